Background: an optimization exercise with open tools, aiming at small area, a short achievable clock period and few clock cycles per item. Do not read the settings as production practice. Only simulation tests tie the RTL to the original design; equivalence was not proved. The runs stand in the order in which they began. Some may have run side by side, so a run need not build on the results above it, and the first need not be the original design. The series may have gaps, and a smaller design here may also do less where the tests do not look. Power figures rest on the tool's default switching activity, not on a simulated workload.

--- flow/design.v ---
module phos_fec_v1_adc_zs_scanner #(
    parameter  int ADC_BITS     = 12,
    parameter  int ADC_CHIPS    = 2,
    parameter  int ADC_CHIP_NCH = 32,
    localparam int ADC_NCH      = ADC_CHIPS * ADC_CHIP_NCH,
    localparam int CH_W         = $clog2(ADC_NCH),
    localparam int WORD_W       = 1 + CH_W + ADC_BITS
) (
    input  logic                        clk_i,
    input  logic                        rst_n_i,
    input  logic [ADC_NCH*ADC_BITS-1:0] adc_pdata_i,
    input  logic                        adc_valid_i,
    input  logic                        trig_i,
    input  logic                        zs_en_i,
    input  logic [ADC_BITS-1:0]         thr_i,
    input  logic                        ped_we_i,
    input  logic [CH_W-1:0]             ped_addr_i,
    input  logic [ADC_BITS-1:0]         ped_data_i,
    output logic                        m_valid_o,
    input  logic                        m_ready_i,
    output logic [WORD_W-1:0]           m_data_o,
    output logic                        busy_o,
    output logic [15:0]                 evt_cnt_o,
    output logic [15:0]                 drop_cnt_o
);
    typedef enum logic [1:0] {
        ST_IDLE,
        ST_ARM,
        ST_SCAN,
        ST_EOE
    } state_t;
    state_t state_q, state_d;
    logic [ADC_NCH-1:0][ADC_BITS-1:0] snap_q, snap_d;
    logic [ADC_NCH-1:0][ADC_BITS-1:0] ped_q, ped_d;
    logic                             zs_q, zs_d;
    logic [ADC_BITS-1:0]              thr_q, thr_d;
    logic [CH_W-1:0]                  ch_q, ch_d;
    logic [CH_W:0]                    nword_q, nword_d;
    logic                             m_valid_q, m_valid_d;
    logic [WORD_W-1:0]                m_data_q, m_data_d;
    logic [15:0]                      evt_q, evt_d;
    logic [15:0]                      drop_q, drop_d;
    logic [ADC_BITS-1:0] cur_smp;
    logic [ADC_BITS-1:0] cur_ped;
    logic [ADC_BITS-1:0] diff;
    logic                pass;
    logic                accept;
    logic                busy;
    logic                last_ch;
    always_comb begin
        cur_smp = snap_q[ch_q];
        cur_ped = ped_q[ch_q];
        diff    = (cur_ped > cur_smp) ? '0 : (cur_smp - cur_ped);
        pass    = !zs_q || (diff > thr_q);
        accept  = !m_valid_q || m_ready_i;
        busy    = (state_q != ST_IDLE) || m_valid_q;
        last_ch = (ch_q == CH_W'(ADC_NCH - 1));
    end
    always_comb begin
        state_d   = state_q;
        snap_d    = snap_q;
        ped_d     = ped_q;
        zs_d      = zs_q;
        thr_d     = thr_q;
        ch_d      = ch_q;
        nword_d   = nword_q;
        m_valid_d = m_valid_q;
        m_data_d  = m_data_q;
        evt_d     = evt_q;
        drop_d    = drop_q;
        if (m_valid_q && m_ready_i) begin
            m_valid_d = 1'b0;
        end
        if (ped_we_i) begin
            ped_d[ped_addr_i] = ped_data_i;
        end
        if (trig_i && busy && (drop_q != 16'hFFFF)) begin
            drop_d = drop_q + 16'd1;
        end
        case (state_q)
            ST_IDLE: begin
                if (trig_i && !busy) begin
                    state_d = ST_ARM;
                end
            end
            ST_ARM: begin
                if (adc_valid_i) begin
                    snap_d  = adc_pdata_i;
                    zs_d    = zs_en_i;
                    thr_d   = thr_i;
                    ch_d    = '0;
                    nword_d = '0;
                    state_d = ST_SCAN;
                end
            end
            ST_SCAN: begin
                if (!pass || accept) begin
                    if (pass) begin
                        m_valid_d = 1'b1;
                        m_data_d  = {1'b0, ch_q, diff};
                        nword_d   = nword_q + 1'b1;
                    end
                    if (last_ch) begin
                        ch_d    = '0;
                        state_d = ST_EOE;
                    end else begin
                        ch_d = ch_q + 1'b1;
                    end
                end
            end
            ST_EOE: begin
                if (accept) begin
                    m_valid_d = 1'b1;
                    m_data_d  = {1'b1, {CH_W{1'b0}}, ADC_BITS'(nword_q)};
                    evt_d     = evt_q + 16'd1;
                    state_d   = ST_IDLE;
                end
            end
            default: begin
                state_d = ST_IDLE;
            end
        endcase
    end
    always_ff @(posedge clk_i or negedge rst_n_i) begin
        if (!rst_n_i) begin
            state_q   <= ST_IDLE;
            snap_q    <= '0;
            ped_q     <= '0;
            zs_q      <= 1'b0;
            thr_q     <= '0;
            ch_q      <= '0;
            nword_q   <= '0;
            m_valid_q <= 1'b0;
            m_data_q  <= '0;
            evt_q     <= '0;
            drop_q    <= '0;
        end else begin
            state_q   <= state_d;
            snap_q    <= snap_d;
            ped_q     <= ped_d;
            zs_q      <= zs_d;
            thr_q     <= thr_d;
            ch_q      <= ch_d;
            nword_q   <= nword_d;
            m_valid_q <= m_valid_d;
            m_data_q  <= m_data_d;
            evt_q     <= evt_d;
            drop_q    <= drop_d;
        end
    end
    assign m_valid_o  = m_valid_q;
    assign m_data_o   = m_data_q;
    assign busy_o     = busy;
    assign evt_cnt_o  = evt_q;
    assign drop_cnt_o = drop_q;
endmodule
--- flow/run.sh ---
#!/bin/bash
# synth_recipe.tcl (not shown) runs the flow's synth.tcl, then flattens the netlist and writes it again
# the make line also repeats each setting of config.mk as NAME=value (left out here)
make -C /OpenROAD-flow-scripts/flow DESIGN_CONFIG=/design/flow/config.mk WORK_HOME=/design/flow/orfs CLKGATE_MAP_FILE= SYNTH_SCRIPT=/design/flow/synth_recipe.tcl finish
--- flow/config.mk ---
export PLATFORM = sky130hd
export DESIGN_NAME = phos_fec_v1_adc_zs_scanner
export DESIGN_NICKNAME = phos_fec_v1_adc_zs_scanner
export VERILOG_FILES = /design/flow/design.v
export SDC_FILE = /design/flow/constraint.sdc
export NUM_CORES = 4
export LEC_CHECK = 0
export CAP_MARGIN = 20
export CORE_MARGIN = 2
export CORE_UTILIZATION = 40
export SLEW_MARGIN = 20
--- flow/constraint.sdc ---
create_clock -name core_clock -period 7.0 [get_ports {clk_i}]
set_input_delay 1.4000 -clock core_clock [delete_from_list [all_inputs] [get_ports {clk_i}]]
set_output_delay 1.4000 -clock core_clock [all_outputs]
set_load 0.01 [all_outputs]
==> results of run 1 <==
[registers in the layout (all words and copies together), names as in the netlist]
register,cells
state_q,2
ch_q,6
thr_q,12
m_data_q,19
zs_q,1
evt_q,16
m_valid_q,1
nword_q,7
drop_q,16
ped_q,768
snap_q,768
[metrics by stage]
stage	utilization (%)	hold WS (ns)	std cells	total power, mW	setup slack (ns)
after CTS	50.7	0.480	9290	39.3	0.0487
after global placement	47.4	0.457	8965	29.1	0.232
after detailed placement	47.4	0.467	8965	29.4	0.0721
final	50.8	0.473	9346	39.5	0.379
after global routing	50.8	0.495	9330	41.1	0.0228
after floorplan	-	0.444	5680	23.5	0.571
[layout make-up]
class                   instances  area [um^2]
fillers                     16200        92300
flip-flops and latches       1616        40500
multi-input cells            3633        33600
repair buffers               1196        11700
clock buffers                 244         5050
well taps                    2495         3120
clock inverters                81         1070
diodes                         51          128
inverters                      30          115
[power by group through the flow]
stage | combinational (mW) | clock, mW | sequential, mW
finish | 14.0 | 9.87 | 15.7
global route | 14.8 | 10.4 | 16.0
CTS | 13.8 | 9.96 | 15.6
detailed placement | 13.8 | 0 | 15.7
global placement | 13.5 | 0 | 15.6
floorplan | 8.98 | 0 | 14.6
[repair_timing]
item	CTS	global route
endpoints found under the setup margin	0	27
setup buffers	0	4
gates resized for setup	0	6
[worst min-delay path by stage]
stage                                 startpoint                      end  depth (start not counted)
after global routing      ped_q[151]$_DFFE_PN0P_   ped_q[151]$_DFFE_PN0P_                          1
after CTS                 ped_q[222]$_DFFE_PN0P_   ped_q[222]$_DFFE_PN0P_                          2
after detailed placement  ped_q[222]$_DFFE_PN0P_   ped_q[222]$_DFFE_PN0P_                          2
after floorplan           ped_q[109]$_DFFE_PN0P_   ped_q[109]$_DFFE_PN0P_                          2
final                                    rst_n_i  snap_q[500]$_DFFE_PN0P_                          1
after global placement    ped_q[222]$_DFFE_PN0P_   ped_q[222]$_DFFE_PN0P_                          2
[worst reg2reg max path: cells and delay by family, from the launching register on]
family / cells / cell delay [ns]
simple gates: 6 / 1.38
buf+inv: 3 / 0.87
flops: 1 / 0.42
mux: 1 / 0.22
compound gates: 12 / 3.06
fa+ha+maj: 2 / 0.52
[kinds of logic after synthesis]
family                     Yosys count  share of synthesized area (%)
AOI/OAI and AO/OA                 1331                           13.1
xor gates and xnor gates            53                          0.645
adders and majority gates           42                          0.716
buffers and inverters              431                           2.26
DFF                               1616                           53.6
muxes                             1337                           24.7
and+or+nand+nor                    870                           5.05
[synth_stat cells, drive strengths merged, types with 8 or more instances]
master,n
a21o,24
o31ai,18
xor2,20
a31oi,10
nand3,59
mux4,336
dfrtp,1616
mux2,834
and2,12
and3,17
o21ai,285
nor2b,14
nand2,453
o22ai,77
buf,109
ha,40
inv,29
or2,14
xnor2,33
a22oi,8
o211ai,12
nor2,184
mux2i,167
a221o,22
o221ai,50
a211oi,21
a21oi,147
a32o,8
nand4,22
nand2b,12
o311ai,8
a22o,296
nor3,59
clkbuf,292
o2bb2ai,291
or3,8
[per-layer routing]
metal  GRT usage (%)  share of wire (%)
met1            43.8                 40
met2            49.9                 45
met3            9.39                 10
met4            15.7                5.2
met5               0              0.088
==> flow_summary.json, run 1 <==
{
  "post-route-min-period_ns": 6.62,
  "areaGrowthSynthToFinish_pct": 26.2,
  "coreArea_mm2": 0.188,
  "crit_start": "ch_q[0]$_DFFE_PN0P_",
  "syn_area_mm2": 0.0755,
  "final_area_mm2": 0.0953,
  "skew_ns": 0.0303,
  "nets": 7501,
  "avgSynthCellArea_um2": 13.3,
  "synth_edf_count": 0,
  "critical_path.cell_chain": "buf_4, buf_12, buf_4, mux2i_1, o21ai_0, o22ai_1, nor3_1, a21oi_1, o21ai_1, ha_1, nand2_1, a21boi_0, a31oi_1, a211o_2, nor2_1, ha_1, nor2b_1, o21a_1, o21a_1, o21ai_0, nand3_1, a21o_1, or2_2, o41ai_1",
  "ant_nets": 0,
  "clock_latency_ns": 0.85,
  "mostFrequentLayoutCell": "dfrtp_1",
  "drive_above_1_share_pct": 27.9,
  "overflow": 0,
  "cts_hold_buf": 0,
  "relSlewSlack_pct": 18.9,
  "status": "complete, no violations",
  "final.period_utilization_pct": 94.6,
  "r2r-end": "ch_q[5]$_DFFE_PN0P_",
  "final_cell_mix": "dfrtp_1 (1610), clkdlybuf4s50_1 (855), mux2_2 (834), nand2_1 (449), mux4_2 (336)",
  "rsz0062_at_grt": "no",
  "antenna_found_initial": 84,
  "path_buf_inv": 3,
  "clockPowerShare_pct": 25.0,
  "synth_seq_cells": 1616,
  "die_x_um": 438,
  "switching_power_mw": 13.3,
  "netlist_top_cells_area": "dfrtp_1 (54%), mux2_2 (12%), mux4_2 (10%), a22o_1 (3.4%), o2bb2ai_1 (3.4%)",
  "vias": 58300,
  "viasPerCell": 6.24,
  "power_density_mw_per_mm2": 415,
  "timing.rr.start": "ch_q[0]$_DFFE_PN0P_",
  "slew_violations": 0,
  "syn_nets": 6527,
  "start_kind": "flop",
  "cp_slowest_cell": "nor3_1",
  "die_area_mm2": 0.192,
  "ys.flop_type": "dfrtp_1",
  "swShare_pct": 33.8,
  "io_buffer_count": 857,
  "r2r_slack_ns": 0.38,
  "drtIter0Drc": 7255,
  "endpoint": "ch_q[5]$_DFFE_PN0P_",
  "crit_cells": 24,
  "gp_congestion": 0.992,
  "seqPwrFrac_pct": 39.7,
  "setup_viol": 0,
  "postSynth.asyncResetShare_pct": 100,
  "cp.arrival_ns": 7.32,
  "yosysTopAreaCellShare_pct": 53.6,
  "grt_pass1_wl_um": 452000,
  "cts_buffers": 177,
  "grt_max_degree": 197,
  "crit_path_end_kind": "flop",
  "yosysUniqueCellTypes": 86,
  "clkTransAtPathRegs_ns": 0.06,
  "cts_tree": "built",
  "die_h_um": 438,
  "fmax_mhz": 151,
  "placed_cell_area_mm2": 0.0890,
  "synth_seq_area_share_pct": 53.6,
  "irDropWorstVdd_mv": 0.234,
  "num_rows": 159,
  "cts_root_buf": "clkbuf_16",
  "path_max_fanout": 21,
  "tightest_slew_ns": 1.20,
  "power.leakage_nw": 39.2,
  "rr_worst_depth": 24,
  "initial_core_util_pct": 40.2,
  "critPathKind": "flop to flop",
  "pwr-share-comb_pct": 35.4,
  "yosysTopAreaCell": "dfrtp_1",
  "post-route-drc-count": 0,
  "syn_inst": 5680,
  "avgRoutedWirePerCell_um": 34.6,
  "cts_num_sinks": 1616,
  "crit_family": "compound AO/OA/AOI/OAI gates",
  "tns_ns": 0,
  "hpwl_um": 236000,
  "drt-total-wl_um": 324000,
  "cp.required_ns": 7.70,
  "slowest_delay_ns": 0.54,
  "hp-class": "input pin to asynchronous set/reset pin",
  "first_pass_iters": 6,
  "grt_pass1_vias": 58400,
  "num_io_pins": 858,
  "ctsLongestPathBuffers": 3,
  "hold_viol": 0,
  "internal_power_mw": 26.2,
  "yosysWarnings": 1,
  "max-cap-violations": 0,
  "cts_max_level": 4,
  "grt.total_usage_pct": 33.0
}
Testbench counts, summed over its fixed seeds: cycles 81,600, events 1,200.
==> run 2: changes to the inputs <==
==> flow/design.v (replaced) <==
module phos_fec_v1_adc_zs_scanner #(
    parameter  int ADC_BITS     = 12,
    parameter  int ADC_CHIPS    = 2,
    parameter  int ADC_CHIP_NCH = 32,
    localparam int ADC_NCH      = ADC_CHIPS * ADC_CHIP_NCH,
    localparam int CH_W         = $clog2(ADC_NCH),
    localparam int WORD_W       = 1 + CH_W + ADC_BITS
) (
    input  logic                        clk_i,
    input  logic                        rst_n_i,
    input  logic [ADC_NCH*ADC_BITS-1:0] adc_pdata_i,
    input  logic                        adc_valid_i,
    input  logic                        trig_i,
    input  logic                        zs_en_i,
    input  logic [ADC_BITS-1:0]         thr_i,
    input  logic                        ped_we_i,
    input  logic [CH_W-1:0]             ped_addr_i,
    input  logic [ADC_BITS-1:0]         ped_data_i,
    output logic                        m_valid_o,
    input  logic                        m_ready_i,
    output logic [WORD_W-1:0]           m_data_o,
    output logic                        busy_o,
    output logic [15:0]                 evt_cnt_o,
    output logic [15:0]                 drop_cnt_o
);
    logic                             busy_q;
    logic                             arm_q;
    logic                             scan_q;
    logic                             m_valid_q;
    logic [15:0]                      evt_q;
    logic [15:0]                      drop_q;
    logic [ADC_NCH-1:0][ADC_BITS-1:0] ped_q;
    logic [ADC_NCH-1:0][ADC_BITS-1:0] diff_q;
    logic [ADC_NCH-1:0]               mask_q;
    logic [CH_W:0]                    nword_q;
    logic [WORD_W-1:0]                m_data_q;
    logic [ADC_NCH-1:0][ADC_BITS-1:0] diff_in;
    logic [ADC_NCH-1:0]               pass_in;
    always_comb begin
        for (int c = 0; c < ADC_NCH; c++) begin
            logic [ADC_BITS-1:0] s, p;
            logic [ADC_BITS:0]   d;
            s          = adc_pdata_i[c*ADC_BITS +: ADC_BITS];
            p          = ped_q[c];
            d          = {1'b0, s} - {1'b0, p};
            diff_in[c] = d[ADC_BITS] ? '0 : d[ADC_BITS-1:0];
            pass_in[c] = !zs_en_i || (diff_in[c] > thr_i);
        end
    end
    logic [ADC_NCH-1:0] below;     
    logic [ADC_NCH-1:0] first;     
    logic [ADC_BITS-1:0] sel_diff;
    logic [CH_W-1:0]     sel_ch;
    logic                any;
    always_comb begin
        below[0] = 1'b0;
        for (int i = 1; i < ADC_NCH; i++) below[i] = below[i-1] | mask_q[i-1];
        first    = mask_q & ~below;
        any      = |mask_q;
        sel_diff = '0;
        sel_ch   = '0;
        for (int i = 0; i < ADC_NCH; i++) begin
            sel_diff = sel_diff | ({ADC_BITS{first[i]}} & diff_q[i]);
            sel_ch   = sel_ch   | ({CH_W{first[i]}} & CH_W'(i));
        end
    end
    logic accept, trig_ok, snap, step, eoe_done;
    assign accept   = !m_valid_q || m_ready_i;
    assign trig_ok  = trig_i && !busy_q;
    assign snap     = arm_q && adc_valid_i;
    assign step     = scan_q && accept;
    assign eoe_done = m_valid_q && m_ready_i && m_data_q[WORD_W-1];
    always_ff @(posedge clk_i or negedge rst_n_i) begin
        if (!rst_n_i) begin
            busy_q    <= 1'b0;
            arm_q     <= 1'b0;
            scan_q    <= 1'b0;
            m_valid_q <= 1'b0;
            evt_q     <= '0;
            drop_q    <= '0;
            ped_q     <= '0;
        end else begin
            if (ped_we_i) ped_q[ped_addr_i] <= ped_data_i;
            if (trig_i && busy_q && (drop_q != 16'hFFFF)) drop_q <= drop_q + 16'd1;
            if (trig_ok)       busy_q <= 1'b1;
            else if (eoe_done) busy_q <= 1'b0;
            if (trig_ok)   arm_q <= 1'b1;
            else if (snap) arm_q <= 1'b0;
            if (snap) scan_q <= 1'b1;
            else if (step && !any) scan_q <= 1'b0;
            if (step) begin
                m_valid_q <= 1'b1;
                if (!any) evt_q <= evt_q + 16'd1;
            end else if (m_ready_i) begin
                m_valid_q <= 1'b0;
            end
        end
    end
    always_ff @(posedge clk_i) begin
        if (snap) begin
            diff_q  <= diff_in;
            mask_q  <= pass_in;
            nword_q <= '0;
        end else if (step) begin
            mask_q  <= mask_q & below;
            if (any) nword_q <= nword_q + 1'b1;
        end
        if (step) begin
            if (any) m_data_q <= {1'b0, sel_ch, sel_diff};
            else     m_data_q <= {1'b1, {CH_W{1'b0}}, ADC_BITS'(nword_q)};
        end
    end
    assign m_valid_o  = m_valid_q;
    assign m_data_o   = m_data_q;
    assign busy_o     = busy_q;
    assign evt_cnt_o  = evt_q;
    assign drop_cnt_o = drop_q;
endmodule
==> flow_summary.json, run 2 <==
{
  "placed_cell_area_mm2": 0.134,
  "cts_tree": "built",
  "skew_ns": 0.0785,
  "grt_max_degree": 128,
  "internal_power_mw": 30.6,
  "num_rows": 198,
  "io_buffer_count": 857,
  "syn_inst": 12100,
  "max-cap-violations": 0,
  "crit_family": "simple AND/OR/NAND/NOR gates",
  "crit_cells": 12,
  "seq_area_mm2": 0.0458,
  "cts_hold_buf": 0,
  "antenna_found_initial": 136,
  "die_area_mm2": 0.297,
  "tns_ns": 0,
  "die_x_um": 545,
  "viasPerCell": 6.25,
  "cts_root_buf": "clkbuf_16",
  "start_kind": "flop",
  "slew_violations": 0,
  "cts_setup_buffers": 0,
  "rr_worst_depth": 12,
  "synth_seq_cells": 1662,
  "fmax_mhz": 162,
  "num_io_pins": 858,
  "switching_power_mw": 23.1,
  "status": "complete, no violations",
  "hold_viol": 0,
  "first_pass_iters": 9,
  "multi_input_area_mm2": 0.0668,
  "syn_area_mm2": 0.117,
  "seqPwrFrac_pct": 28.2,
  "post_cts_resize_count": 0,
  "final.period_utilization_pct": 88.4,
  "synth_common_cells": "ha_1 (1547), inv_1 (974), nor2_1 (882)",
  "post-route-drc-count": 0,
  "power_density_mw_per_mm2": 382,
  "yosysTopAreaCell": "edfxtp_1",
  "drive_above_1_share_pct": 7.88,
  "swShare_pct": 43.0,
  "yosysTopAreaCellShare_pct": 21.9,
  "areaGrowthSynthToFinish_pct": 20.3,
  "clock_latency_ns": 0.94,
  "irDropWorstVdd_mv": 0.191,
  "ctsLongestPathBuffers": 4,
  "synth_seq_area_share_pct": 39.2,
  "cp_slowest_cell": "a2111oi_2",
  "yosysUniqueCellTypes": 101,
  "grt.total_usage_pct": 40.1,
  "mostFrequentLayoutCell": "ha_1",
  "cp.required_ns": 7.54,
  "final_cell_mix": "ha_1 (1547), inv_1 (963), nand2_1 (870), nor2_1 (866), clkdlybuf4s50_1 (854)",
  "cp.arrival_ns": 6.72,
  "path_max_fanout": 12,
  "syn_nets": 14500,
  "hp-class": "input pin to asynchronous set/reset pin",
  "ys.flop_type": "edfxtp_1",
  "rsz0062_at_grt": "no",
  "cts_buffers": 204,
  "reg_top3": "diff_q (768), ped_q (768), mask_q (64)",
  "postSynth.asyncResetShare_pct": 48.4,
  "netlist_top_cells_area": "edfxtp_1 (22%), dfrtp_1 (17%), ha_1 (17%), o21ai_0 (3.5%), a22o_1 (3.5%)",
  "critical_path.cell_chain": "or4_1, nor3_1, buf_4, and4_1, buf_4, a22oi_1, nand2_1, a2111oi_2, nand4_1, a211o_1, nor4_1, nand4_1",
  "nets": 15700,
  "yosysMostFrequentCell": "ha_1",
  "finalWorstSetupSlack_ns": 0.813,
  "post-place-ws_ns": 0.467,
  "clockPowerShare_pct": 20.9,
  "clkTransAtPathRegs_ns": 0.06,
  "overflow": 0,
  "gp_congestion": 1.06,
  "pwr-share-comb_pct": 50.9,
  "setup_viol": 0,
  "synth_edf_count": 851,
  "avgSynthCellArea_um2": 9.67,
  "die_h_um": 545,
  "cts_max_level": 4,
  "path_buf_inv": 2,
  "final_area_mm2": 0.141,
  "post-route-min-period_ns": 6.19,
  "avgRoutedWirePerCell_um": 35.1,
  "tightest_slew_ns": 1.39,
  "whs_ns": 0.444,
  "grt_pass1_vias": 99400,
  "ant_nets": 0,
  "power.leakage_nw": 59.7,
  "coreArea_mm2": 0.291,
  "slowest_delay_ns": 1.04,
  "crit_path_end_kind": "flop",
  "vias": 109000,
  "drtIter0Drc": 17100,
  "hpwl_um": 479000,
  "initial_core_util_pct": 40.2,
  "cts_num_sinks": 1662,
  "yosysWarnings": 1,
  "drt-total-wl_um": 612000,
  "n_fill_cell": 27700,
  "final_util_pct": 48.4,
  "relSlewSlack_pct": 7.66,
  "critPathKind": "flop to flop",
  "grt_pass1_wl_um": 816000
}
## run 2: cell count changes after synthesis, sizes merged, moves of 556 or more
cell	before	now
a21oi	147	703
edfxtp	0	851
inv	29	976
ha	40	1547
dfrtp	1616	804
mux2	834	2
nor2	184	892
## run 2: logic make-up after synthesis
logic type               share of synthesized area [%]
multiplexers                                     0.250
XOR/XNOR                                          4.21
AO/OA/AOI/OAI                                     18.8
buffers and inverters                             4.20
flip-flops                                        39.2
AND/OR/NAND/NOR                                   15.7
adder cells (fa/ha/maj)                           17.7
## run 2: per-layer routing
layer | vias to the layer above | track usage, % | share of wire, %
met4 | 76 | 25.1 | 7.2
li1 | 47000 | - | -
met2 | 7657 | 55.0 | 39
met3 | 1477 | 12.6 | 14
met5 | - | 0 | 0.12
met1 | 52900 | 54.3 | 40
## run 2: worst register-to-register path, cell delays in order (launching register included)
cell and delay, ns:
edfxtp_1 0.61, or4_1 0.71, nor3_1 0.16, buf_4 0.22
and4_1 0.28, buf_4 0.25, a22oi_1 0.46, nand2_1 0.13
a2111oi_2 1.04, nand4_1 0.48, a211o_1 0.47, nor4_1 0.59
nand4_1 0.41
## run 2: worst paths after layout
path,startpoint,end,slack (ns)
setup reg to reg,mask_q[2]$_DFFE_PP_,m_data_q[8]$_SDFFCE_PP0P_,0.81
setup / recovery,mask_q[2]$_DFFE_PP_,m_data_q[8]$_SDFFCE_PP0P_,0.81
max in group asynchronous,rst_n_i,ped_q[187]$_DFFE_PN0P_,4.74
min in group core_clock,ped_q[10]$_DFFE_PN0P_,ped_q[10]$_DFFE_PN0P_,0.47
hold / removal,rst_n_i,ped_q[88]$_DFFE_PN0P_,0.44
hold reg to reg,ped_q[10]$_DFFE_PN0P_,ped_q[10]$_DFFE_PN0P_,0.47
## run 2: power groups by stage
stage	sequential, mW	combinational (mW)	clock (mW)
after floorplan	14.3	17.9	0
after global routing	15.3	29.8	11.6
final	15.2	27.3	11.2
after detailed placement	15.2	26.3	0
after global placement	15.2	26.2	0
after CTS	15.0	26.6	11.2
## run 2: area by class of cell
cell class	count	area share [%]
inverter	976	2.63
sequential	1662	32.6
tap	3900	3.47
clock buffer	267	4.01
multi-input combinational	9149	47.5
timing repair buffer	1307	8.85
clock inverter	106	0.841
antenna	89	0.158
## run 2: per-stage QoR
step / total power [mW] / std cells
3_5_place_dp: 41.5 / 17000
4_1_cts: 52.8 / 17400
6_report: 53.7 / 17500
5_1_grt: 56.7 / 17400
3_3_place_gp: 41.4 / 17000
2_1_floorplan: 32.2 / 12100
Testbench counts for the RTL of run 2, summed over its fixed seeds: cycles 12,467, events 1,200.
==> run 3: changes to the inputs <==
==> flow/design.v (replaced) <==
module phos_fec_v1_adc_zs_scanner #(
    parameter  int ADC_BITS     = 12,
    parameter  int ADC_CHIPS    = 2,
    parameter  int ADC_CHIP_NCH = 32,
    localparam int ADC_NCH      = ADC_CHIPS * ADC_CHIP_NCH,
    localparam int CH_W         = $clog2(ADC_NCH),
    localparam int WORD_W       = 1 + CH_W + ADC_BITS
) (
    input  logic                        clk_i,
    input  logic                        rst_n_i,
    input  logic [ADC_NCH*ADC_BITS-1:0] adc_pdata_i,
    input  logic                        adc_valid_i,
    input  logic                        trig_i,
    input  logic                        zs_en_i,
    input  logic [ADC_BITS-1:0]         thr_i,
    input  logic                        ped_we_i,
    input  logic [CH_W-1:0]             ped_addr_i,
    input  logic [ADC_BITS-1:0]         ped_data_i,
    output logic                        m_valid_o,
    input  logic                        m_ready_i,
    output logic [WORD_W-1:0]           m_data_o,
    output logic                        busy_o,
    output logic [15:0]                 evt_cnt_o,
    output logic [15:0]                 drop_cnt_o
);
    localparam int B = ADC_BITS;
    logic                        busy_q;       
    logic                        arm_q;        
    logic                        scan_q;       
    logic                        sel_v_q;      
    logic                        m_valid_q;
    logic [15:0]                 evt_q;
    logic [15:0]                 drop_q;
    logic [ADC_NCH-1:0][B-1:0]   ped_q;
    logic [ADC_NCH-1:0][B-1:0]   snap_q;
    logic [ADC_NCH-1:0]          mask_q;
    logic [CH_W:0]               nword_q;
    logic                        sel_eoe_q;
    logic [CH_W-1:0]             sel_ch_q;
    logic [B-1:0]                sel_smp_q;
    logic [B-1:0]                sel_ped_q;
    logic [WORD_W-1:0]           m_data_q;
    logic [B-1:0]        thr_n;
    logic [ADC_NCH-1:0]  pass_in;
    assign thr_n = ~thr_i;
    for (genvar c = 0; c < ADC_NCH; c++) begin : g_ch
        phos_fec_v1_adc_zs_pass #(.B(B)) u_pass (
            .s_i     (adc_pdata_i[c*B +: B]),
            .pn_i    (~ped_q[c]),
            .thr_n_i (thr_n),
            .zs_en_i (zs_en_i),
            .pass_o  (pass_in[c])
        );
    end
    logic [ADC_NCH-1:0] below;
    logic [ADC_NCH-1:0] first;
    logic               any;
    phos_fec_v1_adc_zs_lowest #(.N(ADC_NCH)) u_lowest (
        .mask_i  (mask_q),
        .below_o (below),
        .first_o (first),
        .any_o   (any)
    );
    logic [B-1:0]    pick_smp, pick_ped;
    logic [CH_W-1:0] pick_ch;
    phos_fec_v1_adc_zs_select #(.N(ADC_NCH), .B(B)) u_select (
        .onehot_i (first), 
        .smp_i    (snap_q),
        .ped_i    (ped_q),
        .smp_o    (pick_smp),
        .ped_o    (pick_ped),
        .ch_o     (pick_ch)
    );
    logic [B:0]   sub;
    logic [B-1:0] diff;
    assign sub  = {1'b0, sel_smp_q} - {1'b0, sel_ped_q};
    assign diff = sub[B] ? '0 : sub[B-1:0];
    logic adv, trig_ok, eoe_done;
    assign adv      = !m_valid_q || m_ready_i;            
    assign trig_ok  = trig_i && !busy_q;
    assign eoe_done = m_valid_q && m_ready_i && m_data_q[WORD_W-1];
    always_ff @(posedge clk_i or negedge rst_n_i) begin
        if (!rst_n_i) begin
            busy_q    <= 1'b0;
            arm_q     <= 1'b0;
            scan_q    <= 1'b0;
            sel_v_q   <= 1'b0;
            m_valid_q <= 1'b0;
            evt_q     <= '0;
            drop_q    <= '0;
            ped_q     <= '0;
        end else begin
            if (ped_we_i) ped_q[ped_addr_i] <= ped_data_i;
            if (trig_i && busy_q && (drop_q != 16'hFFFF)) drop_q <= drop_q + 16'd1;
            if (trig_ok)       busy_q <= 1'b1;
            else if (eoe_done) busy_q <= 1'b0;
            if (trig_ok)          arm_q <= 1'b1;
            else if (adc_valid_i) arm_q <= 1'b0;
            if (arm_q && adc_valid_i)   scan_q <= 1'b1;
            else if (adv && !any)       scan_q <= 1'b0;
            if (adv) begin
                sel_v_q   <= scan_q;
                m_valid_q <= sel_v_q;
                if (sel_v_q && sel_eoe_q) evt_q <= evt_q + 16'd1;
            end
        end
    end
    always_ff @(posedge clk_i) begin
        if (arm_q) begin
            snap_q  <= adc_pdata_i;
            mask_q  <= pass_in;
            nword_q <= '0;
        end else if (scan_q && adv) begin
            mask_q  <= mask_q & below;
            if (any) nword_q <= nword_q + 1'b1;
        end
        if (adv) begin
            sel_eoe_q <= !any;
            sel_ch_q  <= pick_ch;
            sel_smp_q <= pick_smp;
            sel_ped_q <= pick_ped;
            if (sel_eoe_q) m_data_q <= {1'b1, {CH_W{1'b0}}, B'(nword_q)};
            else           m_data_q <= {1'b0, sel_ch_q, diff};
        end
    end
    assign m_valid_o  = m_valid_q;
    assign m_data_o   = m_data_q;
    assign busy_o     = busy_q;
    assign evt_cnt_o  = evt_q;
    assign drop_cnt_o = drop_q;
endmodule
module phos_fec_v1_adc_zs_pass #(
    parameter int B = 12
) (
    input  logic [B-1:0] s_i,
    input  logic [B-1:0] pn_i,
    input  logic [B-1:0] thr_n_i,
    input  logic         zs_en_i,
    output logic         pass_o
);
    logic [B-1:0] sm, cy;
    logic [B:0]   g, p;
    always_comb begin
        sm = s_i ^ pn_i ^ thr_n_i;
        cy = (s_i & pn_i) | (s_i & thr_n_i) | (pn_i & thr_n_i);
        g[0] = sm[0];           
        p[0] = 1'b1;
        for (int i = 1; i < B; i++) begin
            g[i] = sm[i] & cy[i-1];
            p[i] = sm[i] | cy[i-1];
        end
        g[B] = 1'b0;            
        p[B] = cy[B-1];
        for (int d = 1; d <= B; d = d * 2) begin
            logic [B:0] g2, p2;
            g2 = g;
            p2 = p;
            for (int i = 0; i <= B; i++) begin
                if ((i / d) % 2 == 1) begin
                    g2[i] = g[i] | (p[i] & g[(i / d) * d - 1]);
                    p2[i] = p[i] & p[(i / d) * d - 1];
                end
            end
            g = g2;
            p = p2;
        end
        pass_o = !zs_en_i || g[B];
    end
endmodule
module phos_fec_v1_adc_zs_lowest #(
    parameter int N = 64
) (
    input  logic [N-1:0] mask_i,
    output logic [N-1:0] below_o,
    output logic [N-1:0] first_o,
    output logic         any_o
);
    always_comb begin
        logic [N-1:0] o;
        o = mask_i;
        for (int d = 1; d < N; d = d * 2) begin
            logic [N-1:0] o2;
            o2 = o;
            for (int i = 0; i < N; i++)
                if ((i / d) % 2 == 1) o2[i] = o[i] | o[(i / d) * d - 1];
            o = o2;
        end
        below_o = {o[N-2:0], 1'b0};
        any_o   = o[N-1];
        first_o = mask_i & ~below_o;
    end
endmodule
module phos_fec_v1_adc_zs_select #(
    parameter  int N = 64,
    parameter  int B = 12,
    localparam int W = $clog2(N)
) (
    input  logic [N-1:0]        onehot_i,
    input  logic [N-1:0][B-1:0] smp_i,
    input  logic [N-1:0][B-1:0] ped_i,
    output logic [B-1:0]        smp_o,
    output logic [B-1:0]        ped_o,
    output logic [W-1:0]        ch_o
);
    always_comb begin
        smp_o = '0;
        ped_o = '0;
        ch_o  = '0;
        for (int i = 0; i < N; i++) begin
            smp_o = smp_o | ({B{onehot_i[i]}} & smp_i[i]);
            ped_o = ped_o | ({B{onehot_i[i]}} & ped_i[i]);
            ch_o  = ch_o  | ({W{onehot_i[i]}} & W'(i));
        end
    end
endmodule
--- a/flow/config.mk
+++ b/flow/config.mk
@@ -10,2 +10,6 @@
 export CORE_UTILIZATION = 40
+export SETUP_SLACK_MARGIN = 4.0
 export SLEW_MARGIN = 20
+export SYNTH_HIERARCHICAL = 1
+export SYNTH_MINIMUM_KEEP_SIZE = 0
+export TNS_END_PERCENT = 5
==> flow_summary.json, run 3 <==
{
  "status": "complete, no violations",
  "synth_common_cells": "inv_1 (2751), edfxtp_1 (882), dfrtp_1 (805)",
  "start_kind": "flop",
  "synth_seq_cells": 1694,
  "hold_viol": 0,
  "io_buffer_count": 857,
  "yosysTopAreaCellShare_pct": 24.4,
  "nets": 13200,
  "cts_root_buf": "clkbuf_16",
  "first_pass_iters": 8,
  "gp_congestion": 1.07,
  "die_area_mm2": 0.276,
  "die_h_um": 525,
  "crit_path_end_kind": "flop",
  "die_x_um": 525,
  "yosysWarnings": 10,
  "ctsLongestPathBuffers": 4,
  "yosysUniqueCellTypes": 107,
  "post-route-drc-count": 0,
  "synth_seq_area_share_pct": 43.0,
  "clock_latency_ns": 0.94,
  "power.leakage_nw": 61.4,
  "ant_nets": 0,
  "coreArea_mm2": 0.271,
  "drt-total-wl_um": 581000,
  "yosysTopAreaCell": "edfxtp_1",
  "areaGrowthSynthToFinish_pct": 27.4,
  "syn_nets": 11800,
  "cts_hold_buf": 0,
  "ys.flop_type": "edfxtp_1",
  "tightest_slew_ns": 1.28,
  "hpwl_um": 448000,
  "hp-class": "flop to flop",
  "avgRoutedWirePerCell_um": 37.7,
  "viasPerCell": 6.18,
  "clkTransAtPathRegs_ns": 0.06,
  "yosysMostFrequentCell": "inv_1",
  "hold_depth": 1,
  "overflow": 0,
  "cts_tree": "built",
  "vias": 95400,
  "reg_top3": "ped_q (768), snap_q (768), mask_q (64)",
  "drtIter0Drc": 12900,
  "critPathKind": "flop to flop",
  "relSlewSlack_pct": 14.9,
  "postSynth.asyncResetShare_pct": 47.5,
  "post-route-min-period_ns": 4.40,
  "final_cell_mix": "inv_1 (2734), edfxtp_1 (882), clkdlybuf4s50_1 (849), dfrtp_1 (804), a22o_1 (783)",
  "initial_core_util_pct": 40.2,
  "synth_edf_count": 882,
  "cts_buffers": 201,
  "mostFrequentLayoutCell": "inv_1",
  "rsz0062_at_grt": "yes",
  "cp.arrival_ns": 5.07,
  "fmax_mhz": 227,
  "tns_ns": 0,
  "num_io_pins": 858,
  "syn_area_mm2": 0.109,
  "dp_cells": 14700,
  "avgSynthCellArea_um2": 10.7,
  "syn_inst": 10200,
  "n_fill_cell": 24100,
  "whs_ns": 0.463,
  "slew_violations": 0,
  "netlist_top_cells_area": "edfxtp_1 (24%), dfrtp_1 (19%), fa_1 (14%), inv_1 (9.5%), a22o_1 (6.4%)",
  "power_density_mw_per_mm2": 332,
  "setup_viol": 0,
  "drive_above_1_share_pct": 17.1,
  "grt_pass1_wl_um": 770000,
  "fin_cells": 15400,
  "rr_worst_depth": 13,
  "path_max_fanout": 13,
  "cp.required_ns": 7.67,
  "cts_num_sinks": 1694,
  "num_rows": 191,
  "antenna_found_initial": 90,
  "grt.total_usage_pct": 40.7,
  "final_util_pct": 51.2,
  "final.period_utilization_pct": 62.8,
  "max-cap-violations": 0,
  "grt_max_degree": 157,
  "cts_max_level": 4,
  "skew_ns": 0.0622,
  "irDropWorstVdd_mv": 0.188,
  "grt_pass1_vias": 92900
}
==> run 3: changes by cell type in the layout (fill, tap and decap cells not counted), sizes merged, moves of 384 or more <==
cell	previous run	this run
maj3	0	384
nand2	880	405
ha	1547	23
o21ai	816	362
a21oi	703	117
inv	984	2829
nor2	892	242
a21o	480	5
fa	65	770
a221oi	53	448
==> run 3: worst paths after layout <==
path,startpoint,endpoint,slack (ns)
setup / recovery,mask_q[1]$_DFFE_PP_,sel_smp_q[7]$_DFFE_PN_,2.60
hold / removal,evt_q[15]$_DFFE_PN0P_,evt_q[15]$_DFFE_PN0P_,0.46
setup reg to reg,mask_q[1]$_DFFE_PP_,sel_smp_q[7]$_DFFE_PN_,2.60
hold reg to reg,evt_q[15]$_DFFE_PN0P_,evt_q[15]$_DFFE_PN0P_,0.46
max in group asynchronous,rst_n_i,ped_q[78]$_DFFE_PN0P_,4.60
min in group asynchronous,rst_n_i,ped_q[25]$_DFFE_PN0P_,0.51
==> run 3: cell type report <==
cell class	instances	area, um^2	area share (%)
sequential	1694	46800	33.8
multi-input combinational	5247	53000	38.2
antenna	66	165	0.119
timing repair buffer	1595	16300	11.7
clock inverter	105	1260	0.914
tap	3570	4470	3.23
inverter	2883	11000	7.92
clock buffer	262	5620	4.06
==> run 3: what timing repair did <==
item                                    4_1_cts  5_1_grt
pin swaps                                   113       96
resized for setup                           575      224
gates cloned                                 19       11
setup buffers                               198       84
endpoints found under the setup margin     1005     1009
==> run 3: logic make-up (layout without fill, tap and decap cells) <==
family,Yosys count,after routing,share of synthesized area [%]
buf+inv,3269,4845,11.9
compound gates,2449,2451,18.2
flops,1694,1694,43.0
simple gates,1551,1555,8.05
fa+ha+maj,1177,1177,18.2
xor+xnor,54,54,0.473
mux,9,9,0.0863
other cells,1,67,0.00345
==> run 3: per-layer routing <==
metal | vias to the layer above | track usage, % | share of wire, %
li1 | 38100 | - | -
met1 | 48800 | 53.0 | 38
met2 | 6846 | 57.8 | 41
met3 | 1522 | 12.2 | 12
met4 | 56 | 28.1 | 8.4
met5 | - | 0 | 0.081
==> run 3: critical path: stages (launching register included) <==
cell,delay (ns)
edfxtp_1,0.47
nor4_4,0.07
buf_12,0.15
buf_4,0.14
nand3_4,0.18
nor3_4,0.07
buf_12,0.15
buf_4,0.17
and3_4,0.26
buf_6,0.18
a22o_1,0.24
a221oi_1,0.22
nand4_1,0.97
or4_1,0.85
==> run 3: through the flow <==
step	instance area, um^2	power [mW]	setup slack, ns
3_3_place_gp	124000	32.3	0.295
4_1_cts	136000	44.9	2.96
2_1_floorplan	109000	25.5	0.362
5_1_grt	138000	47.7	2.65
3_5_place_dp	124000	32.9	0.369
6_report	138000	46.0	2.60
==> run 3: report_power, final <==
group,switching (mW),internal [mW]
Clock,4.64,6.59
Combinational,10.6,7.56
Sequential,3.35,13.3
Total,18.6,27.4
Testbench counts for the RTL of run 3, summed over its fixed seeds: cycles 13,667, events 1,200.
==> run 4: changes to the inputs <==
--- a/flow/design.v
+++ b/flow/design.v
@@ -73,6 +73,14 @@
     );
-    logic [B:0]   sub;
     logic [B-1:0] diff;
-    assign sub  = {1'b0, sel_smp_q} - {1'b0, sel_ped_q};
-    assign diff = sub[B] ? '0 : sub[B-1:0];
+    phos_fec_v1_adc_zs_diff #(.B(B)) u_diff (
+        .s_i    (sel_smp_q),
+        .p_i    (sel_ped_q),
+        .diff_o (diff)
+    );
+    logic [ADC_NCH-1:0] ped_wr;
+    phos_fec_v1_adc_zs_decode #(.N(ADC_NCH)) u_decode (
+        .we_i   (ped_we_i),
+        .addr_i (ped_addr_i),
+        .wr_o   (ped_wr)
+    );
     logic adv, trig_ok, eoe_done;
@@ -92,3 +100,4 @@
         end else begin
-            if (ped_we_i) ped_q[ped_addr_i] <= ped_data_i;
+            for (int c = 0; c < ADC_NCH; c++)
+                if (ped_wr[c]) ped_q[c] <= ped_data_i;
             if (trig_i && busy_q && (drop_q != 16'hFFFF)) drop_q <= drop_q + 16'd1;
@@ -195,3 +204,4 @@
     parameter  int B = 12,
-    localparam int W = $clog2(N)
+    localparam int W = $clog2(N),
+    localparam int G = N / 8
 ) (
@@ -204,2 +214,50 @@
 );
+    logic [G-1:0][2*B+3:0] part;     
+    for (genvar g = 0; g < G; g++) begin : g_grp
+        phos_fec_v1_adc_zs_select8 #(.B(B)) u_sel8 (
+            .onehot_i (onehot_i[g*8 +: 8]),
+            .smp_i    (smp_i[g*8 +: 8]),
+            .ped_i    (ped_i[g*8 +: 8]),
+            .part_o   (part[g])
+        );
+    end
+    phos_fec_v1_adc_zs_merge #(.G(G), .B(B)) u_merge (
+        .part_i (part),
+        .smp_o  (smp_o),
+        .ped_o  (ped_o),
+        .ch_o   (ch_o)
+    );
+endmodule
+module phos_fec_v1_adc_zs_select8 #(
+    parameter int B = 12
+) (
+    input  logic [7:0]        onehot_i,
+    input  logic [7:0][B-1:0] smp_i,
+    input  logic [7:0][B-1:0] ped_i,
+    output logic [2*B+3:0]    part_o
+);
+    logic [B-1:0] smp, ped;
+    logic [2:0]   ch;
+    always_comb begin
+        smp = '0;
+        ped = '0;
+        ch  = '0;
+        for (int i = 0; i < 8; i++) begin
+            smp = smp | ({B{onehot_i[i]}} & smp_i[i]);
+            ped = ped | ({B{onehot_i[i]}} & ped_i[i]);
+            ch  = ch  | ({3{onehot_i[i]}} & 3'(i));
+        end
+        part_o = {|onehot_i, ch, ped, smp};
+    end
+endmodule
+module phos_fec_v1_adc_zs_merge #(
+    parameter  int G = 8,
+    parameter  int B = 12,
+    localparam int W = $clog2(G) + 3
+) (
+    input  logic [G-1:0][2*B+3:0] part_i,
+    output logic [B-1:0]          smp_o,
+    output logic [B-1:0]          ped_o,
+    output logic [W-1:0]          ch_o
+);
     always_comb begin
@@ -208,8 +266,55 @@
         ch_o  = '0;
-        for (int i = 0; i < N; i++) begin
-            smp_o = smp_o | ({B{onehot_i[i]}} & smp_i[i]);
-            ped_o = ped_o | ({B{onehot_i[i]}} & ped_i[i]);
-            ch_o  = ch_o  | ({W{onehot_i[i]}} & W'(i));
-        end
-    end
-endmodule
+        for (int g = 0; g < G; g++) begin
+            smp_o = smp_o | part_i[g][B-1:0];
+            ped_o = ped_o | part_i[g][2*B-1:B];
+            ch_o  = ch_o  | {({($clog2(G)){part_i[g][2*B+3]}} & $clog2(G)'(g)), part_i[g][2*B+2:2*B]};
+        end
+    end
+endmodule
+module phos_fec_v1_adc_zs_diff #(
+    parameter int B = 12
+) (
+    input  logic [B-1:0] s_i,
+    input  logic [B-1:0] p_i,
+    output logic [B-1:0] diff_o
+);
+    logic [B-1:0] g, p, x, c;
+    always_comb begin
+        x = s_i ^ ~p_i;
+        g = s_i & ~p_i;
+        p = s_i | ~p_i;
+        g[0] = g[0] | p[0];
+        for (int d = 1; d < B; d = d * 2) begin
+            logic [B-1:0] g2, p2;
+            g2 = g;
+            p2 = p;
+            for (int i = 0; i < B; i++) begin
+                if ((i / d) % 2 == 1) begin
+                    g2[i] = g[i] | (p[i] & g[(i / d) * d - 1]);
+                    p2[i] = p[i] & p[(i / d) * d - 1];
+                end
+            end
+            g = g2;
+            p = p2;
+        end
+        c = {g[B-2:0], 1'b1};
+        diff_o = g[B-1] ? (x ^ c) : '0;
+    end
+endmodule
+module phos_fec_v1_adc_zs_decode #(
+    parameter  int N = 64,
+    localparam int W = $clog2(N)
+) (
+    input  logic         we_i,
+    input  logic [W-1:0] addr_i,
+    output logic [N-1:0] wr_o
+);
+    logic [7:0] hi, lo;
+    always_comb begin
+        for (int i = 0; i < 8; i++) begin
+            hi[i] = we_i && (addr_i[5:3] == 3'(i));
+            lo[i] = (addr_i[2:0] == 3'(i));
+        end
+        for (int c = 0; c < N; c++) wr_o[c] = hi[c / 8] && lo[c % 8];
+    end
+endmodule
==> flow/flow/run.sh (new file) <==
#!/bin/bash
set -euo pipefail
bash standard.sh "BUFFER_PORTS_ARGS=-buffer_cell sky130_fd_sc_hd__buf_2" finish > flow_make.log 2>&1
==> flow/standard.sh (new file) <==
#!/bin/bash
# synth_recipe.tcl (not shown) runs the flow's synth.tcl, then flattens the netlist and writes it again
# the make line also repeats each setting of config.mk as NAME=value (left out here)
make -C /OpenROAD-flow-scripts/flow DESIGN_CONFIG=/design/flow/config.mk WORK_HOME=/design/flow/orfs CLKGATE_MAP_FILE= SYNTH_SCRIPT=/design/flow/synth_recipe.tcl "${@:-finish}"
removed: flow/run.sh
==> flow_summary.json, run 4 <==
{
  "status": "complete, no violations",
  "cts_max_level": 4,
  "coreArea_mm2": 0.259,
  "cp.required_ns": 7.62,
  "start_kind": "flop",
  "syn_area_mm2": 0.104,
  "clock_latency_ns": 0.90,
  "finalWorstSetupSlack_ns": 3.42,
  "syn_nets": 12200,
  "syn_inst": 10600,
  "viasPerCell": 5.62,
  "vias": 85300,
  "ant_nets": 0,
  "antenna_found_initial": 129,
  "cts_buffers": 197,
  "avgRoutedWirePerCell_um": 28.6,
  "first_pass_iters": 8,
  "reg_top3": "ped_q (768), snap_q (768), mask_q (64)",
  "final_cell_mix": "inv_1 (2743), nand2_1 (1092), o21ai_0 (902), edfxtp_1 (882), buf_2 (845)",
  "rsz0062_at_grt": "yes",
  "clkTransAtPathRegs_ns": 0.06,
  "areaGrowthSynthToFinish_pct": 16.8,
  "avgSynthCellArea_um2": 9.80,
  "die_h_um": 514,
  "num_rows": 187,
  "cp_slowest_cell": "nor4_4",
  "relSlewSlack_pct": 22.2,
  "grt_max_degree": 197,
  "skew_ns": 0.0700,
  "final.period_utilization_pct": 51.2,
  "post-route-drc-count": 0,
  "grtUsageMet1_pct": 40.2,
  "max-cap-violations": 0,
  "cts_root_buf": "clkbuf_16",
  "n_fill_cell": 24300,
  "grt_pass1_wl_um": 595000,
  "drtIter0Drc": 9843,
  "grt.total_usage_pct": 31.6,
  "slowest_delay_ns": 0.58,
  "critPathKind": "flop to flop",
  "critPathMostFrequentCell": "nor4_4",
  "drive_above_1_share_pct": 15.8,
  "seq_area_mm2": 0.0468,
  "power_density_mw_per_mm2": 289,
  "hpwl_um": 327000,
  "ctsLongestPathBuffers": 3,
  "post-route-min-period_ns": 3.58,
  "grt_busiest_layer": "met2",
  "crit_path_end_kind": "flop",
  "initial_core_util_pct": 40.1,
  "critical_path.cell_chain": "nor4_4, buf_4, nand4_4, nor3_4, buf_6, and4b_4, bufbuf_16, a22oi_1, nand4_1, nor4_4, nand2_1",
  "drt-total-wl_um": 434000,
  "cts_hold_buf": 0,
  "post-place-ws_ns": 2.26,
  "irDropWorstVdd_mv": 0.306,
  "nets": 13100,
  "tightest_slew_ns": 1.17,
  "met2_usage_pct": 48.4,
  "hold_viol": 0,
  "overflow": 0,
  "fmax_mhz": 279,
  "die_area_mm2": 0.264,
  "multi_input_area_mm2": 0.0461,
  "power.leakage_nw": 53.7,
  "die_x_um": 514,
  "setup_viol": 0,
  "yosysWarnings": 13,
  "cts_num_sinks": 1694,
  "path_max_fanout": 12,
  "slew_violations": 0,
  "tns_ns": 0,
  "hp-class": "flop to flop",
  "io_buffer_count": 857,
  "grt_pass1_vias": 83400,
  "gp_congestion": 1.00,
  "met3_usage_pct": 5.69,
  "cp.arrival_ns": 4.20,
  "mostFrequentLayoutCell": "inv_1",
  "cts_tree": "built",
  "num_io_pins": 858
}
run 4: through the flow:
step	area, um^2	hold WS [ns]	util, %	cells	total power [mW]
floorplan	104000	0.421	-	10600	20.2
global placement	113000	0.465	43.4	14600	23.6
detailed placement	113000	0.468	43.5	14600	24.0
CTS	121000	0.481	46.5	15000	35.0
global route	121000	0.503	46.9	15100	36.8
finish	122000	0.478	46.9	15200	35.1
run 4: layout make-up:
class | instances | area share (%)
flip-flops and latches | 1694 | 38.5
multi-input cells | 5725 | 37.9
inverters | 2760 | 8.67
repair buffers | 1129 | 5.81
clock inverters | 94 | 0.882
well taps | 3402 | 3.50
repair inverters | 4 | 0.0329
clock buffers | 278 | 4.56
diodes | 78 | 0.161
run 4: critical path, delay by kind of cell (launching register included):
family,cells,cell delay (ns)
AO/OA/AOI/OAI,1,0.41
buffers and inverters,3,0.62
flip-flops,1,0.54
AND/OR/NAND/NOR,7,1.70
run 4: per-layer routing:
metal,vias to the layer above,share of wire (%)
met4,28,8.6
met2,4661,44
li1,36800,-
met3,1029,9.1
met1,42800,38
met5,-,0.036
run 4: final timing paths:
| kind | startpoint | to | slack [ns] | depth (start not counted) |
|---|---|---|---|---|
| max in group asynchronous | rst_n_i | ped_q[268]$_DFFE_PN0P_ | 4.72 | 2 |
| max | mask_q[31]$_DFFE_PP_ | sel_ped_q[9]$_DFFE_PN_ | 3.42 | 11 |
| max reg2reg | mask_q[31]$_DFFE_PP_ | sel_ped_q[9]$_DFFE_PN_ | 3.42 | 11 |
| min in group asynchronous | rst_n_i | drop_q[10]$_DFFE_PN0P_ | 0.54 | 1 |
| min reg2reg | evt_q[15]$_DFFE_PN0P_ | evt_q[15]$_DFFE_PN0P_ | 0.48 | 1 |
| min | evt_q[15]$_DFFE_PN0P_ | evt_q[15]$_DFFE_PN0P_ | 0.48 | 1 |
run 4: report_power, final:
| part | leakage, nW | switching [mW] | internal [mW] |
|---|---|---|---|
| logic | 33.6 | 6.47 | 3.87 |
| clock network | 3.24 | 4.59 | 6.21 |
| registers | 16.9 | 1.30 | 12.7 |
| total | 53.7 | 12.4 | 22.7 |
run 4: timing repair:
| item | 4_1_cts | 5_1_grt |
|---|---|---|
| gates cloned | 9 | 12 |
| pin swaps | 73 | 25 |
| resized for setup | 165 | 73 |
| setup buffers | 37 | 24 |
| endpoints found under the setup margin | 121 | 143 |
Testbench counts for the RTL of run 4, summed over its fixed seeds: cycles 13,667, events 1,200.
==> run 5: changes to the inputs <==
--- a/flow/design.v
+++ b/flow/design.v
@@ -25,3 +25,5 @@
 );
-    localparam int B = ADC_BITS;
+    localparam int B  = ADC_BITS;
+    localparam int NG = 4;                  
+    localparam int GC = ADC_NCH / NG;       
     logic                        busy_q;       
@@ -34,4 +36,9 @@
     logic [ADC_NCH-1:0][B-1:0]   ped_q;
+    logic [NG-1:1]               pend_q;       
+    logic [NG-1:1]               eval_q;       
+    logic [GC-1:0][NG-1:0]       usel_q;       
     logic [ADC_NCH-1:0][B-1:0]   snap_q;
     logic [ADC_NCH-1:0]          mask_q;
+    logic                        zs_q;
+    logic [B-1:0]                thr_q;
     logic [CH_W:0]               nword_q;
@@ -42,12 +49,25 @@
     logic [WORD_W-1:0]           m_data_q;
+    logic [NG-1:0]       gsel;
     logic [B-1:0]        thr_n;
-    logic [ADC_NCH-1:0]  pass_in;
-    assign thr_n = ~thr_i;
-    for (genvar c = 0; c < ADC_NCH; c++) begin : g_ch
+    logic                zs;
+    logic [GC-1:0]       pass_u;
+    assign gsel  = {eval_q, arm_q};
+    assign thr_n = arm_q ? ~thr_i : ~thr_q;
+    assign zs    = arm_q ? zs_en_i : zs_q;
+    for (genvar j = 0; j < GC; j++) begin : g_unit
+        logic [B-1:0] s_u, pn_u;
+        phos_fec_v1_adc_zs_umux #(.B(B), .NG(NG)) u_umux (
+            .sel_i   (usel_q[j]),
+            .adc_i   (adc_pdata_i[j*B +: B]),
+            .snap1_i ({snap_q[3*GC+j], snap_q[2*GC+j], snap_q[GC+j]}),
+            .ped_i   ({ped_q[3*GC+j], ped_q[2*GC+j], ped_q[GC+j], ped_q[j]}),
+            .s_o     (s_u),
+            .pn_o    (pn_u)
+        );
         phos_fec_v1_adc_zs_pass #(.B(B)) u_pass (
-            .s_i     (adc_pdata_i[c*B +: B]),
-            .pn_i    (~ped_q[c]),
+            .s_i     (s_u),
+            .pn_i    (pn_u),
             .thr_n_i (thr_n),
-            .zs_en_i (zs_en_i),
-            .pass_o  (pass_in[c])
+            .zs_en_i (zs),
+            .pass_o  (pass_u[j])
         );
@@ -66,3 +86,3 @@
     phos_fec_v1_adc_zs_select #(.N(ADC_NCH), .B(B)) u_select (
-        .onehot_i (first), 
+        .mask_i   (mask_q),
         .smp_i    (snap_q),
@@ -85,2 +105,9 @@
     );
+    logic [NG-1:0] gany;
+    logic          ready;                  
+    always_comb begin
+        for (int k = 0; k < NG; k++) gany[k] = |mask_q[k*GC +: GC];
+        ready = gany[0];
+        for (int k = 1; k < NG; k++) ready = ready | (gany[k] & !pend_q[k]);
+    end
     logic adv, trig_ok, eoe_done;
@@ -99,3 +126,11 @@
             ped_q     <= '0;
+            pend_q    <= '0;
+            eval_q    <= '0;
+            usel_q    <= '0;
         end else begin
+            for (int j = 0; j < GC; j++) begin
+                usel_q[j][0] <= trig_ok || (usel_q[j][0] && !adc_valid_i);
+                usel_q[j][1] <= usel_q[j][0] && adc_valid_i;
+                for (int k = 2; k < NG; k++) usel_q[j][k] <= usel_q[j][k-1];
+            end
             for (int c = 0; c < ADC_NCH; c++)
@@ -109,4 +144,11 @@
             else if (adv && !any)       scan_q <= 1'b0;
+            if (arm_q && adc_valid_i) begin
+                pend_q <= '1;
+                eval_q <= 1;
+            end else begin
+                pend_q <= pend_q & ~eval_q;
+                eval_q <= eval_q << 1;
+            end
             if (adv) begin
-                sel_v_q   <= scan_q;
+                sel_v_q   <= scan_q && (ready || !any);
                 m_valid_q <= sel_v_q;
@@ -119,7 +161,13 @@
             snap_q  <= adc_pdata_i;
-            mask_q  <= pass_in;
+            zs_q    <= zs_en_i;
+            thr_q   <= thr_i;
+            mask_q  <= {{(ADC_NCH-GC){1'b1}}, pass_u};
             nword_q <= '0;
-        end else if (scan_q && adv) begin
-            mask_q  <= mask_q & below;
-            if (any) nword_q <= nword_q + 1'b1;
+        end else begin
+            if (scan_q && adv && ready) begin
+                mask_q  <= mask_q & below;
+                nword_q <= nword_q + 1'b1;
+            end
+            for (int k = 1; k < NG; k++)
+                if (eval_q[k]) mask_q[k*GC +: GC] <= pass_u;
         end
@@ -207,3 +255,3 @@
 ) (
-    input  logic [N-1:0]        onehot_i,
+    input  logic [N-1:0]        mask_i,
     input  logic [N-1:0][B-1:0] smp_i,
@@ -217,3 +265,3 @@
         phos_fec_v1_adc_zs_select8 #(.B(B)) u_sel8 (
-            .onehot_i (onehot_i[g*8 +: 8]),
+            .mask_i   (mask_i[g*8 +: 8]),
             .smp_i    (smp_i[g*8 +: 8]),
@@ -233,3 +281,3 @@
 ) (
-    input  logic [7:0]        onehot_i,
+    input  logic [7:0]        mask_i,
     input  logic [7:0][B-1:0] smp_i,
@@ -238,2 +286,3 @@
 );
+    logic [7:0]   oh;
     logic [B-1:0] smp, ped;
@@ -241,2 +290,3 @@
     always_comb begin
+        for (int i = 0; i < 8; i++) oh[i] = mask_i[i] && !(|(mask_i & ((8'd1 << i) - 8'd1)));
         smp = '0;
@@ -245,7 +295,7 @@
         for (int i = 0; i < 8; i++) begin
-            smp = smp | ({B{onehot_i[i]}} & smp_i[i]);
-            ped = ped | ({B{onehot_i[i]}} & ped_i[i]);
-            ch  = ch  | ({3{onehot_i[i]}} & 3'(i));
+            smp = smp | ({B{oh[i]}} & smp_i[i]);
+            ped = ped | ({B{oh[i]}} & ped_i[i]);
+            ch  = ch  | ({3{oh[i]}} & 3'(i));
         end
-        part_o = {|onehot_i, ch, ped, smp};
+        part_o = {|mask_i, ch, ped, smp};
     end
@@ -262,3 +312,6 @@
 );
+    logic [G-1:0] gany, goh;
     always_comb begin
+        for (int g = 0; g < G; g++) gany[g] = part_i[g][2*B+3];
+        for (int g = 0; g < G; g++) goh[g] = gany[g] && !(|(gany & ((G'(1) << g) - G'(1))));
         smp_o = '0;
@@ -267,5 +320,5 @@
         for (int g = 0; g < G; g++) begin
-            smp_o = smp_o | part_i[g][B-1:0];
-            ped_o = ped_o | part_i[g][2*B-1:B];
-            ch_o  = ch_o  | {({($clog2(G)){part_i[g][2*B+3]}} & $clog2(G)'(g)), part_i[g][2*B+2:2*B]};
+            smp_o = smp_o | ({B{goh[g]}} & part_i[g][B-1:0]);
+            ped_o = ped_o | ({B{goh[g]}} & part_i[g][2*B-1:B]);
+            ch_o  = ch_o  | ({W{goh[g]}} & {$clog2(G)'(g), part_i[g][2*B+2:2*B]});
         end
@@ -319,2 +372,23 @@
     end
+endmodule
+module phos_fec_v1_adc_zs_umux #(
+    parameter int B  = 12,
+    parameter int NG = 4
+) (
+    input  logic [NG-1:0]        sel_i,
+    input  logic [B-1:0]         adc_i,
+    input  logic [NG-1:1][B-1:0] snap1_i,
+    input  logic [NG-1:0][B-1:0] ped_i,
+    output logic [B-1:0]         s_o,
+    output logic [B-1:0]         pn_o
+);
+    logic [B-1:0] st, p;
+    always_comb begin
+        st = '0;
+        p  = '0;
+        for (int k = 1; k < NG; k++) st = st | ({B{sel_i[k]}} & snap1_i[k]);
+        for (int k = 0; k < NG; k++) p  = p  | ({B{sel_i[k]}} & ped_i[k]);
+        s_o  = sel_i[0] ? adc_i : st;
+        pn_o = ~p;
+    end
 endmodule
==> flow_summary.json, run 5 <==
{
  "clkTransAtPathRegs_ns": 0.06,
  "syn_area_mm2": 0.0930,
  "cp.required_ns": 7.49,
  "first_pass_iters": 14,
  "crit_path_end_kind": "flop",
  "overflow": 0,
  "rsz0062_at_grt": "yes",
  "grt_max_degree": 170,
  "io_buffer_count": 857,
  "critPathKind": "flop to flop",
  "cts_root_buf": "clkbuf_16",
  "grt_pass1_wl_um": 616000,
  "gp_congestion": 1.05,
  "final.period_utilization_pct": 52.7,
  "ctsLongestPathBuffers": 3,
  "cp.arrival_ns": 4.18,
  "slew_violations": 0,
  "setup_viol": 0,
  "cts_hold_buf": 0,
  "die_x_um": 486,
  "final_cell_mix": "buf_2 (858), edfxtp_1 (846), dfrtp_1 (831), mux2_2 (780), inv_1 (754)",
  "seq_area_mm2": 0.0486,
  "ant_nets": 0,
  "grt.total_usage_pct": 37.6,
  "avgRoutedWirePerCell_um": 40.1,
  "cts_max_level": 4,
  "skew_ns": 0.0657,
  "reg_top3": "ped_q (768), snap_q (768)",
  "vias": 78200,
  "num_rows": 176,
  "clock_latency_ns": 0.90,
  "tightest_slew_ns": 1.33,
  "post-route-min-period_ns": 3.69,
  "holdCritStartpoint": "evt_q[15]$_DFFE_PN0P_",
  "cts_num_sinks": 1777,
  "yosysWarnings": 14,
  "irDropWorstVdd_mv": 0.269,
  "total_power_mw": 49.7,
  "power.leakage_nw": 47.6,
  "cts_buffers": 198,
  "areaGrowthSynthToFinish_pct": 20.1,
  "cts_tree": "built",
  "hpwl_um": 332000,
  "slowest_delay_ns": 0.95,
  "hold_viol": 0,
  "post-route-drc-count": 0,
  "fmax_mhz": 271,
  "r2r-end": "sel_smp_q[3]$_DFFE_PN_",
  "n_fill_cell": 20500,
  "critical_path.cell_chain": "buf_12, nor4_2, buf_4, a222oi_1, nand3_1, a32oi_4, nand4_1",
  "mostFrequentLayoutCell": "buf_2",
  "initial_core_util_pct": 40.3,
  "post-place-ws_ns": 2.00,
  "drt-total-wl_um": 468000,
  "syn_nets": 8515,
  "coreArea_mm2": 0.231,
  "antenna_found_initial": 56,
  "r2r_slack_ns": 3.31,
  "viasPerCell": 6.70,
  "drtIter0Drc": 15200,
  "hp-class": "flop to flop",
  "nets": 9476,
  "multi_input_area_mm2": 0.0400,
  "timing.rr.start": "mask_q[25]$_SDFFE_PP1P_",
  "die_area_mm2": 0.236,
  "die_h_um": 486,
  "rr_worst_depth": 7,
  "start_kind": "flop",
  "whs_endpoint": "evt_q[15]$_DFFE_PN0P_",
  "max-cap-violations": 0,
  "cp_slowest_cell": "a222oi_1",
  "path_max_fanout": 32,
  "avgSynthCellArea_um2": 12.4,
  "grt_pass1_vias": 74200,
  "relSlewSlack_pct": 10.1,
  "hold_depth": 1,
  "power_density_mw_per_mm2": 446,
  "syn_inst": 7490,
  "finalWorstSetupSlack_ns": 3.31,
  "status": "complete, no violations",
  "num_io_pins": 858,
  "drive_above_1_share_pct": 34.3
}
run 5: timing repair:
| item | 4_1_cts | 5_1_grt |
|---|---|---|
| pin swaps | 68 | 106 |
| gates resized for setup | 214 | 297 |
| setup endpoints to repair | 577 | 434 |
| gates cloned | 10 | 19 |
| setup buffers | 77 | 99 |
run 5: final cells by class:
type                       instances  share of cell area (%)
sequential                      1777                    43.5
antenna                           15                  0.0336
clock inverter                    93                    1.01
timing repair buffer            1332                    8.53
clock buffer                     283                    5.09
timing repair inverter             2                  0.0135
inverter                         768                    2.60
tap                             3026                    3.39
multi-input combinational       4372                    35.8
run 5: metrics by stage:
stage | area (um^2) | std cells | util, % | TNS (ns) | hold WS, ns
finish | 112000 | 11700 | 48.4 | 0 | 0.476
global route | 112000 | 11700 | 48.4 | 0 | 0.494
CTS | 109000 | 11500 | 47.4 | 0 | 0.485
detailed placement | 101000 | 11100 | 43.6 | 0 | 0.438
global placement | 101000 | 11100 | 43.6 | 0 | 0.423
floorplan | 93200 | 7490 | - | -83.60 | 0.421
run 5: how the worst max path moves through the flow:
stage / from / to / slack (ns) / cells past startpoint
3_5_place_dp: thr_i[2] / mask_q[6]$_DFFE_PP_ / 2.00 / 12
2_1_floorplan: arm_q$_DFFE_PN0P_ / mask_q[11]$_DFFE_PP_ / -1.39 / 11
5_1_grt: usel_q[38]$_DFF_PN0_ / mask_q[9]$_DFFE_PP_ / 3.43 / 11
4_1_cts: usel_q[11]$_DFF_PN0_ / mask_q[2]$_DFFE_PP_ / 3.47 / 12
3_3_place_gp: thr_i[2] / mask_q[6]$_DFFE_PP_ / 2.08 / 12
6_report: mask_q[25]$_SDFFE_PP1P_ / sel_smp_q[3]$_DFFE_PN_ / 3.31 / 7
run 5: metal layers:
metal	track usage, %	wire [um]	vias up
met1	51.0	180000	40400
li1	-	-	30600
met2	55.2	200000	6072
met5	0	322	-
met4	14.5	23700	42
met3	13.2	63900	1099
run 5: worst max-delay path: cells and delay by family, from the launching register on:
kind	cells	cell delay (ns)
compound gates	2	1.43
buf+inv	2	0.56
flops	1	0.43
simple gates	3	0.85
run 5: power breakdown:
| part | leakage, nW | total (mW) | switching (mW) | internal, mW |
|---|---|---|---|---|
| Clock | 3.33 | 11.0 | 4.69 | 6.28 |
| Combinational | 24.1 | 23.0 | 15.2 | 7.76 |
| Sequential | 20.1 | 15.8 | 2.07 | 13.7 |
| Total | 47.6 | 49.7 | 22.0 | 27.8 |
Testbench counts for the RTL of run 5, summed over its fixed seeds: cycles 14,079, events 1,200.
==> run 6: changes to the inputs <==
--- a/flow/design.v
+++ b/flow/design.v
@@ -25,5 +25,3 @@
 );
-    localparam int B  = ADC_BITS;
-    localparam int NG = 4;                  
-    localparam int GC = ADC_NCH / NG;       
+    localparam int B = ADC_BITS;
     logic                        busy_q;       
@@ -36,9 +34,4 @@
     logic [ADC_NCH-1:0][B-1:0]   ped_q;
-    logic [NG-1:1]               pend_q;       
-    logic [NG-1:1]               eval_q;       
-    logic [GC-1:0][NG-1:0]       usel_q;       
     logic [ADC_NCH-1:0][B-1:0]   snap_q;
     logic [ADC_NCH-1:0]          mask_q;
-    logic                        zs_q;
-    logic [B-1:0]                thr_q;
     logic [CH_W:0]               nword_q;
@@ -49,25 +42,12 @@
     logic [WORD_W-1:0]           m_data_q;
-    logic [NG-1:0]       gsel;
     logic [B-1:0]        thr_n;
-    logic                zs;
-    logic [GC-1:0]       pass_u;
-    assign gsel  = {eval_q, arm_q};
-    assign thr_n = arm_q ? ~thr_i : ~thr_q;
-    assign zs    = arm_q ? zs_en_i : zs_q;
-    for (genvar j = 0; j < GC; j++) begin : g_unit
-        logic [B-1:0] s_u, pn_u;
-        phos_fec_v1_adc_zs_umux #(.B(B), .NG(NG)) u_umux (
-            .sel_i   (usel_q[j]),
-            .adc_i   (adc_pdata_i[j*B +: B]),
-            .snap1_i ({snap_q[3*GC+j], snap_q[2*GC+j], snap_q[GC+j]}),
-            .ped_i   ({ped_q[3*GC+j], ped_q[2*GC+j], ped_q[GC+j], ped_q[j]}),
-            .s_o     (s_u),
-            .pn_o    (pn_u)
-        );
+    logic [ADC_NCH-1:0]  pass_in;
+    assign thr_n = ~thr_i;
+    for (genvar c = 0; c < ADC_NCH; c++) begin : g_ch
         phos_fec_v1_adc_zs_pass #(.B(B)) u_pass (
-            .s_i     (s_u),
-            .pn_i    (pn_u),
+            .s_i     (adc_pdata_i[c*B +: B]),
+            .pn_i    (~ped_q[c]),
             .thr_n_i (thr_n),
-            .zs_en_i (zs),
-            .pass_o  (pass_u[j])
+            .zs_en_i (zs_en_i),
+            .pass_o  (pass_in[c])
         );
@@ -105,9 +85,2 @@
     );
-    logic [NG-1:0] gany;
-    logic          ready;                  
-    always_comb begin
-        for (int k = 0; k < NG; k++) gany[k] = |mask_q[k*GC +: GC];
-        ready = gany[0];
-        for (int k = 1; k < NG; k++) ready = ready | (gany[k] & !pend_q[k]);
-    end
     logic adv, trig_ok, eoe_done;
@@ -126,11 +99,3 @@
             ped_q     <= '0;
-            pend_q    <= '0;
-            eval_q    <= '0;
-            usel_q    <= '0;
         end else begin
-            for (int j = 0; j < GC; j++) begin
-                usel_q[j][0] <= trig_ok || (usel_q[j][0] && !adc_valid_i);
-                usel_q[j][1] <= usel_q[j][0] && adc_valid_i;
-                for (int k = 2; k < NG; k++) usel_q[j][k] <= usel_q[j][k-1];
-            end
             for (int c = 0; c < ADC_NCH; c++)
@@ -144,11 +109,4 @@
             else if (adv && !any)       scan_q <= 1'b0;
-            if (arm_q && adc_valid_i) begin
-                pend_q <= '1;
-                eval_q <= 1;
-            end else begin
-                pend_q <= pend_q & ~eval_q;
-                eval_q <= eval_q << 1;
-            end
             if (adv) begin
-                sel_v_q   <= scan_q && (ready || !any);
+                sel_v_q   <= scan_q;
                 m_valid_q <= sel_v_q;
@@ -161,13 +119,7 @@
             snap_q  <= adc_pdata_i;
-            zs_q    <= zs_en_i;
-            thr_q   <= thr_i;
-            mask_q  <= {{(ADC_NCH-GC){1'b1}}, pass_u};
+            mask_q  <= pass_in;
             nword_q <= '0;
-        end else begin
-            if (scan_q && adv && ready) begin
-                mask_q  <= mask_q & below;
-                nword_q <= nword_q + 1'b1;
-            end
-            for (int k = 1; k < NG; k++)
-                if (eval_q[k]) mask_q[k*GC +: GC] <= pass_u;
+        end else if (scan_q && adv) begin
+            mask_q  <= mask_q & below;
+            if (any) nword_q <= nword_q + 1'b1;
         end
@@ -372,23 +324,2 @@
     end
-endmodule
-module phos_fec_v1_adc_zs_umux #(
-    parameter int B  = 12,
-    parameter int NG = 4
-) (
-    input  logic [NG-1:0]        sel_i,
-    input  logic [B-1:0]         adc_i,
-    input  logic [NG-1:1][B-1:0] snap1_i,
-    input  logic [NG-1:0][B-1:0] ped_i,
-    output logic [B-1:0]         s_o,
-    output logic [B-1:0]         pn_o
-);
-    logic [B-1:0] st, p;
-    always_comb begin
-        st = '0;
-        p  = '0;
-        for (int k = 1; k < NG; k++) st = st | ({B{sel_i[k]}} & snap1_i[k]);
-        for (int k = 0; k < NG; k++) p  = p  | ({B{sel_i[k]}} & ped_i[k]);
-        s_o  = sel_i[0] ? adc_i : st;
-        pn_o = ~p;
-    end
 endmodule
==> flow_summary.json, run 6 <==
{
  "status": "complete, no violations",
  "endpoint": "sel_smp_q[10]$_DFFE_PN_",
  "cts_tree": "built",
  "syn_nets": 12700,
  "r2r-end": "sel_smp_q[10]$_DFFE_PN_",
  "first_pass_iters": 10,
  "grt_pass1_vias": 87400,
  "max-cap-violations": 0,
  "avgSynthCellArea_um2": 9.67,
  "num_io_pins": 858,
  "clkTransAtPathRegs_ns": 0.06,
  "r2r_slack_ns": 3.76,
  "crit_path_end_kind": "flop",
  "cts_root_buf": "clkbuf_16",
  "n_fill_cell": 25400,
  "coreArea_mm2": 0.267,
  "viasPerCell": 5.69,
  "vias": 89700,
  "irDropWorstVdd_mv": 0.241,
  "syn_inst": 11100,
  "hold_viol": 0,
  "critical_path.cell_chain": "buf_4, clkinvlp_4, o21ai_0, nand3_1, o2bb2ai_2, nand4_1",
  "gp_congestion": 0.971,
  "internal_power_mw": 25.1,
  "drtIter0Drc": 11200,
  "avgRoutedWirePerCell_um": 29.3,
  "tns_ns": 0,
  "skew_ns": 0.0994,
  "overflow": 0,
  "drive_above_1_share_pct": 15.2,
  "hpwl_um": 333000,
  "power.leakage_nw": 55.1,
  "multi_input_area_mm2": 0.0486,
  "grt_pass1_wl_um": 624000,
  "drt-total-wl_um": 462000,
  "clockPowerShare_pct": 26.1,
  "final_cell_mix": "inv_1 (2754), nand2_1 (1228), o21ai_0 (1090), edfxtp_1 (882), buf_2 (835)",
  "die_h_um": 522,
  "nets": 13600,
  "rsz0062_at_grt": "yes",
  "clock_latency_ns": 0.94,
  "fmax_mhz": 308,
  "cp.arrival_ns": 3.86,
  "hp-class": "flop to flop",
  "rr_worst_depth": 6,
  "crit_start": "mask_q[0]$_DFFE_PP_",
  "cts_buffers": 207,
  "grt_max_degree": 158,
  "seqPwrFrac_pct": 32.6,
  "relSlewSlack_pct": 23.6,
  "seq_area_mm2": 0.0468,
  "cts_max_level": 4,
  "switching_power_mw": 17.7,
  "initial_core_util_pct": 40.1,
  "die_x_um": 522,
  "post-route-drc-count": 0,
  "critPathKind": "flop to flop",
  "setup_viol": 0,
  "die_area_mm2": 0.272,
  "yosysWarnings": 13,
  "post-route-min-period_ns": 3.24,
  "start_kind": "flop",
  "power_density_mw_per_mm2": 341,
  "cp.required_ns": 7.62,
  "total_power_mw": 42.8,
  "pwr-share-comb_pct": 41.3,
  "antenna_found_initial": 137,
  "ant_nets": 0,
  "syn_area_mm2": 0.107,
  "slew_violations": 0,
  "io_buffer_count": 857,
  "mostFrequentLayoutCell": "inv_1",
  "timing.rr.start": "mask_q[0]$_DFFE_PP_",
  "final.period_utilization_pct": 46.3,
  "slowest_delay_ns": 0.61,
  "num_rows": 190,
  "ctsLongestPathBuffers": 4,
  "grt.total_usage_pct": 32.1,
  "reg_top3": "ped_q (768), snap_q (768), mask_q (64)",
  "cp_slowest_cell": "o2bb2ai_2",
  "swShare_pct": 41.3,
  "areaGrowthSynthToFinish_pct": 16.9,
  "tightest_slew_ns": 1.15,
  "cts_num_sinks": 1694,
  "path_max_fanout": 33
}
-- run 6: power by group through the flow --
stage	sequential, mW	clock, mW	combinational [mW]
floorplan	14.0	0	9.65
global placement	14.0	0	16.2
detailed placement	14.1	0	16.4
CTS	13.9	11.3	16.9
global route	14.1	11.7	18.7
finish	14.0	11.2	17.6
-- run 6: final cells by class --
| type | instances | area share, % |
|---|---|---|
| Tap cell | 3552 | 3.55 |
| Timing Repair Buffer | 1149 | 6.02 |
| Clock buffer | 273 | 4.50 |
| Multi-Input combinational cell | 6121 | 38.8 |
| Antenna cell | 78 | 0.156 |
| Clock inverter | 106 | 0.972 |
| Sequential cell | 1694 | 37.3 |
| Timing Repair inverter | 13 | 0.109 |
| Inverter | 2776 | 8.54 |
-- run 6: stage by stage --
| step | hold WS, ns | area, um^2 | instances | utilization (%) | worst slack, ns |
|---|---|---|---|---|---|
| after detailed placement | 0.462 | 116000 | 15200 | 43.2 | 2.31 |
| after global placement | 0.466 | 116000 | 15200 | 43.2 | 2.33 |
| final | 0.474 | 125000 | 15800 | 46.9 | 3.76 |
| after floorplan | 0.421 | 107000 | 11100 | - | 0.363 |
| after global routing | 0.499 | 125000 | 15700 | 46.8 | 3.83 |
| after CTS | 0.473 | 123000 | 15600 | 46.2 | 3.84 |
-- run 6: worst min path at each step --
stage                                startpoint                endpoint  cells past startpoint
after floorplan             sel_eoe_q$_DFFE_PN_  m_data_q[18]$_DFFE_PN_                      0
after global routing      evt_q[15]$_DFFE_PN0P_   evt_q[15]$_DFFE_PN0P_                      1
after detailed placement  evt_q[15]$_DFFE_PN0P_   evt_q[15]$_DFFE_PN0P_                      1
after CTS                 evt_q[15]$_DFFE_PN0P_   evt_q[15]$_DFFE_PN0P_                      1
final                     evt_q[15]$_DFFE_PN0P_   evt_q[15]$_DFFE_PN0P_                      1
after global placement    evt_q[15]$_DFFE_PN0P_   evt_q[15]$_DFFE_PN0P_                      1
-- run 6: worst max-delay path, delay by kind of cell (launching register included) --
family                 cells  cell delay, ns
AOI/OAI and AO/OA          2            1.18
buffers and inverters      2            0.88
DFF                        1            0.36
and+or+nand+nor            2            0.53
-- run 6: repair_timing --
action                     4_1_cts  5_1_grt
resized for setup              140      159
hold buffers                     0        0
gates cloned                    10       24
pin swaps                       17       26
setup buffers                   34       43
setup endpoints to repair      136      205
-- run 6: per-layer routing --
metal,GRT usage [%],up-vias,wire [um]
li1,-,38500,-
met4,19.8,56,34000
met2,48.3,5176,200000
met3,7.79,1073,52200
met5,0,-,347
met1,41.8,44900,175000
Testbench counts for the RTL of run 6, summed over its fixed seeds: cycles 13,667, events 1,200.
==> run 7: changes to the inputs <==
--- a/flow/config.mk
+++ b/flow/config.mk
@@ -9,3 +9,4 @@
 export CORE_MARGIN = 2
-export CORE_UTILIZATION = 40
+export CORE_UTILIZATION = 55
+export CTS_BUF_LIST = sky130_fd_sc_hd__clkbuf_8
 export SETUP_SLACK_MARGIN = 4.0
==> flow_summary.json, run 7 <==
{
  "status": "complete, no violations",
  "overflow": 0,
  "power.leakage_nw": 55.2,
  "avgSynthCellArea_um2": 9.67,
  "post-route-min-period_ns": 3.35,
  "antenna_found_initial": 66,
  "pwr-share-comb_pct": 43.1,
  "die_area_mm2": 0.198,
  "cp.required_ns": 7.78,
  "grt_max_degree": 152,
  "final_cell_mix": "inv_1 (2877), nand2_1 (1229), o21ai_0 (1097), edfxtp_1 (882), buf_2 (839)",
  "setup_viol": 0,
  "rsz0062_at_grt": "yes",
  "relSlewSlack_pct": 18.4,
  "ctsLongestPathBuffers": 4,
  "cp_slowest_cell": "a222oi_1",
  "crit_family": "compound AO/OA/AOI/OAI gates",
  "start_kind": "flop",
  "slowest_delay_ns": 1.02,
  "yosysWarnings": 13,
  "hp-class": "input pin to asynchronous set/reset pin",
  "internal_power_mw": 23.8,
  "critPathKind": "flop to flop",
  "grt_pass1_wl_um": 604000,
  "syn_nets": 12700,
  "post-route-drc-count": 0,
  "skew_ns": 0.0529,
  "first_pass_iters": 11,
  "hold_viol": 0,
  "cts_tree": "built",
  "grt_pass1_vias": 88900,
  "tightest_slew_ns": 1.22,
  "num_rows": 162,
  "drt-total-wl_um": 436000,
  "grtUsageMet1_pct": 52.4,
  "syn_inst": 11100,
  "path_buf_inv": 2,
  "initial_core_util_pct": 55.2,
  "num_io_pins": 858,
  "max-cap-violations": 0,
  "coreArea_mm2": 0.194,
  "crit_path_end_kind": "flop",
  "irDropWorstVdd_mv": 0.307,
  "clockPowerShare_pct": 23.3,
  "cts_hold_buf": 0,
  "vias": 90400,
  "cts_max_level": 5,
  "fmax_mhz": 299,
  "cp.arrival_ns": 4.12,
  "seqPwrFrac_pct": 33.6,
  "reg_top3": "ped_q (768), snap_q (768), mask_q (64)",
  "clock_latency_ns": 1.10,
  "cts_root_buf": "clkbuf_8",
  "path_max_fanout": 31,
  "syn_area_mm2": 0.107,
  "io_buffer_count": 857,
  "cts_buffers": 320,
  "drive_above_1_share_pct": 15.8,
  "die_h_um": 445,
  "cts_num_sinks": 1694,
  "slew_violations": 0,
  "grt.total_usage_pct": 42.7,
  "swShare_pct": 42.8,
  "tns_ns": 0,
  "met3_usage_pct": 10.3,
  "nets": 13700,
  "met2_usage_pct": 64.5,
  "n_fill_cell": 16500,
  "whs_ns": 0.297,
  "grt_busiest_layer": "met2",
  "die_x_um": 445,
  "ant_nets": 0,
  "final.period_utilization_pct": 47.8,
  "avgRoutedWirePerCell_um": 29.3,
  "total_power_mw": 41.5,
  "hpwl_um": 307000,
  "critical_path.cell_chain": "buf_12, nor4_2, buf_4, a222oi_1, nand3_1, a21oi_2, o2bb2ai_4, nand4_1",
  "mostFrequentLayoutCell": "inv_1",
  "viasPerCell": 6.07,
  "switching_power_mw": 17.8,
  "drtIter0Drc": 11400,
  "gp_congestion": 0.993,
  "areaGrowthSynthToFinish_pct": 14.5,
  "power_density_mw_per_mm2": 338,
  "clkTransAtPathRegs_ns": 0.06
}
[run 7: power groups by stage]
| stage | sequential (mW) | clock (mW) | combinational (mW) |
|---|---|---|---|
| after floorplan | 14.0 | 0 | 9.65 |
| after global placement | 14.0 | 0 | 16.2 |
| after detailed placement | 14.1 | 0 | 16.5 |
| after CTS | 13.9 | 9.74 | 17.1 |
| after global routing | 14.1 | 10.2 | 18.8 |
| final | 14.0 | 9.69 | 17.9 |
[run 7: worst paths after layout]
| kind | end | cells past startpoint | slack (ns) | from |
|---|---|---|---|---|
| hold / removal | evt_q[8]$_DFFE_PN0P_ | 1 | 0.30 | rst_n_i |
| max in group asynchronous | ped_q[47]$_DFFE_PN0P_ | 3 | 5.16 | rst_n_i |
| min in group core_clock | evt_q[15]$_DFFE_PN0P_ | 1 | 0.47 | evt_q[15]$_DFFE_PN0P_ |
| hold reg to reg | evt_q[15]$_DFFE_PN0P_ | 1 | 0.47 | evt_q[15]$_DFFE_PN0P_ |
| setup reg to reg | sel_ped_q[10]$_DFFE_PN_ | 8 | 3.65 | mask_q[9]$_DFFE_PP_ |
| setup / recovery | sel_ped_q[10]$_DFFE_PN_ | 8 | 3.65 | mask_q[9]$_DFFE_PP_ |
[run 7: through the flow]
stage	utilization, %	worst slack [ns]	instance area, um^2	cells
floorplan	-	0.363	107000	11100
global placement	58.9	2.46	114000	14200
detailed placement	58.9	2.38	114000	14200
CTS	62.7	3.76	122000	14800
global route	63.2	3.72	123000	14900
finish	63.2	3.65	123000	14900
[run 7: layer usage]
metal | vias up | wire length, um
met1 | 44700 | 154000
met2 | 5503 | 193000
li1 | 38700 | -
met3 | 1504 | 47500
met5 | - | 416
met4 | 54 | 41700
[run 7: worst reg2reg max path: stages (launching register included)]
cell and delay [ns]:
edfxtp_1 0.44, buf_12 0.25, nor4_2 0.09, buf_4 0.26
a222oi_1 1.06, nand3_1 0.33, a21oi_2 0.26, o2bb2ai_4 0.20
nand4_1 0.20
[run 7: timing repair]
| action | CTS | global route |
|---|---|---|
| cloned | 13 | 12 |
| endpoints found under the hold margin | 0 | 0 |
| setup endpoints to repair | 190 | 249 |
| pin swaps | 43 | 17 |
| setup buffers | 57 | 23 |
| resized for setup | 100 | 108 |
[run 7: final cells by class]
type / count / area [um^2] / area share (%)
Inverter: 2776 / 10600 / 8.67
Tap cell: 2542 / 3180 / 2.59
Clock buffer: 371 / 5110 / 4.16
Sequential cell: 1694 / 46800 / 38.1
Multi-Input combinational cell: 6127 / 48600 / 39.6
Antenna cell: 38 / 95.1 / 0.0775
Timing Repair inverter: 5 / 53.8 / 0.0438
Timing Repair Buffer: 1137 / 7200 / 5.87
Clock inverter: 198 / 1050 / 0.858

-- what the ideal ports hide --
The flow's constraints put no driver on any port. The routed layouts listed below were extracted and timed again, unchanged, in two steps.
Step 1 assumes that a clkbuf_16 drives the clock port and a buf_2 every other input.
Step 2 also shifts input and output timing later by t, the mid clock arrival at the registers, as if the neighbouring blocks saw the same clock.
Slacks: no drivers / after step 1 / after step 2; pairs: no drivers / after step 1.
run	shift t [ns]	slack for setup (ns)	hold WS [ns]	worst register clock-pin slew, ns	worst slew at a driven data input, ns
run 1	0.899	0.379 / 0.379 / 0.324	0.473 / 0.479 / 0.479	0.07 / 0.07	0.21
run 2	1.006	0.813 / 0.813 / 0.149	0.444 / 0.392 / 0.473	0.07 / 0.07	0.23
run 3	1.004	2.603 / 2.603 / 1.752	0.463 / 0.463 / 0.463	0.07 / 0.07	0.33
run 4	0.969	3.419 / 3.419 / 2.610	0.478 / 0.478 / 0.478	0.07 / 0.07	0.22
run 5	0.972	3.308 / 3.308 / 2.696	0.476 / 0.476 / 0.476	0.07 / 0.07	0.14
run 6	0.994	3.756 / 3.747 / 3.017	0.474 / 0.474 / 0.474	0.07 / 0.07	0.25
run 7	1.170	3.654 / 3.654 / 2.847	0.297 / 0.249 / 0.474	0.07 / 0.07	0.21
After both steps every run listed still meets setup and hold. The setup slack of run 3, which loses most, moves by 0.000 ns with the drivers and by -0.851 ns with both steps.
